What follows belongs to an exercise in optimizing a design on an open flow for a short achievable clock period and few clock cycles per item; a production flow would make more cautious choices. RTL that was checked went through simulation tests only; none was proved equivalent to the original. The runs stand in the order in which they began. Some may have run side by side, so a run need not build on the results above it, and the first need not be the original design. Not every run is shown, and edits may drop behaviour that the tests do not exercise. No functional check of the RTL was part of run 2. Power and IR drop assume default switching activity.

`config.mk`:
```
export PLATFORM = sky130hd
export DESIGN_NAME = mips_core
export DESIGN_NICKNAME = mips_core
export VERILOG_FILES = /design/flow/design.v
export SDC_FILE = /design/flow/constraint.sdc
export NUM_CORES = 4
export LEC_CHECK = 0
export CAP_MARGIN = 20
export CORE_MARGIN = 2
export CORE_UTILIZATION = 40
export SLEW_MARGIN = 20
```
`constraint.sdc`:
```
create_clock -name core_clock -period 7.0 [get_ports {clk}]
set_input_delay 1.4000 -clock core_clock [delete_from_list [all_inputs] [get_ports {clk}]]
set_output_delay 1.4000 -clock core_clock [all_outputs]
set_load 0.01 [all_outputs]
```
`design.v`:
```
`timescale 1ns/1ps
package mips_pkg;
    typedef logic [32-1:0] word_t;
    typedef logic [5-1:0] reg_idx_t;
    typedef enum logic [1:0] {
        ALU_ADD = 2'd0,
        ALU_SUB = 2'd1,
        ALU_OR  = 2'd2,
        ALU_LUI = 2'd3
    } alu_op_t;
    typedef enum logic [1:0] {
        WB_ALU = 2'd0,
        WB_MEM = 2'd1,
        WB_PC8 = 2'd2
    } wb_src_t;
    typedef struct packed {
        alu_op_t  alu_op;
        logic     b_is_imm;
        logic     zero_ext;
        logic     mem_we;
        logic     reg_we;
        wb_src_t  wb_src;
        reg_idx_t dest;
    } ctrl_t;
    typedef struct packed {
        word_t instr;
        word_t pc;
    } fd_t;
    typedef struct packed {
        word_t pc;
        ctrl_t ctrl;
        word_t rs_val;
        word_t rt_val;
        word_t imm32;
    } de_t;
    typedef struct packed {
        word_t pc;
        ctrl_t ctrl;
        word_t alu_res;
        word_t rt_val;
    } em_t;
    typedef struct packed {
        word_t pc;
        ctrl_t ctrl;
        word_t alu_res;
        word_t mem_rdata;
    } mw_t;
endpackage
`timescale 1ns/1ps
module pipe_reg #(
    parameter int W = 1
) (
    input  logic         clk,
    input  logic         reset,
    input  logic         hold,
    input  logic         bubble,
    input  logic [W-1:0] d,
    output logic [W-1:0] q
);
    always_ff @(posedge clk) begin
        if (reset || bubble) begin
            q <= '0;
        end else if (!hold) begin
            q <= d;
        end
    end
endmodule
`timescale 1ns/1ps
module fetch_unit (
    input  logic            clk,
    input  logic            reset,
    input  logic            stall,
    input  logic            redirect,
    input  mips_pkg::word_t target,
    output mips_pkg::word_t pc,
    output mips_pkg::word_t pc_plus_4
);
    assign pc_plus_4 = pc + 32'd4;
    always_ff @(posedge clk) begin
        if (reset) begin
            pc <= 32'h0000_3000;
        end else if (!stall) begin
            if (redirect) begin
                pc <= target;
            end else begin
                pc <= pc_plus_4;
            end
        end
    end
endmodule
`timescale 1ns/1ps
module reg_file (
    input  logic               clk,
    input  logic               reset,
    input  mips_pkg::reg_idx_t rs_idx,
    input  mips_pkg::reg_idx_t rt_idx,
    output mips_pkg::word_t    rs_val,
    output mips_pkg::word_t    rt_val,
    input  logic               wr_we,
    input  mips_pkg::reg_idx_t wr_dest,
    input  mips_pkg::word_t    wr_data
);
    logic [31:0] regs [1:31];
    always_ff @(posedge clk) begin
        if (reset) begin
            for (int i = 1; i < 32; i++) begin
                regs[i] <= '0;
            end
        end else if (wr_we) begin
            regs[wr_dest] <= wr_data;
        end
    end
    assign rs_val = (rs_idx == '0) ? '0 : regs[rs_idx];
    assign rt_val = (rt_idx == '0) ? '0 : regs[rt_idx];
endmodule
`timescale 1ns/1ps
module decode_unit (
    input  mips_pkg::fd_t      fd,
    input  logic               ex_we,
    input  mips_pkg::reg_idx_t ex_dest,
    input  mips_pkg::word_t    ex_data,
    input  logic               ex_ready,
    input  logic               mem_we,
    input  mips_pkg::reg_idx_t mem_dest,
    input  mips_pkg::word_t    mem_data,
    input  logic               mem_ready,
    input  logic               wb_we,
    input  mips_pkg::reg_idx_t wb_dest,
    input  mips_pkg::word_t    wb_data,
    input  logic               wb_ready,
    output mips_pkg::reg_idx_t rs_idx,
    output mips_pkg::reg_idx_t rt_idx,
    input  mips_pkg::word_t    rs_val,
    input  mips_pkg::word_t    rt_val,
    output logic               stall,
    output logic               redirect,
    output mips_pkg::word_t    target,
    output mips_pkg::de_t      de
);
    logic [5:0]  opcode;
    logic [5:0]  funct;
    logic [15:0] imm16;
    mips_pkg::word_t       pc_plus_4;
    mips_pkg::word_t       imm32;
    mips_pkg::word_t       branch_target;
    mips_pkg::word_t       jump_target;
    mips_pkg::ctrl_t       ctrl;
    logic        is_branch;
    logic        is_jump;
    logic        branch_eq;
    mips_pkg::reg_idx_t    src_idx [2];
    mips_pkg::word_t       src_reg [2];
    mips_pkg::word_t       src_val [2];
    logic        src_used [2];
    logic        src_wait [2];
    assign opcode    = fd.instr[31:26];
    assign funct     = fd.instr[5:0];
    assign imm16     = fd.instr[15:0];
    assign rs_idx    = fd.instr[25:21];
    assign rt_idx    = fd.instr[20:16];
    assign pc_plus_4 = fd.pc + 32'd4;
    always_comb begin
        ctrl        = '0;
        is_branch   = 1'b0;
        is_jump     = 1'b0;
        src_used[0] = 1'b0;
        src_used[1] = 1'b0;
        case (opcode)
            6'h00: begin
                if (funct == 6'h21 || funct == 6'h23) begin
                    ctrl.alu_op = (funct == 6'h23) ? mips_pkg::ALU_SUB : mips_pkg::ALU_ADD;
                    ctrl.reg_we = 1'b1;
                    ctrl.dest   = fd.instr[15:11];
                    src_used[0] = 1'b1;
                    src_used[1] = 1'b1;
                end
            end
            6'h0d, 6'h0f: begin
                ctrl.alu_op   = (opcode == 6'h0f) ? mips_pkg::ALU_LUI : mips_pkg::ALU_OR;
                ctrl.b_is_imm = 1'b1;
                ctrl.zero_ext = 1'b1;
                ctrl.reg_we   = 1'b1;
                ctrl.dest     = rt_idx;
                src_used[0]   = (opcode == 6'h0d);
            end
            6'h23: begin
                ctrl.b_is_imm = 1'b1;
                ctrl.reg_we   = 1'b1;
                ctrl.wb_src   = mips_pkg::WB_MEM;
                ctrl.dest     = rt_idx;
                src_used[0]   = 1'b1;
            end
            6'h2b: begin
                ctrl.b_is_imm = 1'b1;
                ctrl.mem_we   = 1'b1;
                src_used[0]   = 1'b1;
                src_used[1]   = 1'b1;
            end
            6'h04: begin
                is_branch   = 1'b1;
                src_used[0] = 1'b1;
                src_used[1] = 1'b1;
            end
            6'h02: is_jump = 1'b1;
            6'h03: begin
                is_jump     = 1'b1;
                ctrl.reg_we = 1'b1;
                ctrl.wb_src = mips_pkg::WB_PC8;
                ctrl.dest   = 5'd31;
            end
            default: ;
        endcase
    end
    assign imm32 = ctrl.zero_ext ? {16'h0000, imm16} : {{16{imm16[15]}}, imm16};
    assign src_idx[0] = rs_idx;
    assign src_idx[1] = rt_idx;
    assign src_reg[0] = rs_val;
    assign src_reg[1] = rt_val;
    always_comb begin
        for (int i = 0; i < 2; i++) begin
            src_val[i]  = src_reg[i];
            src_wait[i] = 1'b0;
            if (ex_we && ex_dest == src_idx[i]) begin
                src_val[i]  = ex_data;
                src_wait[i] = !ex_ready;
            end else if (mem_we && mem_dest == src_idx[i]) begin
                src_val[i]  = mem_data;
                src_wait[i] = !mem_ready;
            end else if (wb_we && wb_dest == src_idx[i]) begin
                src_val[i]  = wb_data;
                src_wait[i] = !wb_ready;
            end
        end
    end
    assign stall = (src_used[0] && src_wait[0]) || (src_used[1] && src_wait[1]);
    assign branch_eq     = (src_val[0] == src_val[1]);
    assign branch_target = pc_plus_4 + {imm32[29:0], 2'b00};
    assign jump_target   = {pc_plus_4[31:28], fd.instr[25:0], 2'b00};
    assign redirect = is_jump || (is_branch && branch_eq && !src_wait[0] && !src_wait[1]);
    assign target   = is_jump ? jump_target : branch_target;
    assign de = {fd.pc, ctrl, src_val[0], src_val[1], imm32};
endmodule
`timescale 1ns/1ps
module execute_unit (
    input  mips_pkg::de_t de,
    output logic               ex_we,
    output mips_pkg::reg_idx_t ex_dest,
    output mips_pkg::word_t    ex_data,
    output logic               ex_ready,
    output mips_pkg::em_t em
);
    mips_pkg::word_t alu_b;
    mips_pkg::word_t alu_out;
    logic  is_link;
    assign alu_b = de.ctrl.b_is_imm ? de.imm32 : de.rt_val;
    always_comb begin
        case (de.ctrl.alu_op)
            mips_pkg::ALU_ADD: alu_out = de.rs_val + alu_b;
            mips_pkg::ALU_SUB: alu_out = de.rs_val - alu_b;
            mips_pkg::ALU_OR:  alu_out = de.rs_val | alu_b;
            mips_pkg::ALU_LUI: alu_out = {alu_b[15:0], 16'h0000};
            default: alu_out = '0;
        endcase
    end
    assign is_link = (de.ctrl.wb_src == mips_pkg::WB_PC8);
    assign ex_we    = de.ctrl.reg_we && (de.ctrl.dest != '0);
    assign ex_dest  = de.ctrl.dest;
    assign ex_data  = is_link ? de.pc + 32'd8 : alu_out;
    assign ex_ready = is_link;
    assign em = {de.pc, de.ctrl, alu_out, de.rt_val};
endmodule
`timescale 1ns/1ps
module mem_writeback (
    input  logic               clk,
    input  logic               reset,
    input  mips_pkg::em_t      em,
    output logic               mem_we,
    output mips_pkg::reg_idx_t mem_dest,
    output mips_pkg::word_t    mem_data,
    output logic               mem_ready,
    output logic               wb_res_we,
    output mips_pkg::reg_idx_t wb_dest,
    output mips_pkg::word_t    wb_res_data,
    output logic               wb_ready,
    input  mips_pkg::word_t    m_data_rdata,
    output mips_pkg::word_t    m_data_addr,
    output mips_pkg::word_t    m_data_wdata,
    output mips_pkg::word_t    m_inst_addr,
    output logic [3:0]         m_data_byteen,
    output logic               w_grf_we,
    output mips_pkg::reg_idx_t w_grf_addr,
    output mips_pkg::word_t    w_grf_wdata,
    output mips_pkg::word_t    w_inst_addr
);
    mips_pkg::mw_t   mw_d;
    mips_pkg::mw_t   mw;
    mips_pkg::word_t wb_data;
    logic  wb_we;
    assign m_data_addr   = em.alu_res;
    assign m_data_wdata  = em.rt_val;
    assign m_inst_addr   = em.pc;
    assign m_data_byteen = {4{em.ctrl.mem_we}};
    assign mem_we    = em.ctrl.reg_we && (em.ctrl.dest != '0);
    assign mem_dest  = em.ctrl.dest;
    assign mem_data  = (em.ctrl.wb_src == mips_pkg::WB_PC8) ? em.pc + 32'd8 : em.alu_res;
    assign mem_ready = (em.ctrl.wb_src != mips_pkg::WB_MEM);
    assign mw_d = {em.pc, em.ctrl, em.alu_res, m_data_rdata};
    pipe_reg #(.W($bits(mw_d))) u_mw_reg (
        .clk    (clk),
        .reset  (reset),
        .hold   (1'b0),
        .bubble (1'b0),
        .d      (mw_d),
        .q      (mw)
    );
    always_comb begin
        case (mw.ctrl.wb_src)
            mips_pkg::WB_MEM:  wb_data = mw.mem_rdata;
            mips_pkg::WB_PC8:  wb_data = mw.pc + 32'd8;
            default: wb_data = mw.alu_res;
        endcase
    end
    assign wb_we = mw.ctrl.reg_we && (mw.ctrl.dest != '0);
    assign wb_res_we    = wb_we;
    assign wb_dest  = mw.ctrl.dest;
    assign wb_res_data  = wb_data;
    assign wb_ready = 1'b1;
    assign w_grf_we    = wb_we;
    assign w_grf_addr  = mw.ctrl.dest;
    assign w_grf_wdata = wb_data;
    assign w_inst_addr = mw.pc;
endmodule
`timescale 1ns/1ps
module mips_core (
    input  logic               clk,
    input  logic               reset,
    input  mips_pkg::word_t    i_inst_rdata,
    output mips_pkg::word_t    i_inst_addr,
    input  mips_pkg::word_t    m_data_rdata,
    output mips_pkg::word_t    m_data_addr,
    output mips_pkg::word_t    m_data_wdata,
    output mips_pkg::word_t    m_inst_addr,
    output logic [3:0]         m_data_byteen,
    output logic               w_grf_we,
    output mips_pkg::reg_idx_t w_grf_addr,
    output mips_pkg::word_t    w_grf_wdata,
    output mips_pkg::word_t    w_inst_addr
);
    logic     stall;
    logic     redirect;
    mips_pkg::word_t    target;
    mips_pkg::word_t    pc;
    mips_pkg::fd_t      fd_d;
    mips_pkg::fd_t      fd_q;
    mips_pkg::reg_idx_t rs_idx;
    mips_pkg::reg_idx_t rt_idx;
    mips_pkg::word_t    rs_val;
    mips_pkg::word_t    rt_val;
    mips_pkg::de_t      de_d;
    mips_pkg::de_t      de_q;
    mips_pkg::em_t      em_d;
    mips_pkg::em_t      em_q;
    logic     ex_we, ex_ready, mem_we, mem_ready, wb_we, wb_ready;
    mips_pkg::reg_idx_t ex_dest, mem_dest, wb_dest;
    mips_pkg::word_t    ex_data, mem_data, wb_data;
    fetch_unit u_fetch (
        .clk       (clk),
        .reset     (reset),
        .stall     (stall),
        .redirect  (redirect),
        .target    (target),
        .pc        (pc),
        .pc_plus_4 ()
    );
    assign i_inst_addr = pc;
    assign fd_d = {i_inst_rdata, pc};
    pipe_reg #(.W($bits(fd_d))) u_fd_reg (
        .clk (clk), .reset (reset), .hold (stall), .bubble (1'b0), .d (fd_d), .q (fd_q)
    );
    reg_file u_reg_file (
        .clk    (clk),
        .reset  (reset),
        .rs_idx (rs_idx),
        .rt_idx (rt_idx),
        .rs_val (rs_val),
        .rt_val (rt_val),
        .wr_we   (wb_we),
        .wr_dest (wb_dest),
        .wr_data (wb_data)
    );
    decode_unit u_decode (
        .fd       (fd_q),
        .ex_we     (ex_we),
        .ex_dest   (ex_dest),
        .ex_data   (ex_data),
        .ex_ready  (ex_ready),
        .mem_we    (mem_we),
        .mem_dest  (mem_dest),
        .mem_data  (mem_data),
        .mem_ready (mem_ready),
        .wb_we     (wb_we),
        .wb_dest   (wb_dest),
        .wb_data   (wb_data),
        .wb_ready  (wb_ready),
        .rs_idx   (rs_idx),
        .rt_idx   (rt_idx),
        .rs_val   (rs_val),
        .rt_val   (rt_val),
        .stall    (stall),
        .redirect (redirect),
        .target   (target),
        .de       (de_d)
    );
    pipe_reg #(.W($bits(de_d))) u_de_reg (
        .clk (clk), .reset (reset), .hold (1'b0), .bubble (stall), .d (de_d), .q (de_q)
    );
    execute_unit u_execute (
        .de     (de_q),
        .ex_we    (ex_we),
        .ex_dest  (ex_dest),
        .ex_data  (ex_data),
        .ex_ready (ex_ready),
        .em       (em_d)
    );
    pipe_reg #(.W($bits(em_d))) u_em_reg (
        .clk (clk), .reset (reset), .hold (1'b0), .bubble (1'b0), .d (em_d), .q (em_q)
    );
    mem_writeback u_mem_wb (
        .clk           (clk),
        .reset         (reset),
        .em            (em_q),
        .mem_we        (mem_we),
        .mem_dest      (mem_dest),
        .mem_data      (mem_data),
        .mem_ready     (mem_ready),
        .wb_res_we     (wb_we),
        .wb_dest       (wb_dest),
        .wb_res_data   (wb_data),
        .wb_ready      (wb_ready),
        .m_data_rdata  (m_data_rdata),
        .m_data_addr   (m_data_addr),
        .m_data_wdata  (m_data_wdata),
        .m_inst_addr   (m_inst_addr),
        .m_data_byteen (m_data_byteen),
        .w_grf_we      (w_grf_we),
        .w_grf_addr    (w_grf_addr),
        .w_grf_wdata   (w_grf_wdata),
        .w_inst_addr   (w_inst_addr)
    );
endmodule
```
`run.sh`:
```
#!/bin/bash
# synth_recipe.tcl (not shown) runs the flow's synth.tcl, then flattens the netlist and writes it again
# the make line also repeats each setting of config.mk as NAME=value (left out here)
make -C /OpenROAD-flow-scripts/flow DESIGN_CONFIG=/design/flow/config.mk WORK_HOME=/design/flow/orfs CLKGATE_MAP_FILE= SYNTH_SCRIPT=/design/flow/synth_recipe.tcl finish
```
==> run notes, run 1 <==
The non-filler instance count after layout is 9819. After technology mapping, the gate count stands at 6945. At the end of routability-driven placement, the weighted congestion stood at 0.9813. Summing every instance area after synthesis gives 0.07844 mm2. The clock share of power is between 30 and 40%. The share of the Yosys chip area taken by registers is roughly 50%. The number of pins with negative max-slew slack in the final report is 0. The detail route stage leaves a number of antenna-violating nets equal to 0.

The top fanout value on the critical path is 15. The average instance area after synthesis is roughly 11 um2. Adding up every negative setup slack in the final design gives 0 ns. The type of the worst min-delay path is flop to flop.

The required time of the worst setup path came out at ~7.7 ns. In this run the tightest slew margin relative to its limit is 20.40%. The main flop type after synthesis is sky130_fd_sc_hd__edfxtp_1.

The share of cells above drive strength 1 came out at 17.49%. After detailed routing, the number of remaining DRC violations is 0. The worst vdd rail ir drop is around 270 uV. The die covers 0.1997 mm2. Setup violations remaining at the end of the flow were counted as 0. The area share of the largest cell type after synthesis came out at 39.20%. Yosys mapped a number of flops with a built-in enable equal to around 1000. The starting density of the core came out at 40.23%. The core area came out at roughly 0.2 mm2. The power density over cell area came out at about 250 mW/mm2.

The endpoint arrival time on the critical path came out at 7.39 ns. The met1 wire length is 126200 um. CTS built an H-tree with a depth of 4. The library cell used most frequently in the layout, excluding fill and tap cells, is sky130_fd_sc_hd__nor2_1. The worst-case clock buffer depth is 3. The cell count after placement came out at ~9500. The utilization after layout is 46.11%. The time the final worst path needs with I/O delays and setup came out at between 6 and 7 ns. The sequential group share of total power came out at around 44%. For this block, the routed nets add up to about 340000 um of wire. The average routed wire per standard cell is 34.63 um. The number of global-route vias before repair came out at 61315.

The post-synthesis cell type count is 101. The number of placed I/O pins is 268. During placement, the flow inserted port buffers numbering approximately 270.

The clock-pin slew on the worst setup and hold paths is 0.06 ns. The share of flip-flops with an asynchronous set or reset is 0%. The synthesis-to-finish area growth came out at 14.62%. The number of clock sinks seen by CTS came out at 1465. STA classifies the critical path startpoint as a flop. The synthesized design spends more area on one cell type than any other, namely sky130_fd_sc_hd__edfxtp_1. The die height is 446.8 um.

The analysis attributes to net switching a power of 6.603 mW. The detailed-route via count is approximately 64000. The worst setup timing slack at the placement stage came out at 0.03567 ns. The floorplan row count came out at 162. The iteration-0 DRC count of the detailed router is around 10000. The library cell used as clock root buffer is sky130_fd_sc_hd__clkbuf_16.

The flow ran to the end and the layout has no timing, DRC or antenna violations. The endpoint type of the worst setup path is a flop. The switching share of power came out at 28.86%. The number of detailed-routing iterations run before antenna repair is 14. The setup path with the least slack is of type flop to flop. The number of clock buffers inserted by TritonCTS came out at about 160. The flip-flop and latch count after synthesis is 1465. The clock latency on the worst-skew pair came out at 0.85 ns. The number of antenna violations at the first check in global routing came out at 14. The share of power burned in combinational logic came out at 16.5%. The via-per-instance ratio is 6.474. The floorplan die width is around 450 um. Summed over all cells, the static leakage comes to 31.14 nW. The maximum number of pins on one net before global-route repair is 105. For the pin with the worst max-slew slack, the measured transition is 1.190 ns. After detailed routing, the met3 layer carries 47960 um of wire. By area the synthesized netlist is led by sky130_fd_sc_hd__edfxtp_1, sky130_fd_sc_hd__mux4_2, sky130_fd_sc_hd__dfxtp_1. The achievable frequency is about 150 MHz. The number of hold violations in the final report came out at 0. The final critical-path setup slack came out at 0.3289 ns. The global-route wire length before repair came out at 467900 um. The design internal power is 16.28 mW. Setup repair after global routing left no endpoint under its margin. Hold timing on the final database bottoms out at a slack of 0.4518 ns. The remaining global-route overflow is 0. The global-route usage over all layers came out at 33.28%. TritonCTS built the clock tree. Once detailed placement completed, the half-perimeter wirelength came to 226600 um. The final layout contains a little over 7000 nets. The quantity of hold-fixing buffers added after cts is 0. The number of maximum-capacitance constraint violations is 0. Leaving out fill and tap cells, the most frequent cells in the layout are sky130_fd_sc_hd__nor2_1, sky130_fd_sc_hd__edfxtp_1, sky130_fd_sc_hd__mux4_2, sky130_fd_sc_hd__nand2_1, sky130_fd_sc_hd__dfxtp_1.

The final clock period utilization by the worst path came out at 95.30%. The worst clock skew on the final layout came out at between 0.06 and 0.07 ns. The total length of routed met2 wires is 143000 um.

Among all stages on the critical path, the largest delay is contributed by sky130_fd_sc_hd__dfxtp_4. The Yosys step of the flow raised 13 warnings. For this run, the slowest stage of the critical path takes 0.41 ns. The highest routed metal layer is met5.
registers in the layout (all words and copies together) (netlist names), named ones only:
name and count:
u_de_reg.q 126, u_em_reg.q 105, u_fd_reg.q 64, u_fetch.pc 32
u_mem_wb.u_mw_reg.q 104, u_reg_file.regs 1024
final cells by class:
class | count | area [um2]
Fill cell | 17961 | 105100
Sequential cell | 1465 | 39610
Multi-Input combinational cell | 4709 | 35640
Timing Repair Buffer | 588 | 5340
Clock buffer | 210 | 4451
Tap cell | 2624 | 3283
Clock inverter | 98 | 1145
Inverter | 98 | 370.4
Antenna cell | 27 | 67.56
power by group through the flow:
stage | combinational [mW] | clock [mW] | sequential, mW
final | 3.78 | 9.13 | 9.98
after global routing | 3.89 | 9.47 | 10.0
after CTS | 3.65 | 9.14 | 9.96
after detailed placement | 3.64 | 0 | 10.1
after global placement | 3.63 | 0 | 10.1
after floorplan | 2.22 | 0 | 9.94
synth_stat cells (all sizes together) (18+ instances only):
library cell	instances
a211oi	46
a21o	30
a21oi	279
a221oi	46
a22o	19
a22oi	106
a31oi	62
and2	31
and3	114
buf	318
clkbuf	386
dfxtp	441
edfxtp	1024
ha	69
inv	95
mux2	18
mux2i	206
mux4	485
nand2	510
nand2b	36
nand3	140
nand4	60
nor2	1277
nor2b	205
nor3	102
nor4	38
o211ai	34
o21a	34
o21ai	160
o22ai	46
o31ai	23
or2	21
or3	33
xnor2	119
xor2	103
per-layer routing:
layer	global-route usage [%]	up-vias
li1	-	25711
met1	44.01	31941
met2	47.78	4899
met3	11.15	1015
met4	18.64	2
met5	0	-
cell families after synthesis:
family / Yosys count / share of synthesized area (%)
compound gates: 1042 / 8.889
xor+xnor: 222 / 2.488
simple gates: 2633 / 15.16
flops: 1465 / 50.45
fa+ha+maj: 71 / 1.152
buf+inv: 802 / 5.020
other cells: 1 / 0.004781
mux: 709 / 16.84
per-stage QoR:
stage	total power [mW]	area, um2
after floorplan	12.16	78560
after global placement	13.76	84090
after detailed placement	13.79	84120
after CTS	22.76	89720
after global routing	23.36	89900
final	22.88	89910
critical path, delay by kind of cell, from the launching register on:
kind	cells	cell delay (ns)
adders and majority gates	2	0.57
and+or+nand+nor	11	2.06
DFF	1	0.41
muxes	3	0.93
buffers and inverters	3	0.58
AOI/OAI and AO/OA	9	1.81
xor gates and xnor gates	1	0.15
timing repair:
action,CTS,global route
gates resized for setup,2,24
cloned,0,0
setup buffers,0,2
setup endpoints to repair,7,32
pin swaps,0,4
final timing paths:
path              startpoint             to  slack [ns]  depth (start not counted)
min reg2reg    u_fd_reg.q[1]  u_fd_reg.q[1]        0.45                          2
min            u_fd_reg.q[1]  u_fd_reg.q[1]        0.45                          2
max reg2reg  u_de_reg.q[106]  u_fetch.pc[3]        0.33                         29
max          u_de_reg.q[106]  u_fetch.pc[3]        0.33                         29
Testbench counts, summed over its fixed seeds: cycles 56,544, instructions 48,581.
==> run 2: changes to the inputs <==
==> design.v (replaced) <==
`timescale 1ns/1ps
package mips_pkg;
    typedef logic [32-1:0] word_t;
    typedef logic [5-1:0] reg_idx_t;
    typedef enum logic [1:0] {
        ALU_ADD = 2'd0,
        ALU_SUB = 2'd1,
        ALU_OR  = 2'd2,
        ALU_LUI = 2'd3
    } alu_op_t;
    typedef enum logic [1:0] {
        WB_ALU = 2'd0,
        WB_MEM = 2'd1,
        WB_PC8 = 2'd2
    } wb_src_t;
    typedef struct packed {
        alu_op_t  alu_op;
        logic     b_is_imm;
        logic     zero_ext;
        logic     mem_we;
        logic     reg_we;
        wb_src_t  wb_src;
        reg_idx_t dest;
    } ctrl_t;
    typedef struct packed {
        word_t instr;
        word_t pc;
    } fd_t;
    typedef struct packed {
        word_t pc;
        ctrl_t ctrl;
        word_t rs_val;
        word_t rt_val;
        word_t imm32;
    } de_t;
    typedef struct packed {
        word_t pc;
        ctrl_t ctrl;
        word_t alu_res;
        word_t rt_val;
    } em_t;
    typedef struct packed {
        word_t pc;
        ctrl_t ctrl;
        word_t alu_res;
        word_t mem_rdata;
    } mw_t;
endpackage
`timescale 1ns/1ps
module mips_core (
    input  logic               clk,
    input  logic               reset,
    input  mips_pkg::word_t    i_inst_rdata,
    output mips_pkg::word_t    i_inst_addr,
    input  mips_pkg::word_t    m_data_rdata,
    output mips_pkg::word_t    m_data_addr,
    output mips_pkg::word_t    m_data_wdata,
    output mips_pkg::word_t    m_inst_addr,
    output logic [3:0]         m_data_byteen,
    output logic               w_grf_we,
    output mips_pkg::reg_idx_t w_grf_addr,
    output mips_pkg::word_t    w_grf_wdata,
    output mips_pkg::word_t    w_inst_addr
);
    logic [31:0] pc_f;
    logic [31:0] ir_d;
    logic [31:0] pc_d;
    logic [31:0] rs_e, rt_e, imm_e;
    logic [2:0]  sa_e;           
    logic [2:0]  sb_e;           
    logic        b_imm_e;        
    logic        sub_e, or_e;
    logic        we_e, ld_e, st_e, beq_e;
    logic [4:0]  dst_e;
    logic [31:0] pc_e;
    logic [31:0] btgt_e;
    logic [31:0] res_m, sd_m, pc_m;
    logic        we_m, ld_m, st_m;
    logic [4:0]  dst_m;
    logic [31:0] wd_w, pc_w;
    logic        we_w;
    logic [4:0]  dst_w;
    logic [31:0] regs [1:31];
    logic [5:0]  op, fn;
    logic [4:0]  rs, rt, rd;
    logic [15:0] imm16;
    logic        i_addu, i_subu, i_ori, i_lui, i_lw, i_sw, i_beq, i_j, i_jal;
    logic        use_rs, use_rt, d_we, d_b_imm;
    logic [4:0]  d_dst;
    logic [31:0] d_imm;
    logic [31:0] pc4_d, pc8_d, btgt_d, jtgt_d;
    logic        beq_same, redir_d, stall;
    logic [31:0] rs_rf, rt_rf, rs_rd, rt_rd;
    assign op    = ir_d[31:26];
    assign fn    = ir_d[5:0];
    assign rs    = ir_d[25:21];
    assign rt    = ir_d[20:16];
    assign rd    = ir_d[15:11];
    assign imm16 = ir_d[15:0];
    assign i_addu = (op == 6'h00) && (fn == 6'h21);
    assign i_subu = (op == 6'h00) && (fn == 6'h23);
    assign i_ori  = (op == 6'h0d);
    assign i_lui  = (op == 6'h0f);
    assign i_lw   = (op == 6'h23);
    assign i_sw   = (op == 6'h2b);
    assign i_beq  = (op == 6'h04);
    assign i_j    = (op == 6'h02);
    assign i_jal  = (op == 6'h03);
    assign beq_same = i_beq && (rs == rt);
    assign use_rs = i_addu | i_subu | i_ori | i_lw | i_sw | (i_beq & ~beq_same);
    assign use_rt = i_addu | i_subu | i_sw | (i_beq & ~beq_same);
    assign d_dst = (i_addu | i_subu) ? rd : (i_jal ? 5'd31 : rt);
    assign d_we  = (i_addu | i_subu | i_ori | i_lui | i_lw | i_jal) && (d_dst != 5'd0);
    assign d_b_imm = i_ori | i_lui | i_lw | i_sw | i_jal;
    assign pc4_d = pc_d + 32'd4;
    assign pc8_d = pc_d + 32'd8;
    assign btgt_d = pc4_d + {{14{imm16[15]}}, imm16, 2'b00};
    assign jtgt_d = {pc4_d[31:28], ir_d[25:0], 2'b00};
    always_comb begin
        if (i_jal)      d_imm = pc8_d;
        else if (i_lui) d_imm = {imm16, 16'h0000};
        else if (i_ori) d_imm = {16'h0000, imm16};
        else            d_imm = {{16{imm16[15]}}, imm16};
    end
    assign redir_d = i_j | i_jal | beq_same;
    assign stall = ld_e && ((use_rs && rs == dst_e) || (use_rt && rt == dst_e));
    assign rs_rf = (rs == 5'd0) ? 32'd0 : regs[rs];
    assign rt_rf = (rt == 5'd0) ? 32'd0 : regs[rt];
    assign rs_rd = (we_w && dst_w == rs) ? wd_w : rs_rf;
    assign rt_rd = (we_w && dst_w == rt) ? wd_w : rt_rf;
    logic fa_em, fa_mw, fb_em, fb_mw;
    assign fa_em = we_e && dst_e == rs;
    assign fa_mw = we_m && dst_m == rs && !fa_em;
    assign fb_em = we_e && dst_e == rt;
    assign fb_mw = we_m && dst_m == rt && !fb_em;
    logic [31:0] fa, fb, alu_b, alu_res;
    logic        taken_e;
    assign fa = ({32{sa_e[0]}} & rs_e) | ({32{sa_e[1]}} & res_m) | ({32{sa_e[2]}} & wd_w);
    assign fb = ({32{sb_e[0]}} & rt_e) | ({32{sb_e[1]}} & res_m) | ({32{sb_e[2]}} & wd_w);
    assign alu_b = b_imm_e ? imm_e : fb;
    assign alu_res = or_e ? (fa | alu_b) : (fa + (alu_b ^ {32{sub_e}}) + {31'd0, sub_e});
    assign taken_e = beq_e && (fa == fb);
    always_ff @(posedge clk) begin
        if (reset) begin
            pc_f <= 32'h0000_3000;
        end else if (taken_e) begin
            pc_f <= btgt_e;
        end else if (!stall) begin
            pc_f <= redir_d ? (i_beq ? btgt_d : jtgt_d) : pc_f + 32'd4;
        end
    end
    always_ff @(posedge clk) begin
        if (reset || taken_e) begin
            ir_d <= 32'd0;
            pc_d <= 32'd0;
        end else if (!stall) begin
            ir_d <= i_inst_rdata;
            pc_d <= pc_f;
        end
    end
    always_ff @(posedge clk) begin
        if (reset || stall) begin
            sa_e <= 3'd0; sb_e <= 3'd0; b_imm_e <= 1'b0;
            sub_e <= 1'b0; or_e <= 1'b0;
            we_e <= 1'b0; ld_e <= 1'b0; st_e <= 1'b0; beq_e <= 1'b0;
            dst_e <= 5'd0;
            rs_e <= 32'd0; rt_e <= 32'd0; imm_e <= 32'd0;
            pc_e <= 32'd0; btgt_e <= 32'd0;
        end else begin
            sa_e  <= use_rs ? {fa_mw, fa_em, !(fa_em || fa_mw)} : 3'b000;
            sb_e  <= {fb_mw, fb_em, !(fb_em || fb_mw)};
            b_imm_e <= d_b_imm;
            sub_e <= i_subu;
            or_e  <= i_ori | i_lui | i_jal;
            we_e  <= d_we;
            ld_e  <= i_lw;
            st_e  <= i_sw;
            beq_e <= i_beq & ~beq_same;
            dst_e <= d_dst;
            rs_e  <= rs_rd;
            rt_e  <= rt_rd;
            imm_e <= d_imm;
            pc_e  <= pc_d;
            btgt_e <= btgt_d;
        end
    end
    always_ff @(posedge clk) begin
        if (reset) begin
            res_m <= 32'd0; sd_m <= 32'd0; pc_m <= 32'd0;
            we_m <= 1'b0; ld_m <= 1'b0; st_m <= 1'b0; dst_m <= 5'd0;
        end else begin
            res_m <= alu_res;
            sd_m  <= fb;
            pc_m  <= pc_e;
            we_m  <= we_e;
            ld_m  <= ld_e;
            st_m  <= st_e;
            dst_m <= dst_e;
        end
    end
    always_ff @(posedge clk) begin
        if (reset) begin
            wd_w <= 32'd0; pc_w <= 32'd0; we_w <= 1'b0; dst_w <= 5'd0;
        end else begin
            wd_w  <= ld_m ? m_data_rdata : res_m;
            pc_w  <= pc_m;
            we_w  <= we_m;
            dst_w <= dst_m;
        end
    end
    always_ff @(posedge clk) begin
        if (reset) begin
            for (int i = 1; i < 32; i++) regs[i] <= 32'd0;
        end else if (we_w) begin
            regs[dst_w] <= wd_w;
        end
    end
    assign i_inst_addr   = pc_f;
    assign m_data_addr   = res_m;
    assign m_data_wdata  = sd_m;
    assign m_inst_addr   = pc_m;
    assign m_data_byteen = {4{st_m}};
    assign w_grf_we      = we_w;
    assign w_grf_addr    = dst_w;
    assign w_grf_wdata   = wd_w;
    assign w_inst_addr   = pc_w;
endmodule
==> run 2 against run 1 <==
  * Register-to-register slack better by 1.6 ns
  * Power is 10% lower
  * Area after synthesis fell by 3.5%
  * Die area shrank 3.4%
  * Sequential power fell by 0.5%
  * Wire length fell by 23%
  * Cell count down 13%
  * Fmax increased by 31%
  * Clock power is 5.0% lower
  * Combinational power down 47%
  * Largest power group unchanged
  * Highest routed layer unchanged
==> run notes, run 2 <==
The global-route usage over all layers came to 26.74% (-6.5 points). The critical register-to-register path startpoint is sb_e[1]. The clock-pin slew on the worst setup and hold paths came out at 0.06 ns (about the same). The cell count after placement came to 8185 (-14%). The synthesis-to-finish area growth is 14.05%. TritonCTS built the clock tree. The number of enable flip-flop cells after synthesis came to 1024 (unchanged). In this design, the largest share of critical-path delay is due to compound AO/OA/AOI/OAI gates. The number of hold violations in the final report is 0 (unchanged). The global placement routability congestion came out at 0.9523 (-3.0%).

In this run the most critical hold path is launched from btgt_e[7]. The leakage component of the power is 30.64 nW (-1.6%). The global-route wire length before repair is 370900 um (-21%). The average routed wire per standard cell is 30.73 um (-11%). The share of cells above drive strength 1 is 18.99% (+1.5 points). The combined area of all synthesized cells came out at 0.07573 mm2 (-3.5%). The final hold slack came to 0.4312 ns (-0.02058 ns). The library cell used as clock root buffer is sky130_fd_sc_hd__clkbuf_16. The H-tree depth came to 4 (unchanged). The remaining routing DRC violations is 0 (unchanged). The floorplan row count came out at 159 (-1.9%). The number of failing setup endpoints in the final timing report came out at 0 (unchanged).

The worst-case clock buffer depth came out at 3 (unchanged). The maximum number of pins on one net before global-route repair is 109 (+3.8%). The critical path depth is 16 (-45%). The number of placed I/O pins is 268 (unchanged). Leaving out fill and tap cells, the most frequent cell in the layout is sky130_fd_sc_hd__and2_1.

The most repeated library cell on the critical path is sky130_fd_sc_hd__a21oi_1. The number of clock sinks seen by CTS came to 1480 (+1.0%). The area of the die was 0.1928 mm2 (-3.4%). In the layout the commonest cells are sky130_fd_sc_hd__and2_1, sky130_fd_sc_hd__edfxtp_1, sky130_fd_sc_hd__mux4_2, sky130_fd_sc_hd__dfxtp_1, sky130_fd_sc_hd__nor2_1. The non-filler instance count after layout is 8499 (-13%). The count of mapped cells out of synthesis is 5821 (-16%). The count of synthesis-stage warnings from yosys came out at 1 (-12). The worst vdd rail ir drop is 182.0 uV (-33%). The post-synthesis cell type count came out at 78 (-23%). The number of detailed-routing iterations run before antenna repair is 12 (-2). In this run the worst setup path begins at sb_e[1]. The layout net count was 5996 (-16%). The time the final worst path needs with I/O delays and setup came out at 5.105 ns (-1.566 ns).

For this run, the leading register cell type out of synthesis is sky130_fd_sc_hd__edfxtp_1. The final setup TNS came to 0 ns (unchanged). The share of flip-flops with an asynchronous set or reset is 0% (unchanged). The HPWL after detailed placement came out at 166800 um (-26%). The number of cells on the worst hold path came out at 2 (unchanged). The number of clock buffers inserted by TritonCTS came out at 166 (+1.2%).

The number of antenna violations at the first check in global routing came out at 7 (-7). The core area is 0.1880 mm2 (-3.6%). The kind of critical path is flop to flop. The flip-flop and latch count after synthesis came out at 1480 (+1.0%). The slew of the pin with the lowest slew margin came out at 1.138 ns (-0.05194 ns).

The clock latency on the worst-skew pair came out at 0.82 ns (-0.03 ns). The total power of the final layout came out at 20.59 mW (-10%). The top fanout value on the critical path is 32 (+17). The iteration-0 DRC count of the detailed router is 6157 (-38%). The final clock period utilization by the worst path is 72.93% (-22 points).

Summed over all instances, the cell type with the most area after synthesis is sky130_fd_sc_hd__edfxtp_1. The register with the most flip-flops in the final layout is regs. STA classifies the critical path startpoint as a flop. The via-per-instance ratio came to 5.982 (-7.6%). The number of global-route vias before repair was 50587 (-17%). The count of cells along the worst register-to-register path was 16 (-45%). The layout filler cell count is 16709 (-7.0%). The commonest cells after synthesis are sky130_fd_sc_hd__and2_1, sky130_fd_sc_hd__edfxtp_1, sky130_fd_sc_hd__mux4_2.

The worst clock skew on the final layout was 0.06642 ns (+0.004401 ns). The buffer count from post-CTS setup fixing is 0 (unchanged). The utilization after layout was 45.94% (-0.17 points). The required time of the worst setup path came out at 7.72 ns (about the same). The post-CTS resize count is 0 (-2).

The library cell with the highest instance count after synthesis is sky130_fd_sc_hd__and2_1. The number of flip-flops under the largest register name is 1024 (unchanged). The endpoint type of the worst setup path is a flop. The power density over cell area was 238.4 mW/mm2 (-6.3%). The routed wire length is 261200 um (-23%). Setup repair after global routing left no endpoint under its margin. The quantity of hold-fixing buffers added after cts came to 0 (unchanged).

The run finished with no timing, DRC or antenna violations. The critical path's slowest cell is sky130_fd_sc_hd__a2111oi_2. The worst-case headroom to the max-slew limit is 24.14% (+3.7 points). The type of the worst min-delay path is flop to flop. The port buffer count is 267 (unchanged).

The number of maximum-capacitance constraint violations is 0 (unchanged). The starting density of the core came to 40.28% (+0.053 points). The achievable frequency came out at 195.9 MHz (+31%). Yosys attributes the largest share of cell area to sky130_fd_sc_hd__edfxtp_1, sky130_fd_sc_hd__mux4_2, sky130_fd_sc_hd__dfxtp_1. The critical path goes through buf_4 -> a222oi_1 -> a21oi_1 -> xnor2_1 -> inv_1 -> fa_1 -> nand2b_1 -> a21oi_1 -> o311ai_1 -> a2111oi_2 -> and3_1 -> o21ai_0 -> o21ai_1 -> a41oi_1 -> mux2_2 -> nor4_1. The number of buffer and inverter stages on the critical path is 2 (-1). The number of routed nets with antenna violations came to 0 (unchanged). The die height is 439.1 um (-1.7%). The area share of the largest cell type after synthesis is 40.60% (+1.4 points). The average instance area after synthesis is 13.01 um2 (+15%). The detailed-route via count came out at 50842 (-20%). The endpoint arrival time on the critical path came out at 5.82 ns (-1.57 ns). The number of pins with negative max-slew slack in the final report is 0 (unchanged). The remaining global-route overflow is 0 (unchanged).

The proportion of synthesized chip area in sequential cells is 52.66% (+2.2 points). The delay of the slowest cell on the worst path came to 0.65 ns (+0.24 ns). The floorplan die width was 439.1 um (-1.7%).
run 2: changes by cell type after synthesis, moves of 80 or more:
| cell | change |
|---|---|
| sky130_fd_sc_hd__buf_4 | -149 |
| sky130_fd_sc_hd__nand3_1 | -93 |
| sky130_fd_sc_hd__nand2_1 | -186 |
| sky130_fd_sc_hd__and2_1 | +1001 |
| sky130_fd_sc_hd__nor2_1 | -852 |
| sky130_fd_sc_hd__mux4_2 | +160 |
| sky130_fd_sc_hd__o21ai_0 | -80 |
| sky130_fd_sc_hd__and3_1 | -88 |
| sky130_fd_sc_hd__mux2i_1 | -102 |
| sky130_fd_sc_hd__nor2b_1 | -121 |
run 2: stage by stage:
| stage | instance area (um2) | setup WS, ns |
|---|---|---|
| floorplan | 75730 | 2.808 |
| global placement | 80920 | 2.069 |
| detailed placement | 80950 | 2.055 |
| CTS | 86320 | 1.999 |
| global route | 86360 | 1.560 |
| finish | 86370 | 1.895 |
run 2: cells by family (layout without fill, tap and decap cells):
| logic type | after synthesis | after routing | share of synthesized area, % |
|---|---|---|---|
| AOI/OAI and AO/OA | 625 | 625 | 5.401 |
| xor gates and xnor gates | 208 | 208 | 2.406 |
| adders and majority gates | 71 | 71 | 1.193 |
| buffers and inverters | 593 | 769 | 3.065 |
| DFF | 1480 | 1480 | 52.66 |
| muxes | 746 | 746 | 20.44 |
| other | 0 | 7 | 0 |
| and+or+nand+nor | 2098 | 2098 | 14.84 |
run 2: area by class of cell:
| cell class | instances | area (um2) | share of cell area [%] |
|---|---|---|---|
| antenna | 7 | 17.52 | 0.02028 |
| clock buffer | 210 | 4473 | 5.179 |
| clock inverter | 96 | 893.4 | 1.034 |
| inverter | 49 | 183.9 | 0.2129 |
| multi-input combinational | 3748 | 33840 | 39.18 |
| sequential | 1480 | 39910 | 46.21 |
| tap | 2495 | 3122 | 3.614 |
| timing repair buffer | 414 | 3925 | 4.544 |
run 2: per-layer routing:
layer  up-vias  part of all wire [%]  GRT usage, %
li1      21655                     -             -
met1     26181                    41         36.72
met2      2567                    47         42.67
met3       435                   7.9         4.277
met4         4                   4.2         10.24
met5         -                 0.010             0
run 2: tightest hold or removal path, cell delays in order, from the launching register on:
cell and delay, ns:
sky130_fd_sc_hd__dfxtp_1 0.30, sky130_fd_sc_hd__nand2_1 0.04, sky130_fd_sc_hd__o31ai_1 0.05
run 2: where the power goes:
| part | switching, mW | leakage [nW] | internal [mW] |
|---|---|---|---|
| combinational | 1.14 | 13.8 | 0.851 |
| sequential | 0.289 | 14.3 | 9.64 |
| clock | 3.83 | 2.62 | 4.84 |
run 2: final timing paths:
kind	endpoint	slack [ns]
setup / recovery	res_m[30]	1.89
hold / removal	pc_f[7]	0.43
hold reg to reg	pc_f[7]	0.43
setup reg to reg	res_m[30]	1.89
==> run 3: changes to the inputs <==
==> design.v (replaced) <==
`timescale 1ns/1ps
package mips_pkg;
    typedef logic [32-1:0] word_t;
    typedef logic [5-1:0] reg_idx_t;
    typedef enum logic [1:0] {
        ALU_ADD = 2'd0,
        ALU_SUB = 2'd1,
        ALU_OR  = 2'd2,
        ALU_LUI = 2'd3
    } alu_op_t;
    typedef enum logic [1:0] {
        WB_ALU = 2'd0,
        WB_MEM = 2'd1,
        WB_PC8 = 2'd2
    } wb_src_t;
    typedef struct packed {
        alu_op_t  alu_op;
        logic     b_is_imm;
        logic     zero_ext;
        logic     mem_we;
        logic     reg_we;
        wb_src_t  wb_src;
        reg_idx_t dest;
    } ctrl_t;
    typedef struct packed {
        word_t instr;
        word_t pc;
    } fd_t;
    typedef struct packed {
        word_t pc;
        ctrl_t ctrl;
        word_t rs_val;
        word_t rt_val;
        word_t imm32;
    } de_t;
    typedef struct packed {
        word_t pc;
        ctrl_t ctrl;
        word_t alu_res;
        word_t rt_val;
    } em_t;
    typedef struct packed {
        word_t pc;
        ctrl_t ctrl;
        word_t alu_res;
        word_t mem_rdata;
    } mw_t;
endpackage
`timescale 1ns/1ps
module mips_core (
    input  logic               clk,
    input  logic               reset,
    input  mips_pkg::word_t    i_inst_rdata,
    output mips_pkg::word_t    i_inst_addr,
    input  mips_pkg::word_t    m_data_rdata,
    output mips_pkg::word_t    m_data_addr,
    output mips_pkg::word_t    m_data_wdata,
    output mips_pkg::word_t    m_inst_addr,
    output logic [3:0]         m_data_byteen,
    output logic               w_grf_we,
    output mips_pkg::reg_idx_t w_grf_addr,
    output mips_pkg::word_t    w_grf_wdata,
    output mips_pkg::word_t    w_inst_addr
);
    function automatic logic [31:0] ks_carry(input logic [31:0] a, input logic [31:0] b,
                                             input logic cin);
        logic [31:0] g, p, gn, pn;
        g = a & b;
        p = a ^ b;
        g[0] = g[0] | (p[0] & cin);
        for (int d = 1; d < 32; d = d * 2) begin
            gn = g;
            pn = p;
            for (int i = d; i < 32; i++) begin
                gn[i] = g[i] | (p[i] & g[i-d]);
                pn[i] = p[i] & p[i-d];
            end
            g = gn;
            p = pn;
        end
        ks_carry = g;
    endfunction
    function automatic logic [31:0] ks_add(input logic [31:0] a, input logic [31:0] b,
                                           input logic cin);
        logic [31:0] c;
        c = ks_carry(a, b, cin);
        ks_add = (a ^ b) ^ {c[30:0], cin};
    endfunction
    function automatic logic [29:0] inc30(input logic [29:0] a);
        logic [29:0] c, cn;
        c = a;                   
        for (int d = 1; d < 30; d = d * 2) begin
            cn = c;
            for (int i = d; i < 30; i++) cn[i] = c[i] & c[i-d];
            c = cn;
        end
        inc30 = a ^ {c[28:0], 1'b1};
    endfunction
    logic [31:0] regs [1:31];
    logic [31:0] pc_f;
    logic [31:0] ir_d, pc_d, pc4_d;
    logic [31:0] rsv_d, rtv_d;           
    logic [31:0] a_e, b_e, c_e;          
    logic        sub_e, or_e;
    logic        we_e, ld_e, st_e, beq_e;
    logic [4:0]  dst_e;
    logic [31:0] pc_e, btgt_e;
    logic [31:0] res_m, sd_m, pc_m;
    logic        we_m, ld_m, st_m;
    logic [4:0]  dst_m;
    logic [31:0] wd_w, pc_w;
    logic        we_w;
    logic [4:0]  dst_w;
    logic [31:1] wen_w;                  
    logic [31:0] wd_out;                 
    logic [31:0] wd_x;                   
    logic        we_x;
    logic [4:0]  dst_x;
    logic [4:0]  f_rs, f_rt;
    logic [31:0] f_rsv, f_rtv;
    assign f_rs = i_inst_rdata[25:21];
    assign f_rt = i_inst_rdata[20:16];
    always_comb begin
        f_rsv = 32'd0;
        f_rtv = 32'd0;
        for (int i = 1; i < 32; i++) begin
            f_rsv = f_rsv | ({32{f_rs == 5'(i)}} & regs[i]);
            f_rtv = f_rtv | ({32{f_rt == 5'(i)}} & regs[i]);
        end
    end
    logic [5:0]  op, fn;
    logic [4:0]  rs, rt, rd;
    logic [15:0] imm16;
    logic        i_addu, i_subu, i_ori, i_lui, i_lw, i_sw, i_beq, i_j, i_jal;
    logic        use_rs, use_rt, d_we, d_b_imm;
    logic [4:0]  d_dst;
    logic [31:0] d_imm;
    logic [31:0] pc4_f, pc8_d, btgt_d, jtgt_d, bsum_d;
    logic        beq_same, redir_d, stall;
    assign op    = ir_d[31:26];
    assign fn    = ir_d[5:0];
    assign rs    = ir_d[25:21];
    assign rt    = ir_d[20:16];
    assign rd    = ir_d[15:11];
    assign imm16 = ir_d[15:0];
    assign i_addu = (op == 6'h00) && (fn == 6'h21);
    assign i_subu = (op == 6'h00) && (fn == 6'h23);
    assign i_ori  = (op == 6'h0d);
    assign i_lui  = (op == 6'h0f);
    assign i_lw   = (op == 6'h23);
    assign i_sw   = (op == 6'h2b);
    assign i_beq  = (op == 6'h04);
    assign i_j    = (op == 6'h02);
    assign i_jal  = (op == 6'h03);
    assign beq_same = i_beq && (rs == rt);
    assign use_rs = i_addu | i_subu | i_ori | i_lw | i_sw | (i_beq & ~beq_same);
    assign use_rt = i_addu | i_subu | i_sw | (i_beq & ~beq_same);
    assign d_dst   = (i_addu | i_subu) ? rd : (i_jal ? 5'd31 : rt);
    assign d_we    = (i_addu | i_subu | i_ori | i_lui | i_lw | i_jal) && (d_dst != 5'd0);
    assign d_b_imm = i_ori | i_lui | i_lw | i_sw | i_jal;
    assign pc4_f  = {inc30(pc_f[31:2]), 2'b00};
    assign pc8_d  = {inc30(pc4_d[31:2]), 2'b00};
    assign bsum_d = ks_add({2'b00, pc4_d[31:2]}, {{16{imm16[15]}}, imm16}, 1'b0);
    assign btgt_d = {bsum_d[29:0], 2'b00};
    assign jtgt_d = {pc4_d[31:28], ir_d[25:0], 2'b00};
    always_comb begin
        if (i_jal)      d_imm = pc8_d;
        else if (i_lui) d_imm = {imm16, 16'h0000};
        else if (i_ori) d_imm = {16'h0000, imm16};
        else            d_imm = {{16{imm16[15]}}, imm16};
    end
    assign redir_d = i_j | i_jal | beq_same;
    logic [5:0]  f_op, f_fn;
    logic        f_use_rs, f_use_rt, f_sp, stall_nx, stall_q;
    assign f_op = i_inst_rdata[31:26];
    assign f_fn = i_inst_rdata[5:0];
    assign f_sp = (f_op == 6'h00) && (f_fn == 6'h21 || f_fn == 6'h23);
    assign f_use_rs = f_sp || f_op == 6'h0d || f_op == 6'h23 ||
                      f_op == 6'h2b || (f_op == 6'h04 && f_rs != f_rt);
    assign f_use_rt = f_sp || f_op == 6'h2b || (f_op == 6'h04 && f_rs != f_rt);
    assign stall_nx = i_lw && d_we && !stall && !taken_e &&
                      ((f_use_rs && f_rs == rt) || (f_use_rt && f_rt == rt));
    assign stall = stall_q;
    logic [31:0] mres, rs_oth, rt_oth;
    assign mres = ld_m ? m_data_rdata : res_m;
    always_comb begin
        if (we_m && dst_m == rs)      rs_oth = mres;
        else if (we_w && dst_w == rs) rs_oth = wd_w;
        else if (we_x && dst_x == rs) rs_oth = wd_x;
        else                          rs_oth = rsv_d;
        if (we_m && dst_m == rt)      rt_oth = mres;
        else if (we_w && dst_w == rt) rt_oth = wd_w;
        else if (we_x && dst_x == rt) rt_oth = wd_x;
        else                          rt_oth = rtv_d;
    end
    logic fa_e, fb_e;
    assign fa_e = we_e && dst_e == rs;
    assign fb_e = we_e && dst_e == rt;
    logic [31:0] sum_e, or_res, alu_res;
    logic        taken_e;
    logic [31:0] p_e, cy_e, cin_e;
    assign p_e     = a_e ^ b_e;
    assign cy_e    = ks_carry(a_e, b_e, 1'b0);
    assign cin_e   = {cy_e[30:0], 1'b0};
    assign sum_e   = (p_e ^ {32{sub_e}}) ^ cin_e;
    assign or_res  = a_e | b_e;
    assign alu_res = or_e ? or_res : sum_e;
    assign taken_e = beq_e && (a_e == b_e);
    logic [31:0] a_oth, b_oth;
    logic        sa_sum, sa_or, sb_sum, sb_or, sc_sum, sc_or;
    logic [31:0] a_nx, b_nx, c_nx;
    assign a_oth = use_rs ? (rs_oth ^ {32{i_subu}}) : 32'd0;
    assign b_oth = d_b_imm ? d_imm : rt_oth;
    logic [31:0] sum_a, or_a;
    assign sum_a = (p_e ^ {32{sub_e ^ i_subu}}) ^ cin_e;
    assign or_a  = or_res ^ {32{i_subu}};
    assign sa_sum = use_rs && fa_e && !or_e;
    assign sa_or  = use_rs && fa_e && or_e;
    assign sb_sum = !d_b_imm && fb_e && !or_e;
    assign sb_or  = !d_b_imm && fb_e && or_e;
    assign sc_sum = fb_e && !or_e;
    assign sc_or  = fb_e && or_e;
    assign a_nx = ({32{sa_sum}} & sum_a) | ({32{sa_or}} & or_a) |
                  ({32{!(sa_sum || sa_or)}} & a_oth);
    assign b_nx = ({32{sb_sum}} & sum_e) | ({32{sb_or}} & or_res) |
                  ({32{!(sb_sum || sb_or)}} & b_oth);
    assign c_nx = ({32{sc_sum}} & sum_e) | ({32{sc_or}} & or_res) |
                  ({32{!(sc_sum || sc_or)}} & rt_oth);
    always_ff @(posedge clk) begin
        if (reset) begin
            pc_f <= 32'h0000_3000;
        end else if (taken_e) begin
            pc_f <= btgt_e;
        end else if (!stall) begin
            pc_f <= redir_d ? (i_beq ? btgt_d : jtgt_d) : pc4_f;
        end
    end
    always_ff @(posedge clk) begin
        if (reset) stall_q <= 1'b0;
        else       stall_q <= stall_nx;
    end
    always_ff @(posedge clk) begin
        if (reset || taken_e) begin
            ir_d <= 32'd0;
        end else if (!stall) begin
            ir_d <= i_inst_rdata;
        end
    end
    always_ff @(posedge clk) begin
        if (stall) begin
            rsv_d <= rs_oth;
            rtv_d <= rt_oth;
        end else begin
            rsv_d <= f_rsv;
            rtv_d <= f_rtv;
            pc_d  <= pc_f;
            pc4_d <= pc4_f;
        end
    end
    always_ff @(posedge clk) begin
        if (reset || stall) begin
            we_e <= 1'b0; ld_e <= 1'b0; st_e <= 1'b0; beq_e <= 1'b0;
        end else begin
            we_e  <= d_we;
            ld_e  <= i_lw;
            st_e  <= i_sw;
            beq_e <= i_beq & ~beq_same;
        end
    end
    always_ff @(posedge clk) begin
        sub_e  <= i_subu;
        or_e   <= i_ori | i_lui | i_jal;
        dst_e  <= d_dst;
        a_e    <= a_nx;
        b_e    <= b_nx;
        c_e    <= c_nx;
        pc_e   <= pc_d;
        btgt_e <= btgt_d;
    end
    always_ff @(posedge clk) begin
        if (reset) begin
            we_m <= 1'b0; ld_m <= 1'b0; st_m <= 1'b0;
        end else begin
            we_m <= we_e;
            ld_m <= ld_e;
            st_m <= st_e;
        end
    end
    always_ff @(posedge clk) begin
        res_m <= alu_res;
        sd_m  <= c_e;
        pc_m  <= pc_e;
        dst_m <= dst_e;
    end
    always_ff @(posedge clk) begin
        if (reset) begin
            we_w  <= 1'b0;
            we_x  <= 1'b0;
            wen_w <= 31'd0;
        end else begin
            we_w <= we_m;
            we_x <= we_w;
            for (int i = 1; i < 32; i++) wen_w[i] <= we_m && dst_m == 5'(i);
        end
    end
    always_ff @(posedge clk) begin
        if (we_m) wd_out <= mres;
    end
    always_ff @(posedge clk) begin
        wd_w  <= mres;
        pc_w  <= pc_m;
        dst_w <= dst_m;
        wd_x  <= wd_w;
        dst_x <= dst_w;
    end
    always_ff @(posedge clk) begin
        if (reset) begin
            for (int i = 1; i < 32; i++) regs[i] <= 32'd0;
        end else begin
            for (int i = 1; i < 32; i++) if (wen_w[i]) regs[i] <= wd_w;
        end
    end
    assign i_inst_addr   = pc_f;
    assign m_data_addr   = res_m;
    assign m_data_wdata  = sd_m;
    assign m_inst_addr   = pc_m;
    assign m_data_byteen = {4{st_m}};
    assign w_grf_we      = we_w;
    assign w_grf_addr    = dst_w;
    assign w_grf_wdata   = wd_out;
    assign w_inst_addr   = pc_w;
endmodule
--- a/config.mk
+++ b/config.mk
@@ -7,5 +7,7 @@
 export LEC_CHECK = 0
 export CAP_MARGIN = 20
 export CORE_MARGIN = 2
-export CORE_UTILIZATION = 40
+export CORE_UTILIZATION = 65
+export SETUP_SLACK_MARGIN = 4.4
 export SLEW_MARGIN = 20
+export TNS_END_PERCENT = 100
==> run 3 against run 2 <==
  * The flow now stops in 5_1_grt
  * Area after synthesis decreased by 3.8%
  * Synthesized cell count increased by 32%
==> run notes, run 3 <==
The number of clock buffers inserted by TritonCTS is 162 (-2.4%). The largest total area in the synthesized netlist belongs to sky130_fd_sc_hd__dfxtp_1. The die height came to 338.9 um (-23%).

The cell count after placement came to 8891 (+8.6%). The worst-case clock buffer depth came to 3 (unchanged). After the last repair the worst path ends at a sequential cell input.

The number of clock sinks seen by CTS is 1617 (+9.3%). The post-synthesis cell type count was 87 (+12%). The library cell used as clock root buffer is sky130_fd_sc_hd__clkbuf_16.

The share of flip-flops with an asynchronous set or reset came out at 0% (unchanged). The starting density of the core came out at 65.68% (+25 points). The H-tree depth came out at 4 (unchanged).

The average instance area after synthesis came to 9.505 um2 (-27%). The first error in the log reads "[ERROR GRT-0232] Routing congestion too high. Check the congestion heatmap in the GUI". The maximum number of pins on one net before global-route repair came out at ~220. The most common cell in the synthesized netlist is sky130_fd_sc_hd__dfxtp_1. The floorplan die width is 338.9 um (-23%). The number of enable flip-flop cells after synthesis came out at 92 (-91%). The number of placed I/O pins is 268 (unchanged). The count of synthesis-stage warnings from yosys came out at 2 (+1). The remaining global-route overflow came out at 87. Sorting the synthesized cells by how often they occur yields sky130_fd_sc_hd__dfxtp_1, sky130_fd_sc_hd__nor2_1, sky130_fd_sc_hd__mux2i_1. The floorplan row count is 122 (-23%).

The HPWL after detailed placement was 198300 um (+19%). The global placement routability congestion is 1.032 (+8.4%). The global-route usage over all layers came out at 77.09%. The count of mapped cells out of synthesis is 7668 (+32%). The proportion of synthesized chip area in sequential cells is 45.68% (-7.0 points).

The endpoint pin with the least setup slack after global-route repair is b_e[30]$_DFF_P_/D. The flip-flop and latch count after synthesis is 1617 (+9.3%). The area share of the largest cell type after synthesis was 41.89% (+1.3 points). The number of antenna violations at the first check in global routing is 61. The main flop type after synthesis is sky130_fd_sc_hd__dfxtp_1. The port buffer count was 261 (-2.2%).

Ranked by total cell area, the synthesized netlist is headed by sky130_fd_sc_hd__dfxtp_1, sky130_fd_sc_hd__mux2i_1, sky130_fd_sc_hd__nor2_1. The step where the flow halted is 5_1_grt. The quantity of hold-fixing buffers added after cts is 0 (unchanged). The combined area of all synthesized cells is 0.07289 mm2 (-3.8%). The run stopped with a tool error.
## run 3: cell types whose count changed after synthesis, sizes merged, moves of 100 or more
cell    previous run  this run
nand4             33       139
edfxtp          1024        92
a22oi             35       374
mux4             640         0
and2            1031        14
mux2i            104      1120
nand2            315       165
nand3             47       147
a221oi            18       311
dfxtp            456      1525
a22o               5       298
nor2             426      1337
clkbuf           429       572
## run 3: cells by family after synthesis
kind of cell	count (synthesis)	share of synthesized area (%)
xor+xnor	213	2.692
other cells	1	0.005145
mux	1155	15.92
fa+ha+maj	95	1.641
simple gates	2067	12.31
compound gates	1674	17.16
flops	1617	45.68
buf+inv	846	4.599
## run 3: worst max path at each step
stage                      endpoint  slack (ns)  cells after the start
after detailed placement  rsv_d[26]        2.29                     10
after global placement    rsv_d[27]        2.30                     10
after CTS                   b_e[24]        4.15                     11
after floorplan           rsv_d[19]        4.07                      9
## run 3: routing by layer
metal,GRT overflow,GRT usage [%]
met5,0,42.92
met2,43,91.10
met3,9,62.39
met1,4,79.26
met4,31,72.95
## run 3: what timing repair did
action	4_1_cts
endpoints found under the setup margin	880
gates resized for setup	1681
setup buffers	382
pin swaps	178
gates cloned	5
## run 3: power by group through the flow
stage          Combinational (mW)  Sequential [mW]  Clock [mW]
2_1_floorplan               0.577             9.72           0
4_1_cts                      1.09             9.59        9.06
3_3_place_gp                0.873             9.81           0
3_5_place_dp                0.891             9.81           0
## run 3: through the flow
| stage | area, um2 | setup WS [ns] | util, % |
|---|---|---|---|
| 4_1_cts | 88960 | 4.149 | 80.16 |
| 3_5_place_dp | 77380 | 2.286 | 69.73 |
| 3_3_place_gp | 77330 | 2.296 | 69.69 |
| 2_1_floorplan | 75120 | 4.069 | - |
Testbench counts for the RTL of run 3, summed over its fixed seeds: cycles 50,224, instructions 48,581.
==> run 4: changes to the inputs <==
--- a/design.v
+++ b/design.v
@@ -96,7 +96,8 @@
         end
         inc30 = a ^ {c[28:0], 1'b1};
     endfunction
-    logic [31:0] regs [1:31];
+    logic [31:1][31:0] regs;
+    logic [31:1] rvalid;                 
     logic [31:0] pc_f;
     logic [31:0] ir_d, pc_d, pc4_d;
     logic [31:0] rsv_d, rtv_d;           
@@ -118,14 +119,17 @@
     logic [4:0]  dst_x;
     logic [4:0]  f_rs, f_rt;
     logic [31:0] f_rsv, f_rtv;
+    logic [5:0]  f_op, f_fn;
+    assign f_op = i_inst_rdata[31:26];
+    assign f_fn = i_inst_rdata[5:0];
     assign f_rs = i_inst_rdata[25:21];
     assign f_rt = i_inst_rdata[20:16];
     always_comb begin
         f_rsv = 32'd0;
         f_rtv = 32'd0;
         for (int i = 1; i < 32; i++) begin
-            f_rsv = f_rsv | ({32{f_rs == 5'(i)}} & regs[i]);
-            f_rtv = f_rtv | ({32{f_rt == 5'(i)}} & regs[i]);
+            f_rsv = f_rsv | ({32{f_rs == 5'(i) && rvalid[i]}} & regs[i]);
+            f_rtv = f_rtv | ({32{f_rt == 5'(i) && rvalid[i]}} & regs[i]);
         end
     end
     logic [5:0]  op, fn;
@@ -143,20 +147,28 @@
     assign rt    = ir_d[20:16];
     assign rd    = ir_d[15:11];
     assign imm16 = ir_d[15:0];
-    assign i_addu = (op == 6'h00) && (fn == 6'h21);
-    assign i_subu = (op == 6'h00) && (fn == 6'h23);
-    assign i_ori  = (op == 6'h0d);
-    assign i_lui  = (op == 6'h0f);
-    assign i_lw   = (op == 6'h23);
-    assign i_sw   = (op == 6'h2b);
-    assign i_beq  = (op == 6'h04);
-    assign i_j    = (op == 6'h02);
-    assign i_jal  = (op == 6'h03);
+    logic kill_d;
+    assign i_addu = !kill_d && (op == 6'h00) && (fn == 6'h21);
+    assign i_subu = !kill_d && (op == 6'h00) && (fn == 6'h23);
+    assign i_ori  = !kill_d && (op == 6'h0d);
+    assign i_lui  = !kill_d && (op == 6'h0f);
+    assign i_lw   = !kill_d && (op == 6'h23);
+    assign i_sw   = !kill_d && (op == 6'h2b);
+    assign i_beq  = !kill_d && (op == 6'h04);
+    assign i_j    = !kill_d && (op == 6'h02);
+    assign i_jal  = !kill_d && (op == 6'h03);
     assign beq_same = i_beq && (rs == rt);
     assign use_rs = i_addu | i_subu | i_ori | i_lw | i_sw | (i_beq & ~beq_same);
     assign use_rt = i_addu | i_subu | i_sw | (i_beq & ~beq_same);
-    assign d_dst   = (i_addu | i_subu) ? rd : (i_jal ? 5'd31 : rt);
-    assign d_we    = (i_addu | i_subu | i_ori | i_lui | i_lw | i_jal) && (d_dst != 5'd0);
+    logic [4:0]  f_dst, dst_d;
+    logic        f_we, we_d;
+    logic        f_rr;
+    assign f_rr  = f_op == 6'h00 && (f_fn == 6'h21 || f_fn == 6'h23);
+    assign f_dst = f_rr ? i_inst_rdata[15:11] : (f_op == 6'h03 ? 5'd31 : i_inst_rdata[20:16]);
+    assign f_we  = (f_rr || f_op == 6'h0d || f_op == 6'h0f || f_op == 6'h23 ||
+                    f_op == 6'h03) && f_dst != 5'd0;
+    assign d_dst = dst_d;
+    assign d_we  = we_d && !kill_d;
     assign d_b_imm = i_ori | i_lui | i_lw | i_sw | i_jal;
     assign pc4_f  = {inc30(pc_f[31:2]), 2'b00};
     assign pc8_d  = {inc30(pc4_d[31:2]), 2'b00};
@@ -170,10 +182,7 @@
         else            d_imm = {{16{imm16[15]}}, imm16};
     end
     assign redir_d = i_j | i_jal | beq_same;
-    logic [5:0]  f_op, f_fn;
     logic        f_use_rs, f_use_rt, f_sp, stall_nx, stall_q;
-    assign f_op = i_inst_rdata[31:26];
-    assign f_fn = i_inst_rdata[5:0];
     assign f_sp = (f_op == 6'h00) && (f_fn == 6'h21 || f_fn == 6'h23);
     assign f_use_rs = f_sp || f_op == 6'h0d || f_op == 6'h23 ||
                       f_op == 6'h2b || (f_op == 6'h04 && f_rs != f_rt);
@@ -181,21 +190,40 @@
     assign stall_nx = i_lw && d_we && !stall && !taken_e &&
                       ((f_use_rs && f_rs == rt) || (f_use_rt && f_rt == rt));
     assign stall = stall_q;
+    logic        me_rs, mm_rs, mw_rs, mx_rs, me_rt, mm_rt, mw_rt, mx_rt;
+    logic [4:0]  n_rs, n_rt;
+    assign n_rs = stall ? rs : f_rs;
+    assign n_rt = stall ? rt : f_rt;
+    always_ff @(posedge clk) begin
+        if (reset) begin
+            me_rs <= 1'b0; mm_rs <= 1'b0; mw_rs <= 1'b0; mx_rs <= 1'b0;
+            me_rt <= 1'b0; mm_rt <= 1'b0; mw_rt <= 1'b0; mx_rt <= 1'b0;
+        end else begin
+            me_rs <= !stall && d_we && d_dst == n_rs;
+            mm_rs <= we_e && dst_e == n_rs;
+            mw_rs <= we_m && dst_m == n_rs;
+            mx_rs <= we_w && dst_w == n_rs;
+            me_rt <= !stall && d_we && d_dst == n_rt;
+            mm_rt <= we_e && dst_e == n_rt;
+            mw_rt <= we_m && dst_m == n_rt;
+            mx_rt <= we_w && dst_w == n_rt;
+        end
+    end
     logic [31:0] mres, rs_oth, rt_oth;
     assign mres = ld_m ? m_data_rdata : res_m;
     always_comb begin
-        if (we_m && dst_m == rs)      rs_oth = mres;
-        else if (we_w && dst_w == rs) rs_oth = wd_w;
-        else if (we_x && dst_x == rs) rs_oth = wd_x;
-        else                          rs_oth = rsv_d;
-        if (we_m && dst_m == rt)      rt_oth = mres;
-        else if (we_w && dst_w == rt) rt_oth = wd_w;
-        else if (we_x && dst_x == rt) rt_oth = wd_x;
-        else                          rt_oth = rtv_d;
+        if (mm_rs)      rs_oth = mres;
+        else if (mw_rs) rs_oth = wd_w;
+        else if (mx_rs) rs_oth = wd_x;
+        else            rs_oth = rsv_d;
+        if (mm_rt)      rt_oth = mres;
+        else if (mw_rt) rt_oth = wd_w;
+        else if (mx_rt) rt_oth = wd_x;
+        else            rt_oth = rtv_d;
     end
     logic fa_e, fb_e;
-    assign fa_e = we_e && dst_e == rs;
-    assign fb_e = we_e && dst_e == rt;
+    assign fa_e = me_rs;
+    assign fb_e = me_rt;
     logic [31:0] sum_e, or_res, alu_res;
     logic        taken_e;
     logic [31:0] p_e, cy_e, cin_e;
@@ -240,10 +268,16 @@
         else       stall_q <= stall_nx;
     end
     always_ff @(posedge clk) begin
-        if (reset || taken_e) begin
+        if (reset) kill_d <= 1'b0;
+        else       kill_d <= taken_e;
+    end
+    always_ff @(posedge clk) begin
+        if (reset) begin
             ir_d <= 32'd0;
+            we_d <= 1'b0;
         end else if (!stall) begin
             ir_d <= i_inst_rdata;
+            we_d <= f_we;
         end
     end
     always_ff @(posedge clk) begin
@@ -255,6 +289,7 @@
             rtv_d <= f_rtv;
             pc_d  <= pc_f;
             pc4_d <= pc4_f;
+            dst_d <= f_dst;
         end
     end
     always_ff @(posedge clk) begin
@@ -314,11 +349,11 @@
         dst_x <= dst_w;
     end
     always_ff @(posedge clk) begin
-        if (reset) begin
-            for (int i = 1; i < 32; i++) regs[i] <= 32'd0;
-        end else begin
-            for (int i = 1; i < 32; i++) if (wen_w[i]) regs[i] <= wd_w;
-        end
+        if (reset) rvalid <= 31'd0;
+        else       rvalid <= rvalid | wen_w;
+    end
+    always_ff @(posedge clk) begin
+        for (int i = 1; i < 32; i++) if (wen_w[i]) regs[i] <= wd_w;
     end
     assign i_inst_addr   = pc_f;
     assign m_data_addr   = res_m;
--- a/config.mk
+++ b/config.mk
@@ -6,8 +6,12 @@
 export NUM_CORES = 4
 export LEC_CHECK = 0
 export CAP_MARGIN = 20
+export CELL_PAD_IN_SITES_DETAIL_PLACEMENT = 1
 export CORE_MARGIN = 2
-export CORE_UTILIZATION = 65
-export SETUP_SLACK_MARGIN = 4.4
+export CORE_UTILIZATION = 32
+export CTS_CLUSTER_DIAMETER = 80
+export CTS_CLUSTER_SIZE = 25
+export PLACE_DENSITY = 0.45
+export SETUP_SLACK_MARGIN = 4.2
 export SLEW_MARGIN = 20
 export TNS_END_PERCENT = 100
==> run 4 against run 3 <==
  * Area after synthesis fell by 5.3%
  * Now clean on timing, DRC and antenna
  * Synthesized cell count decreased by 29%
==> run notes, run 4 <==
The library cell with the highest instance count after synthesis is sky130_fd_sc_hd__edfxtp_1. The number of enable flip-flop cells after synthesis came out at 1089 (+1100%). The final critical-path setup slack is 3.789 ns.

The slew of the pin with the lowest slew margin came out at 1.350 ns. The routed layout has between 50000 and 60000 vias. The top cell types in the final layout, fill and taps aside, are sky130_fd_sc_hd__edfxtp_1, sky130_fd_sc_hd__buf_4, sky130_fd_sc_hd__dfxtp_1, sky130_fd_sc_hd__nor2_1, sky130_fd_sc_hd__a22oi_1. The average routed wire per standard cell is 41.70 um. The cell count after placement came out at 8351 (-6.1%).

The via-per-instance ratio is ~6.5. The routed wire length is roughly 380000 um. The count of mapped cells out of synthesis came out at 5455 (-29%). The worst setup path is captured at a flop. For the worst setup path, the data required time is 7.70 ns.

The starting density of the core is 32.17% (-34 points). The most common library cell in the layout ignoring fill and taps is sky130_fd_sc_hd__edfxtp_1. The remaining global-route overflow is 0. The power density over cell area came out at 213.7 mW/mm2.

TritonCTS built the clock tree. The synthesis-to-finish area growth is 27.55%. For this run, the leading register cell type out of synthesis is sky130_fd_sc_hd__edfxtp_1. The cell family contributing the most delay on the critical path is compound AO/OA/AOI/OAI gates. Setup repair after global routing could not meet its margin everywhere.

The number of hold violations in the final report is 0. The cell type with the highest aggregate area in the netlist is sky130_fd_sc_hd__edfxtp_1. The worst-case clock buffer depth is 3 (unchanged).

For the worst setup path, the data arrival time is 3.91 ns. Hold is met by 0.3273 ns. The number of clock buffers inserted by TritonCTS came out at 106 (-35%). The quantity of hold-fixing buffers added after cts is 0 (unchanged). STA classifies the critical path startpoint as a flop. The number of buffer and inverter stages on the critical path is 3.

The leakage component of the power came out at 31.26 nW. The top fanout value on the critical path is 4. In this run, the number of DRC markers left after iteration 0 of detailed routing was 9376. The share of flip-flops with an asynchronous set or reset was 0% (unchanged). The min-delay analysis places its worst path in the category flop to flop. The number of failing setup endpoints in the final timing report is 0. The number of flip-flops under the largest register name is 992. Traced cell by cell, the critical path runs through inv_1 -> ha_4 -> o21ai_2 -> o21a_1 -> o21bai_4 -> a221o_1 -> a21oi_4 -> o21a_1 -> buf_4 -> buf_6 -> o211a_4 -> o21a_4 -> mux2_4 -> o21a_4. Clock tree synthesis selected as its root buffer the cell sky130_fd_sc_hd__clkbuf_16. Clock-pin slew was measured on the worst setup and hold paths at 0.09 ns. The proportion of synthesized chip area in sequential cells came to 63.84% (+18 points). The floorplan row count came out at 170 (+39%). The flip-flop and latch count after synthesis is 1657 (+2.5%).

The die height came out at 468.5 um (+38%). The area of the die came out at 0.2195 mm2. Across the run, the number of max-cap violations was 0. The global-route usage over all layers is between 30 and 40%.

The count of synthesis-stage warnings from yosys is 1 (-1). The post-synthesis cell type count is 87 (unchanged). The global-route wire length before repair is between 400000 and 500000 um. The worst clock skew on the final layout is around 0.05 ns. The number of clock sinks seen by CTS came out at 1657 (+2.5%). The kind of critical path is flop to flop. The total area inside the core boundary comes to between 0.2 and 0.25 mm2. The time the final worst path needs with I/O delays and setup came out at 3.211 ns. The count of nets left with antenna violations once routing finished came out at 0. The area share of the largest cell type after synthesis is 47.37% (+5.5 points).

The largest register by flop count is regs. The final setup TNS came out at 0 ns. The average instance area after synthesis is 12.65 um2 (+33%). The number of pins with negative max-slew slack in the final report came out at 0. For this run, design rule violations remaining after detail routing come to 0.

The clock latency on the worst-skew pair came out at around 0.84 ns. The worst vdd rail ir drop is approximately 210 uV. The combined area of all synthesized cells came out at 0.06903 mm2 (-5.3%). The port buffer count was 261 (unchanged). The global placement routability congestion came out at 0.9406 (-8.8%). The run finished with no timing, DRC or antenna violations. The number of placed I/O pins is 268 (unchanged). The delay of the slowest cell on the worst path is 0.38 ns. The post-route netlist has 31.55% of its cells at a drive strength greater than 1. The number of antenna violations at the first check in global routing is 20.

By count the netlist is led by sky130_fd_sc_hd__edfxtp_1, sky130_fd_sc_hd__dfxtp_1, sky130_fd_sc_hd__nor2_1. For this run, the detailed router's first-pass iteration total came to 9. The worst-case headroom to the max-slew limit came out at 9.061%. The non-filler instance count after layout is 9027. The number of global-route vias before repair came out at 55783. In the post-synthesis netlist, the biggest area contributors are sky130_fd_sc_hd__edfxtp_1, sky130_fd_sc_hd__dfxtp_1, sky130_fd_sc_hd__a221oi_1.

Entering global routing, the biggest net connects around 70 pins. The HPWL after detailed placement came out at 228000 um (+15%). The floorplan die width came to 468.5 um (+38%).

The final clock period utilization by the worst path came out at approximately 46%. The achievable frequency is 311.5 MHz. The layout net count came out at 6242. For this design, the slowest cell found on the critical path is sky130_fd_sc_hd__dfxtp_4. The H-tree depth came out at 3 (-1). The worst setup timing slack at the placement stage came out at 1.442 ns (-0.8441 ns).
[run 4: final timing paths]
path | startpoint | to | slack [ns] | cells after the start
setup / recovery | b_e[3] | b_e[19] | 3.79 | 14
hold reg to reg | c_e[7] | sd_m[7] | 0.33 | 0
setup reg to reg | b_e[3] | b_e[19] | 3.79 | 14
hold / removal | c_e[7] | sd_m[7] | 0.33 | 0
[run 4: power breakdown]
group | internal [mW] | switching (mW) | total (mW) | leakage, nW
clock | 3.32 | 4.06 | 7.38 | 1.88
combinational | 0.343 | 0.494 | 0.837 | 14.6
sequential | 10.5 | 0.120 | 10.6 | 14.8
[run 4: layout make-up]
cell class / instances / area (um2)
inverters: 97 / 366.6
flip-flops and latches: 1657 / 44430
diodes: 15 / 37.54
clock buffers: 127 / 2838
fillers: 22064 / 126600
clock inverters: 74 / 1061
multi-input cells: 3276 / 27110
repair buffers: 943 / 8657
well taps: 2838 / 3551
[run 4: logic make-up after synthesis]
kind of cell / after synthesis / share of synthesized area (%)
other: 1 / 0.005432
muxes: 164 / 2.467
AOI/OAI and AO/OA: 1650 / 17.98
buffers and inverters: 533 / 2.978
xor gates and xnor gates: 226 / 2.998
adders and majority gates: 95 / 1.733
DFF: 1657 / 63.84
and+or+nand+nor: 1129 / 7.997
[run 4: layer usage]
metal	wire [um]	share of wire [%]	vias to the layer above	GRT usage, %
li1	-	-	22710	-
met1	140800	37	29867	40.72
met2	165200	44	4761	51.03
met3	41620	11	1442	8.151
met4	28630	7.6	16	19.28
met5	145	0.039	-	0
[run 4: timing repair]
item,4_1_cts,5_1_grt
endpoints found under the setup margin,405,185
pin swaps,158,168
setup buffers,260,180
cloned,10,10
resized for setup,1419,289
[run 4: per-stage QoR]
| step | power [mW] | utilization (%) | instance area (um2) |
|---|---|---|---|
| 4_1_cts | 18.79 | 39.62 | 85030 |
| 3_3_place_gp | 11.48 | 35.83 | 76910 |
| 3_5_place_dp | 11.50 | 35.88 | 77000 |
| 2_1_floorplan | 11.15 | - | 71560 |
| 6_report | 18.82 | 41.03 | 88050 |
| 5_1_grt | 19.27 | 41.02 | 88030 |
Testbench counts for the RTL of run 4, summed over its fixed seeds: cycles 50,224, instructions 48,581.
==> run 5: changes to the inputs <==
==> config.mk (replaced) <==
export PLATFORM = sky130hd
export DESIGN_NAME = mips_core
export DESIGN_NICKNAME = mips_core
export VERILOG_FILES = /design/flow/design.v
export SDC_FILE = /design/flow/constraint.sdc
export NUM_CORES = 4
export LEC_CHECK = 0
export CAP_MARGIN = 20
export CORE_MARGIN = 2
export CORE_UTILIZATION = 40
export SETUP_SLACK_MARGIN = 4.3
export SLEW_MARGIN = 20
export TNS_END_PERCENT = 100
==> run 5 against run 4 <==
  * Power is 11% higher
  * Global-route usage is 5.1 points higher
  * Sequential share of layout area is 0.097 points lower
  * Clock-buffer cell count is 80 higher
  * Register-to-register slack worse by 0.03 ns
  * Sequential cell count stayed put
  * Synthesized cell count stayed put
  * Utilization is 10 points higher
  * First-iteration DRC count is 36% higher
  * Sequential power hardly changed
  * Final area is 0.34% higher
==> run notes, run 5 <==
The flip-flop and latch count after synthesis was 1657 (unchanged). The library cell used as clock root buffer is sky130_fd_sc_hd__clkbuf_16. The endpoint arrival time on the critical path is 3.95 ns (+0.04 ns). The layout filler cell count came out at 14473 (-34%). For this run, the leading register cell type out of synthesis is sky130_fd_sc_hd__edfxtp_1. The quantity of hold-fixing buffers added after cts came out at 0 (unchanged). The combined area of all synthesized cells came out at 0.06903 mm2 (unchanged). The clock share of power came to 45.3% (+6.1 points). The leakage component of the power is 31.55 nW (+0.92%). The number of antenna violations at the first check in global routing came to 20 (unchanged). The HPWL after detailed placement is 189000 um (-17%). The layout net count came out at 6207 (-0.56%). The number of pins with negative max-slew slack in the final report is 0 (unchanged). In the layout the commonest cells are sky130_fd_sc_hd__edfxtp_1, sky130_fd_sc_hd__buf_4, sky130_fd_sc_hd__dfxtp_1, sky130_fd_sc_hd__nor2_1, sky130_fd_sc_hd__a22oi_1. The number of clock buffers inserted by TritonCTS came out at 167 (+58%). The clock latency on the worst-skew pair is 0.85 ns (about the same). After synthesis, the cell types taking the most area are sky130_fd_sc_hd__edfxtp_1, sky130_fd_sc_hd__dfxtp_1, sky130_fd_sc_hd__a221oi_1. The number of enable flip-flop cells after synthesis came out at 1089 (unchanged). The final setup TNS is 0 ns (unchanged). The count of mapped cells out of synthesis is 5455 (unchanged).

The sequential group share of total power is 51.0% (-5.4 points). The slew of the pin with the lowest slew margin is 1.241 ns (-0.1090 ns). The time the final worst path needs with I/O delays and setup was 3.244 ns (+0.03361 ns).

The worst clock skew on the final layout came out at 0.03692 ns (-0.01447 ns). The starting density of the core came out at 40.24% (+8.1 points). The number of routed nets with antenna violations came to 0 (unchanged). The number of failing setup endpoints in the final timing report is 0 (unchanged). The maximum number of pins on one net before global-route repair came out at 133 (+96%). Counting flops per register, the top entry is regs.

STA classifies the critical path startpoint as a flop. The worst vdd rail ir drop was 303.8 uV (+45%). The worst hold path belongs to the class flop to flop. The top fanout value on the critical path came out at 3 (-1). TritonCTS built the clock tree.

The port buffer count is 261 (unchanged). In the synthesized netlist, the cells that appear most often are sky130_fd_sc_hd__edfxtp_1, sky130_fd_sc_hd__dfxtp_1, sky130_fd_sc_hd__nor2_1. The number of global-route vias before repair came out at 54683 (-2.0%). The proportion of synthesized chip area in sequential cells is 63.84% (unchanged). The average routed wire per standard cell came out at 40.35 um (-3.2%). The number of clock sinks seen by CTS came out at 1657 (unchanged). The worst-case headroom to the max-slew limit is 17.28% (+8.2 points). The final clock period utilization by the worst path is 46.35% (+0.48 points). The global-route usage over all layers is 37.73% (+5.1 points). The synthesis-to-finish area growth is 27.98%.

The core area came out at 0.1715 mm2 (-20%). The switching power total is 4.621 mW (-1.1%). The die height is 419.4 um (-10%). The area share of the largest cell type after synthesis is 47.37% (unchanged). The remaining routing DRC violations came out at 0 (unchanged).

The via-per-instance ratio is 7.046 (+8.2%). The power density over cell area is 236.5 mW/mm2 (+11%). The global placement routability congestion came out at 1.003 (+6.6%). The iteration-0 DRC count of the detailed router is 12709 (+36%).

The area of the die is 0.1759 mm2 (-20%). The number of detailed-routing iterations run before antenna repair was 14 (+5). The routed wire length came to 343800 um (-8.7%). The total power of the final layout came out at 20.89 mW (+11%).

The share of cells above drive strength 1 came out at 30.85% (-0.71 points). The floorplan die width is 419.4 um (-10%). The run finished with no timing, DRC or antenna violations.

The final critical-path setup slack was 3.756 ns (-0.03361 ns). The clock-pin slew on the worst setup and hold paths came out at 0.06 ns (-0.03 ns). The worst-case clock buffer depth came out at 3 (unchanged). The global-route wire length before repair is 455900 um (-7.3%).

The utilization after layout is 51.50% (+10 points). The design internal power came to 16.27 mW (+15%). The remaining global-route overflow came out at 0 (unchanged).

The share of flip-flops with an asynchronous set or reset came out at 0% (unchanged). The cell count after placement came out at 7767 (-7.0%). The critical path is of the flop to flop type. The endpoint type of the worst setup path is a flop. The number of placed I/O pins was 268 (unchanged). The number of maximum-capacitance constraint violations came to 0 (unchanged).

sky130_fd_sc_hd__edfxtp_1 takes more of the synthesized area than any other cell. The count of synthesis-stage warnings from yosys is 1 (unchanged). Setup repair after global routing could not meet its margin everywhere.

The library cell used most frequently in the layout, excluding fill and tap cells, is sky130_fd_sc_hd__edfxtp_1. The required time of the worst setup path was 7.70 ns (about the same). The non-filler instance count after layout is 8521 (-5.6%). The average instance area after synthesis was 12.65 um2 (unchanged). In the post-synthesis netlist, the cell with the most instances is sky130_fd_sc_hd__edfxtp_1. The achievable frequency was 308.2 MHz (-1.0%). The worst setup timing slack at the placement stage is 2.198 ns (+0.7561 ns). The detailed-route via count came out at 60039 (+2.1%). The H-tree depth came to 4 (+1).

The number of hold violations in the final report came to 0 (unchanged). The number of flip-flops under the largest register name was 992 (unchanged). The floorplan row count is 152 (-11%).

The share of power burned in combinational logic is 3.6% (-0.8 points). The switching share of power came out at 22.12% (-2.7 points). The post-synthesis cell type count was 87 (unchanged).
==> run 5: through the flow <==
step	hold WS, ns	instance area, um2
after CTS	0.3185	86260
final	0.3191	88350
after floorplan	0.3096	71610
after detailed placement	0.3121	75850
after global routing	0.3183	88300
after global placement	0.3110	75840
==> run 5: final timing paths <==
| kind | from | end | slack [ns] | cells past startpoint |
|---|---|---|---|---|
| min reg2reg | pc_e[26] | pc_m[26] | 0.32 | 0 |
| max | b_e[3] | b_e[15] | 3.76 | 14 |
| max reg2reg | b_e[3] | b_e[15] | 3.76 | 14 |
| min | pc_e[26] | pc_m[26] | 0.32 | 0 |
==> run 5: logic make-up (layout without fill, tap and decap cells) <==
| logic type | Yosys count | after routing | share of synthesized area [%] |
|---|---|---|---|
| adder cells (fa/ha/maj) | 95 | 95 | 1.733 |
| buffers and inverters | 533 | 1250 | 2.978 |
| AND/OR/NAND/NOR | 1129 | 1141 | 7.997 |
| other | 1 | 28 | 0.005432 |
| XOR/XNOR | 226 | 226 | 2.998 |
| flip-flops | 1657 | 1657 | 63.84 |
| AO/OA/AOI/OAI | 1650 | 1650 | 17.98 |
| multiplexers | 164 | 164 | 2.467 |
==> run 5: cell type report <==
cell class	instances	area [um2]	share of cell area, %
timing repair buffer	841	8117	9.187
sequential	1657	44500	50.37
inverter	97	369.1	0.4178
tap	2310	2890	3.271
clock inverter	105	1177	1.333
antenna	22	55.05	0.06231
multi-input combinational	3282	26690	30.21
clock buffer	207	4548	5.148
==> run 5: what timing repair did <==
| item | 4_1_cts | 5_1_grt |
|---|---|---|
| setup endpoints to repair | 403 | 334 |
| gates cloned | 16 | 3 |
| pin swaps | 125 | 156 |
| resized for setup | 1525 | 263 |
| setup buffers | 314 | 86 |
| endpoints found under the hold margin | 0 | 0 |
==> run 5: routing by layer <==
metal / global-route usage (%) / vias up / share of wire (%)
li1: - / 22735 / -
met1: 43.99 / 28891 / 33
met2: 53.11 / 6212 / 40
met3: 18.46 / 2165 / 16
met4: 28.28 / 36 / 10
met5: 1.445 / - / 0.22
==> run 5: critical path: stages, from the launching register on <==
cell and delay (ns):
sky130_fd_sc_hd__dfxtp_2 0.36, sky130_fd_sc_hd__inv_2 0.05, sky130_fd_sc_hd__ha_4 0.29, sky130_fd_sc_hd__o21ai_4 0.06
sky130_fd_sc_hd__o21a_2 0.25, sky130_fd_sc_hd__o21bai_4 0.21, sky130_fd_sc_hd__buf_12 0.14, sky130_fd_sc_hd__buf_4 0.11
sky130_fd_sc_hd__a21oi_4 0.05, sky130_fd_sc_hd__o21bai_1 0.17, sky130_fd_sc_hd__xor2_1 0.27, sky130_fd_sc_hd__xnor2_1 0.17
sky130_fd_sc_hd__mux2i_2 0.18, sky130_fd_sc_hd__mux2_4 0.38, sky130_fd_sc_hd__a221o_1 0.41
==> run 5: power groups by stage <==
| stage | Combinational [mW] | Sequential (mW) | Clock [mW] |
|---|---|---|---|
| floorplan | 0.321 | 10.8 | 0 |
| finish | 0.761 | 10.7 | 9.47 |
| global route | 0.803 | 10.7 | 9.86 |
| global placement | 0.560 | 10.9 | 0 |
| CTS | 0.689 | 10.7 | 9.47 |
| detailed placement | 0.567 | 10.9 | 0 |
==> run 6: changes to the inputs <==
--- a/design.v
+++ b/design.v
@@ -124,14 +124,15 @@
     assign f_fn = i_inst_rdata[5:0];
     assign f_rs = i_inst_rdata[25:21];
     assign f_rt = i_inst_rdata[20:16];
+    logic [31:0] regs_rd [0:31];
+    logic [31:0] rvalid_rd;
     always_comb begin
-        f_rsv = 32'd0;
-        f_rtv = 32'd0;
-        for (int i = 1; i < 32; i++) begin
-            f_rsv = f_rsv | ({32{f_rs == 5'(i) && rvalid[i]}} & regs[i]);
-            f_rtv = f_rtv | ({32{f_rt == 5'(i) && rvalid[i]}} & regs[i]);
-        end
+        regs_rd[0] = 32'd0;
+        for (int i = 1; i < 32; i++) regs_rd[i] = regs[i];
     end
+    assign rvalid_rd = {rvalid, 1'b0};
+    assign f_rsv = rvalid_rd[f_rs] ? regs_rd[f_rs] : 32'd0;
+    assign f_rtv = rvalid_rd[f_rt] ? regs_rd[f_rt] : 32'd0;
     logic [5:0]  op, fn;
     logic [4:0]  rs, rt, rd;
     logic [15:0] imm16;
--- a/config.mk
+++ b/config.mk
@@ -6,8 +6,12 @@
 export NUM_CORES = 4
 export LEC_CHECK = 0
 export CAP_MARGIN = 20
+export CELL_PAD_IN_SITES_DETAIL_PLACEMENT = 1
 export CORE_MARGIN = 2
-export CORE_UTILIZATION = 40
-export SETUP_SLACK_MARGIN = 4.3
+export CORE_UTILIZATION = 32
+export CTS_CLUSTER_DIAMETER = 80
+export CTS_CLUSTER_SIZE = 25
+export PLACE_DENSITY = 0.45
+export SETUP_SLACK_MARGIN = 4.2
 export SLEW_MARGIN = 20
 export TNS_END_PERCENT = 100
==> run 6 against run 5 <==
  * Still clean on timing, DRC and antenna
  * Power fell by 8.1%
  * Worst setup slack gained 0.051 ns
  * Sequential power is essentially flat
  * Final area is 0.72% higher
  * Sequential cell count stayed put
  * Largest cell class unchanged
  * Combinational power grew 71%
  * Register-to-register slack improved by 0.05 ns
  * Clock power shrank 23%
  * Cell count rose by 6.7%
  * Utilization down 10 points
  * Clock skew up 0.016 ns
==> run notes, run 6 <==
The flow ran to the end and the layout has no timing, DRC or antenna violations. The achievable frequency is 313.1 MHz (+1.6%). The clock latency on the worst-skew pair came out at 0.86 ns (about the same). The routing usage on met2 is 45.58% (-7.5 points). The starting density of the core is 32.19% (-8.1 points).

The layout filler cell count came out at 22367 (+55%). The quantity of hold-fixing buffers added after cts came out at 0 (unchanged). The flip-flop and latch count after synthesis came out at 1657 (unchanged). For hold timing, the worst endpoint is pc_m[11]. The leakage component of the power is 31.34 nW (-0.66%). By instance count, the leading cell after synthesis is sky130_fd_sc_hd__edfxtp_1.

The via-per-instance ratio is 6.636 (-5.8%). The endpoint type of the worst setup path is a flop. The most numerous cell type found on the critical path is sky130_fd_sc_hd__buf_6.

The area of the die is 0.2220 mm2 (+26%). The number of pins with negative max-slew slack in the final report is 0 (unchanged). The number of cells on the worst hold path is 0 (unchanged). The top fanout value on the critical path came to 3 (unchanged). Setup repair after global routing could not meet its margin everywhere. The number of clock sinks seen by CTS came to 1657 (unchanged).

Tracing the worst setup path back leads to its startpoint at b_e[1]. The worst clock skew on the final layout is 0.05287 ns (+0.01595 ns). The floorplan row count came out at 171 (+13%). The detailed-route via count is 60313 (+0.46%). The share of flip-flops with an asynchronous set or reset is 0% (unchanged). Leaving out fill and tap cells, the most frequent cell in the layout is sky130_fd_sc_hd__edfxtp_1.

The HPWL after detailed placement came out at 220600 um (+17%). The routed wire length came out at 380500 um (+11%). The CTS tree is done. The final clock period utilization by the worst path is 45.62% (-0.72 points). The number of flip-flops under the largest register name is 992 (unchanged). The final setup TNS is 0 ns (unchanged). The global-route wire length before repair came to 500600 um (+9.8%). The global placement routability congestion came out at 0.9448 (-5.8%). The global-route usage over all layers is 32.55% (-5.2 points). The largest register by flop count is regs. The layer flagged by global routing as most heavily used is met2. The library cells used most frequently in the layout, excluding fill and tap cells, are sky130_fd_sc_hd__edfxtp_1, sky130_fd_sc_hd__buf_4, sky130_fd_sc_hd__a22o_1, sky130_fd_sc_hd__a221oi_1, sky130_fd_sc_hd__dfxtp_1.

The average routed wire per standard cell came to 41.86 um (+3.8%). The delay of the slowest cell on the worst path is 0.44 ns (+0.03 ns). The element type at the critical path start is a flop. The worst hold path begins at pc_e[11]. The worst-case clock buffer depth was 3 (unchanged). In the post-synthesis netlist, the biggest area contributors are sky130_fd_sc_hd__edfxtp_1, sky130_fd_sc_hd__dfxtp_1, sky130_fd_sc_hd__a221oi_1. The met3 global-route usage is 10.50% (-8.0 points). The number of clock buffers inserted by TritonCTS came out at 104 (-38%). The combined area of all synthesized cells came out at 0.06984 mm2 (+1.2%). The count of cells along the worst register-to-register path came out at 14 (unchanged). The main flop type after synthesis is sky130_fd_sc_hd__edfxtp_1. The utilization after layout was 41.02% (-10 points).

The number of failing setup endpoints in the final timing report is 0 (unchanged). The worst vdd rail ir drop came out at 191.7 uV (-37%). The slew of the pin with the lowest slew margin came out at 1.241 ns (+0.0002218 ns).

The final critical-path setup slack came to 3.806 ns (+0.05060 ns). In this run the critical register-to-register path is captured at c_e[23]. The clock-pin slew on the worst setup and hold paths came out at 0.09 ns (+0.03 ns). The count of mapped cells out of synthesis came out at 5458 (+0.055%). The required time of the worst setup path came to 7.68 ns (-0.02 ns). The worst setup timing slack at the placement stage came out at 1.704 ns (-0.4938 ns).

The proportion of synthesized chip area in sequential cells came out at 63.11% (-0.73 points). The area share of the largest cell type after synthesis was 46.83% (-0.54 points). The number of enable flip-flop cells after synthesis is 1089 (unchanged).

The cell type with the highest aggregate area in the netlist is sky130_fd_sc_hd__edfxtp_1. The endpoint arrival time on the critical path was 3.87 ns (-0.08 ns). The remaining routing DRC violations came to 0 (unchanged).

The number of antenna violations at the first check in global routing is 24 (+20%). The average instance area after synthesis came out at 12.80 um2 (+1.1%). The layout net count was 6294 (+1.4%). The min-delay analysis places its worst path in the category flop to flop. The die height is 471.2 um (+12%). The synthesis-to-finish area growth is 27.42%.

The number of maximum-capacitance constraint violations is 0 (unchanged). The number of placed I/O pins was 268 (unchanged). The floorplan die width is 471.2 um (+12%). The minimum setup slack among reg-to-reg paths is 3.81 ns (+0.05 ns).

Traced cell by cell, the critical path runs through inv_2 -> ha_4 -> a21o_4 -> a41oi_4 -> a211o_4 -> buf_6 -> buf_6 -> buf_6 -> a21oi_4 -> a311o_1 -> a21oi_2 -> xnor3_1 -> nor2_4 -> o22ai_4. The root buffer cell chosen for the clock tree is sky130_fd_sc_hd__clkbuf_16. The power density over cell area was 215.7 mW/mm2 (-8.8%). The maximum number of pins on one net before global-route repair came to 94 (-29%).

The count of synthesis-stage warnings from yosys was 2 (+1). On the critical path, the stage with the largest delay is an instance of sky130_fd_sc_hd__a311o_1. The critical register-to-register path startpoint is b_e[1]. The core area came out at 0.2170 mm2 (+26%). The iteration-0 DRC count of the detailed router is 11725 (-7.7%).

The number of global-route vias before repair came out at 57779 (+5.7%). The share of cells above drive strength 1 came out at 30.36% (-0.48 points). The port buffer count came out at 261 (unchanged).

The time the final worst path needs with I/O delays and setup is 3.194 ns (-0.05060 ns). The number of routed nets with antenna violations is 0 (unchanged). The remaining global-route overflow was 0 (unchanged).

The H-tree depth was 3 (-1). The total power of the final layout was 19.19 mW (-8.1%). The post-synthesis cell type count is 97 (+11%). The final hold slack was 0.3094 ns (-0.009653 ns). The worst-case headroom to the max-slew limit came out at 17.27% (about the same). The number of hold violations in the final report came out at 0 (unchanged).

The routing usage on met1 is 44.61% (+0.61 points). The number of detailed-routing iterations run before antenna repair came out at 8 (-6). The critical path is of the flop to flop type. Ranked by instance count, the synthesized netlist is headed by sky130_fd_sc_hd__edfxtp_1, sky130_fd_sc_hd__dfxtp_1, sky130_fd_sc_hd__a221oi_1.
==> run 6: cell types whose count changed after synthesis, sizes merged, moves of 20 or more <==
| cell | delta |
|---|---|
| and3 | -64 |
| o221ai | -20 |
| nor2 | +64 |
| a222oi | +54 |
| nand2 | +63 |
| a21oi | -107 |
| a221oi | +139 |
| a22oi | -305 |
| o21ai | +126 |
| nor3 | -40 |
| o22ai | +30 |
| nand3 | -47 |
| a22o | +108 |
| clkbuf | -43 |
==> run 6: cell families after synthesis <==
logic type / Yosys count / synth area share [%]
mux: 195 / 3.212
simple gates: 1104 / 7.364
buf+inv: 493 / 2.895
flops: 1657 / 63.11
other cells: 1 / 0.005370
xor+xnor: 227 / 3.069
fa+ha+maj: 95 / 1.713
compound gates: 1686 / 18.63
==> run 6: layout make-up <==
| cell class | count | area [um2] | area share, % |
|---|---|---|---|
| diodes | 10 | 25.02 | 0.02812 |
| clock buffers | 117 | 2713 | 3.048 |
| clock inverters | 81 | 1084 | 1.218 |
| inverters | 101 | 392.9 | 0.4415 |
| multi-input cells | 3315 | 27460 | 30.86 |
| flip-flops and latches | 1657 | 44460 | 49.97 |
| well taps | 2854 | 3571 | 4.013 |
| repair buffers | 954 | 9276 | 10.42 |
==> run 6: metal layers <==
metal	vias up	wire length [um]
met5	-	276
met4	20	24600
met3	1232	51750
met2	5115	153700
met1	30894	150100
li1	23052	-
==> run 6: worst max path at each step <==
| stage | to | cells past startpoint |
|---|---|---|
| finish | c_e[23] | 14 |
| global route | res_m[28] | 13 |
| CTS | res_m[28] | 12 |
| detailed placement | rsv_d[9] | 10 |
| global placement | rsv_d[9] | 10 |
| floorplan | rsv_d[22] | 9 |
==> run 6: worst max-delay path, delay by kind of cell (launching register included) <==
kind	cells	cell delay [ns]
AOI/OAI and AO/OA	7	1.61
xor gates and xnor gates	1	0.29
adders and majority gates	1	0.24
buffers and inverters	4	0.38
DFF	1	0.37
and+or+nand+nor	1	0.19
==> run 6: where the power goes <==
part / switching [mW] / total (mW) / internal, mW
logic: 0.781 / 1.30 / 0.516
registers: 0.146 / 10.6 / 10.5
clock network: 4.07 / 7.27 / 3.20
total: 5.00 / 19.2 / 14.2
==> run 6: timing repair <==
action / in CTS / in global routing
setup buffers: 354 / 82
gates resized for setup: 1507 / 351
endpoints found under the setup margin: 411 / 199
gates cloned: 18 / 9
pin swaps: 199 / 140
==> run 6: metrics by stage <==
stage	cell area, um2	std cells
2_1_floorplan	70040	5463
3_3_place_gp	77070	8415
3_5_place_dp	77080	8415
4_1_cts	86500	8985
5_1_grt	88970	9081
6_report	88990	9089
Testbench counts for the RTL of run 6, summed over its fixed seeds: cycles 50,224, instructions 48,581.

-- afterwards: timing with drivers on the ports --
No port has a modelled driver above. Below, the same layouts with a new extraction and two added sets of constraints. Step 1 sets driving cells, clkbuf_16 on the clock port and buf_2 on the other inputs (assumed; they add their load-dependent delay and slew). Step 2 also shifts input and output timing later by t, the mid clock arrival at the registers, as if the neighbouring blocks saw the same clock. a / b / c = ideal ports / drivers / drivers and shift; a / b = the first two.
run | t, ns | setup slack, ns | worst register clock-pin slew, ns | cell pins on the clock port's net
run 1 | 0.906 | 0.329 / 0.329 / 0.329 | 0.07 / 0.07 | 1
run 2 | 0.895 | 1.895 / 1.895 / 1.895 | 0.07 / 0.07 | 1
run 4 | 0.912 | 3.789 / 3.789 / 3.131 | 0.11 / 0.11 | 1
run 5 | 0.937 | 3.756 / 3.756 / 2.995 | 0.08 / 0.08 | 1
run 6 | 0.912 | 3.806 / 3.806 / 3.137 | 0.11 / 0.11 | 1
After both steps setup and hold are still met in every run listed. The setup slack of run 5, which loses most, moves by 0.000 ns with the drivers and by -0.761 ns with both steps.
